Source: an optimization exercise on an open RTL-to-GDS flow (aim: small area). Production flows keep margins and buffers that such runs may drop.
Function was checked by simulation only, so behaviour that the tests miss may differ from the original.
The runs stand in the order in which they began. Some may have run side by side, so a run need not build on the results above it, and the first need not be the original design.
Not every run is shown, and edits may drop behaviour that the tests do not exercise.
Power and IR drop assume default switching activity.

==> flow/design.v <==
package mg_pkg;
  typedef logic [8*8-1:0] data_t;
  typedef logic [8-1:0] keep_t;
  typedef logic [82*8-1:0] buf_t;
  typedef logic [6:0] buf_len_t;
  typedef logic [8*8-1:0] sn_t;
  typedef logic [6*8-1:0] name_t;
  typedef logic [31:0] ip_addr_t;
  typedef logic [15:0] ip_port_t;
  typedef logic [47:0] mac_addr_t;
  typedef logic [4*8-1:0] sgap_t;
  typedef enum logic [1:0] {IDLE, DECODE, APPLY} ctrl_state_e;
  typedef enum logic [1:0] {OP_NONE, OP_RESN, OP_SGAP} cfg_op_e;
endpackage
`timescale 1ns/1ps
module mg_node (
  input  logic              clk_in,
  input  logic              rst_in,
  input  logic              rx_valid,
  input  mg_pkg::data_t     rx_data,
  input  mg_pkg::keep_t     rx_keep,
  input  logic              rx_last,
  output logic              credit_return,
  output logic              dev_en,
  output mg_pkg::sn_t       dev_sn,
  output mg_pkg::ip_addr_t  mcgroup_addr,
  output mg_pkg::ip_port_t  mcgroup_port,
  output mg_pkg::mac_addr_t src_mac_addr,
  output mg_pkg::ip_addr_t  src_ip_addr,
  output mg_pkg::ip_port_t  src_port,
  output mg_pkg::sgap_t     local_sgap
);
  localparam logic [95:0] CMD_RESN   = "fonwin:resn:";
  localparam logic [31:0] LOCAL_SGAP = "sgap";
  localparam logic [47:0] DEV_NAME   = "f9pcap";
  localparam logic [1:0] C_MID  = 2'd0;
  localparam logic [1:0] C_NONE = 2'd1;
  localparam logic [1:0] C_RESN = 2'd2;
  localparam logic [1:0] C_SGAP = 2'd3;
  logic [2:0] cnt;
  logic [1:0] wp, rp;
  logic [1:0] qcode [4];
  logic [1:0] hold;      
  logic [1:0] op_q;
  logic       pop;
  logic       apply_resn, apply_sgap, apply_any;
  logic [1:0] frame_code;
  assign pop        = (cnt != 3'd0) && (hold == 2'd0);
  assign apply_any  = (hold == 2'd3) && op_q[1];
  assign apply_resn = apply_any && !op_q[0];
  assign apply_sgap = apply_any &&  op_q[0];
  always_ff @(posedge clk_in) begin
    if (rx_valid) qcode[wp] <= rx_last ? frame_code : C_MID;
  end
  always_ff @(posedge clk_in) begin
    if (rst_in) begin
      cnt           <= '0;
      wp            <= '0;
      rp            <= '0;
      hold          <= '0;
      credit_return <= 1'b0;
    end else begin
      credit_return <= pop;
      if (rx_valid) wp <= wp + 2'd1;
      if (pop)      rp <= rp + 2'd1;
      case ({rx_valid, pop})
        2'b10:   cnt <= cnt + 3'd1;
        2'b01:   cnt <= cnt - 3'd1;
        default: cnt <= cnt;
      endcase
      if (hold != 2'd0) hold <= hold + 2'd1;
      else if (pop && qcode[rp] != C_MID) hold <= 2'd1;
    end
  end
  always_ff @(posedge clk_in) begin
    if (pop) op_q <= qcode[rp];
  end
  logic [5:0] acnt;
  logic [3:0] nbytes;
  logic [5:0] len_next;
  logic [7:0] lane_d [8];
  logic       lane_k [8];
  logic [7:0] s1_d [8], s2_d [8], rot_d [8];
  logic       s1_k [8], s2_k [8], rot_k [8];
  logic [2:0] row [8];
  logic [43:0] we;
  assign nbytes   = 4'($countones(rx_keep));
  assign len_next = acnt + 6'(nbytes);
  always_comb begin
    for (int i = 0; i < 8; i++) begin
      lane_d[i] = rx_data[(7-i)*8 +: 8];
      lane_k[i] = rx_keep[7-i];
    end
    for (int j = 0; j < 8; j++) begin
      s1_d[j]  = acnt[0] ? lane_d[(j+7)%8] : lane_d[j];
      s1_k[j]  = acnt[0] ? lane_k[(j+7)%8] : lane_k[j];
    end
    for (int j = 0; j < 8; j++) begin
      s2_d[j]  = acnt[1] ? s1_d[(j+6)%8] : s1_d[j];
      s2_k[j]  = acnt[1] ? s1_k[(j+6)%8] : s1_k[j];
    end
    for (int j = 0; j < 8; j++) begin
      rot_d[j] = acnt[2] ? s2_d[(j+4)%8] : s2_d[j];
      rot_k[j] = acnt[2] ? s2_k[(j+4)%8] : s2_k[j];
    end
    for (int j = 0; j < 8; j++) begin
      row[j] = acnt[5:3] + ((3'(j) < acnt[2:0]) ? 3'd1 : 3'd0);
    end
    for (int p = 0; p < 44; p++) begin
      we[p] = rot_k[p%8] && (row[p%8] == 3'(p/8));
    end
  end
  logic        hr, hs, hn;         
  logic        ok_r, ok_s, ok_n;
  logic        pend_resn;          
  logic        pend_name;          
  logic        wb, ab;             
  logic [7:0]  bank0 [18:31];
  logic [7:0]  bank1 [18:31];
  logic [7:0]  tail  [32:43];
  logic [7:0]  abank [18:31];
  logic [63:0] sn_ref;
  logic        resn_done, sgap_done;
  always_comb begin
    for (int p = 18; p < 32; p++) abank[p] = ab ? bank1[p] : bank0[p];
  end
  assign sn_ref = pend_resn ? {abank[18], abank[19], abank[20], abank[21],
                               abank[22], abank[23], abank[24], abank[25]}
                            : dev_sn;
  always_comb begin
    ok_r = 1'b1;
    ok_s = 1'b1;
    ok_n = 1'b1;
    for (int p = 0; p < 12; p++) begin
      if (we[p] && rot_d[p%8] != CMD_RESN[(11-p)*8 +: 8]) ok_r = 1'b0;
    end
    for (int p = 0; p < 8; p++) begin
      if (we[p] && rot_d[p%8] != sn_ref[(7-p)*8 +: 8]) ok_s = 1'b0;
    end
    for (int p = 8; p < 12; p++) begin
      if (we[p] && rot_d[p%8] != LOCAL_SGAP[(11-p)*8 +: 8]) ok_s = 1'b0;
    end
    for (int p = 12; p < 18; p++) begin
      if (we[p] && rot_d[p%8] != DEV_NAME[(17-p)*8 +: 8]) ok_n = 1'b0;
    end
  end
  assign resn_done  = hr && ok_r && (len_next == 6'd44);
  assign sgap_done  = hs && ok_s && (len_next == 6'd22);
  assign frame_code = resn_done ? C_RESN : (sgap_done ? C_SGAP : C_NONE);
  always_ff @(posedge clk_in) begin
    if (rst_in) begin
      acnt      <= '0;
      hr        <= 1'b1;
      hs        <= 1'b1;
      hn        <= 1'b1;
      wb        <= 1'b0;
      ab        <= 1'b0;
      pend_resn <= 1'b0;
    end else begin
      if (rx_valid) begin
        if (rx_last) begin
          acnt <= '0;
          hr   <= 1'b1;
          hs   <= 1'b1;
          hn   <= 1'b1;
          if (resn_done || sgap_done) wb <= !wb;
        end else begin
          if (!(acnt[5] && acnt[4])) acnt <= len_next;
          hr <= hr && ok_r;
          hs <= hs && ok_s;
          hn <= hn && ok_n;
        end
      end
      if (apply_any) ab <= !ab;
      if (rx_valid && rx_last && resn_done) pend_resn <= 1'b1;
      else if (apply_resn) pend_resn <= 1'b0;
    end
  end
  always_ff @(posedge clk_in) begin
    if (rx_valid && rx_last && resn_done) pend_name <= hn && ok_n;
  end
  always_ff @(posedge clk_in) begin
    for (int p = 18; p < 32; p++) begin
      if (rx_valid && we[p] && !wb) bank0[p] <= rot_d[p%8];
      if (rx_valid && we[p] &&  wb) bank1[p] <= rot_d[p%8];
    end
    for (int p = 32; p < 44; p++) begin
      if (rx_valid && we[p]) tail[p] <= rot_d[p%8];
    end
  end
  logic name_ok;
  always_ff @(posedge clk_in) begin
    if (rst_in) begin
      dev_en       <= 1'b0;
      name_ok      <= 1'b0;
      dev_sn       <= '0;
      mcgroup_addr <= '0;
      mcgroup_port <= '0;
      src_mac_addr <= '0;
      src_ip_addr  <= '0;
      src_port     <= '0;
      local_sgap   <= '0;
    end else begin
      dev_en <= name_ok;
      if (apply_resn) begin
        name_ok      <= pend_name;
        dev_sn       <= {abank[18], abank[19], abank[20], abank[21],
                         abank[22], abank[23], abank[24], abank[25]};
        mcgroup_addr <= {abank[26], abank[27], abank[28], abank[29]};
        mcgroup_port <= {abank[30], abank[31]};
        src_mac_addr <= {tail[32], tail[33], tail[34], tail[35], tail[36], tail[37]};
        src_ip_addr  <= {tail[38], tail[39], tail[40], tail[41]};
        src_port     <= {tail[42], tail[43]};
      end
      if (apply_sgap) begin
        local_sgap   <= {abank[18], abank[19], abank[20], abank[21]};
      end
    end
  end
endmodule
==> flow/run.sh <==
#!/bin/bash
# synth_recipe.tcl (not shown) runs the flow's synth.tcl, then flattens the netlist and writes it again
# the make line also repeats each setting of config.mk as NAME=value (left out here)
make -C /OpenROAD-flow-scripts/flow DESIGN_CONFIG=/design/flow/config.mk WORK_HOME=/design/flow/orfs CLKGATE_MAP_FILE= SYNTH_SCRIPT=/design/flow/synth_recipe.tcl finish
==> flow/config.mk <==
export PLATFORM = sky130hd
export DESIGN_NAME = mg_node
export DESIGN_NICKNAME = mg_node
export VERILOG_FILES = /design/flow/design.v
export SDC_FILE = /design/flow/constraint.sdc
export NUM_CORES = 8
export LEC_CHECK = 0
export ABC_AREA = 1
export CAP_MARGIN = 20
export CORE_MARGIN = 2
export CORE_UTILIZATION = 30
export SLEW_MARGIN = 20
==> flow/constraint.sdc <==
create_clock -name core_clock -period 8.0 [get_ports {clk_in}]
set_input_delay 1.6000 -clock core_clock [delete_from_list [all_inputs] [get_ports {clk_in}]]
set_output_delay 1.6000 -clock core_clock [all_outputs]
set_load 0.01 [all_outputs]
==> flow_summary.json, run 1 <==
{
  "max_freq_mhz": 181,
  "synth_simple_gate_area_share_pct": 24.4,
  "grt_pass1_vias": 20900,
  "p_per_area_nw_per_um2": 256,
  "synthArstFlopShare_pct": 0,
  "peakVddDrop_mv": 0.139,
  "syn2layout_area_growth_pct": 23.3,
  "slew-limit-headroom_pct": 15.8,
  "pre_cts_ws_ps": 1940,
  "synthFlopType": "edfxtp_1",
  "leakagePower_nw": 13.0,
  "drive_above_1_share_pct": 5.65,
  "initial_core_util_pct": 30.2,
  "synth_warnings": 14,
  "rows": 109,
  "post-cts-setup-buffers": 0,
  "synth_xor_area_share_pct": 0.525,
  "drv_cap": 0,
  "wire_per_inst_um": 21.9,
  "drc_errors": 0,
  "final_cell_mix": "nand2_1, edfxtp_1, nand3_1",
  "avgSynthCellArea_um2": 8.62,
  "nets": 3436,
  "start_kind": "input port",
  "grt_first_pass_wirelength_um": 142000,
  "vias_per_cell": 5.03,
  "hold_violations": 0,
  "vias": 22900,
  "synth_comb_area_leader": "simple AND/OR/NAND/NOR gates",
  "finalCriticalPeriod_ps": 5520,
  "cts_made_buffers": 66,
  "cts_max_level": 3,
  "final_antenna_net_count": 0,
  "synth_edf_count": 331,
  "post-route-util_pct": 37.3,
  "fill_cells": 8878,
  "hpwl_um": 72300,
  "synth_mux_area_share_pct": 0.0375,
  "finalSetupViolations": 0,
  "holdCritPathClass": "flip-flop to flip-flop",
  "final_common_cell": "nand2_1",
  "worstPathArrival_ps": 5850,
  "yosysSeqAreaShare_pct": 57.2,
  "totalWireLength_um": 99700,
  "totalPowerFinal_w": 0.00843,
  "io_buffers": 317,
  "dr.pass1.iters": 5,
  "yosys.cell_types.count": 46,
  "die_x_um": 302,
  "endpoint_kind": "flip-flop",
  "clk-insertion-delay-late_ps": 620,
  "status": "finished clean",
  "ctsRootBufferMaster": "clkbuf_16",
  "fin_crit_sh_pct": 69.0,
  "cts.sinks": 597,
  "synth_compound_area_share_pct": 10.4,
  "cp.required_ps": 8330,
  "cts_hold_buffers": 0,
  "coreArea_um2": 88200,
  "grtUsageTotal_pct": 21.3,
  "skew_ps": 44.9,
  "yosys.area_share.adder_pct": 1.72,
  "drv_slew": 0,
  "syn_area_um2": 26700,
  "synth_nets": 3204,
  "overflow": 0,
  "worst-setup-path-type": "input port to flip-flop",
  "tightest_slew_ps": 1250,
  "cts_resized": 0,
  "gp_congestion": 0.975,
  "grt_max_degree": 205,
  "critPathMaxFanout": 3,
  "tns_ps": 0,
  "path_clk_slew_ps": 60,
  "dieArea_um2": 91400,
  "holdWs_ps": 462,
  "cts_max_path_buffers": 3,
  "rsz0062_at_grt": "no",
  "drtIter0Drc": 2349,
  "cts_tree": "done",
  "antenna_found_initial": 17,
  "die_h_um": 302,
  "setup_ws_ps": 2480,
  "ios": 318,
  "yosys_register_bits": 597,
  "synthCells": 3095
}
## final timing paths
kind / from / end / slack [ps] / cells past startpoint
setup / recovery: rx_keep[3] / pend_name / 2480 / 15
hold reg to reg: tail[37][1] / src_mac_addr[1] / 460 / 2
setup reg to reg: ab / qcode[3][1] / 3860 / 16
hold / removal: tail[37][1] / src_mac_addr[1] / 460 / 2
## logic make-up after synthesis
family,count (synthesis)
adders and majority gates,33
DFF,597
and+or+nand+nor,1568
buffers and inverters,365
muxes,1
AOI/OAI and AO/OA,515
xor gates and xnor gates,16
## critical path: stages
cell and delay (ps):
clkdlybuf4s50_1 480, fa_1 560, inv_1 50, fa_1 490
fa_1 430, fa_1 430, fa_1 470, o21ai_0 240
xor2_1 230, inv_1 90, nor3_1 360, nand4_2 200
inv_2 100, nand2_1 70, inv_1 60
## power breakdown
| group | switching [W] | leakage [nW] | internal [W] | total [W] |
|---|---|---|---|---|
| Combinational | 0.00140 | 6.86 | 0.000505 | 0.00191 |
| Clock | 0.00126 | 1.04 | 0.00171 | 0.00297 |
| Sequential | 0.0000718 | 5.13 | 0.00348 | 0.00355 |
| Total | 0.00273 | 13.0 | 0.00570 | 0.00843 |
## metal layers
metal,global-route usage (%),vias to the layer above,wire length (µm)
met5,0,-,84
met4,8.50,14,3920
met3,5.16,181,8390
met2,34.6,875,46300
met1,27.3,10900,41000
li1,-,10900,-
## cells in the mapped netlist (6+ instances only)
master	number	area share (%)
a211oi_1	15	0.42
a21oi_1	72	1.4
a31oi_1	88	2.1
buf_1	8	0.11
buf_2	44	0.83
buf_6	7	0.30
clkbuf_1	111	1.6
dfxtp_1	266	20
edfxtp_1	331	37
fa_1	6	0.45
ha_1	27	1.3
inv_1	173	2.4
inv_2	13	0.18
nand2_1	833	12
nand2_2	14	0.33
nand3_1	328	6.2
nand3b_1	9	0.25
nand4_1	17	0.40
nor2_1	314	4.4
nor3_1	27	0.51
o21ai_0	312	5.9
o21ai_1	12	0.23
or2_2	14	0.33
xor2_1	13	0.43
## state kept, by name, summed over array words and instances, names as in the netlist, 3 cells and up, named ones only
signal        count
acnt              6
bank0           112
bank1           112
cnt               3
dev_sn           64
local_sgap       32
mcgroup_addr     32
mcgroup_port     16
qcode             8
src_ip_addr      32
src_mac_addr     48
src_port         16
tail             96
## final cells by class
type,instances,area [µm²],share of cell area (%)
well taps,1165,1460,4.43
clock buffers,88,1860,5.65
clock inverters,31,236,0.719
multi-input cells,2133,9960,30.3
diodes,9,22.5,0.0684
inverters,189,722,2.19
repair buffers,340,3370,10.3
flip-flops and latches,597,15300,46.4
## metrics by stage
stage | std cells | area (µm²)
finish | 4552 | 32900
global route | 4550 | 32900
CTS | 4542 | 32900
detailed placement | 4423 | 30800
global placement | 4423 | 30800
floorplan | 3095 | 26700
==> run 2: changes to the inputs <==
==> flow/flow/run.sh (new file) <==
#!/bin/bash
# Standard ORFS layout, with small port buffers and a clock tree of small buffers.
set -euo pipefail
export BUFFER_PORTS_ARGS="-buffer_cell sky130_fd_sc_hd__buf_1"
export CTS_ARGS="-sink_clustering_enable -repair_clock_nets -dont_use_dummy_load -buf_list {sky130_fd_sc_hd__clkbuf_4 sky130_fd_sc_hd__clkbuf_8}"
bash standard.sh finish > standard.log 2>&1
==> flow/standard.sh (new file) <==
#!/bin/bash
# synth_recipe.tcl (not shown) runs the flow's synth.tcl, then flattens the netlist and writes it again
# the make line also repeats each setting of config.mk as NAME=value (left out here)
make -C /OpenROAD-flow-scripts/flow DESIGN_CONFIG=/design/flow/config.mk WORK_HOME=/design/flow/orfs CLKGATE_MAP_FILE= SYNTH_SCRIPT=/design/flow/synth_recipe.tcl "${@:-finish}"
removed: flow/run.sh
==> flow_summary.json, run 2 <==
{
  "grtUsageTotal_pct": 21.2,
  "wire_per_inst_um": 21.8,
  "grt_pass1_vias": 21200,
  "cpMostUsedCell": "fa_1",
  "cts_made_buffers": 98,
  "path_cells": "buf_1 > fa_1 > inv_1 > fa_1 > fa_1 > fa_1 > fa_1 > o21ai_0 > xor2_1 > inv_1 > nor3_1 > nand4_2 > a21oi_1",
  "critPathMaxFanout": 4,
  "slowest_stage": "fa_1",
  "gr-max-usage-layer": "met2",
  "synth_mux_area_share_pct": 0.0375,
  "synth_warnings": 14,
  "overflow": 0,
  "hold_violations": 0,
  "netlist_top_cells_area": "edfxtp_1, dfxtp_1, nand2_1",
  "post-cts-setup-buffers": 0,
  "peakVddDrop_mv": 0.116,
  "finalSetupViolations": 0,
  "skew_ps": 70.5,
  "worstPathArrival_ps": 5430,
  "ys_top_cells_by_count": "nand2_1, edfxtp_1, nand3_1",
  "coreArea_um2": 88200,
  "clk-insertion-delay-late_ps": 730,
  "synth_simple_gate_area_share_pct": 24.4,
  "synth_comb_area_leader": "simple AND/OR/NAND/NOR gates",
  "yosys_register_bits": 597,
  "synthFlopType": "edfxtp_1",
  "grt_first_pass_wirelength_um": 141000,
  "totalWireLength_um": 98800,
  "nets": 3469,
  "drv_cap": 0,
  "drive_above_1_share_pct": 5.81,
  "synth_xor_area_share_pct": 0.525,
  "die_h_um": 302,
  "synth.most_common_cell": "nand2_1",
  "dr.pass1.iters": 7,
  "fin_crit_sh_pct": 61.6,
  "hpwl_um": 72100,
  "cts_tree": "done",
  "path_clk_slew_ps": 60,
  "synth_edf_count": 331,
  "r2r_start": "acnt[0]",
  "drtIter0Drc": 2250,
  "status": "finished clean",
  "worst_hold_path.endpoint": "src_mac_addr[34]",
  "endpoint_kind": "flip-flop",
  "gp_congestion": 0.977,
  "grt_max_degree": 157,
  "hold_path_startpoint": "tail[33][2]",
  "fin_area_um2": 30200,
  "worst-setup-path-type": "input port to flip-flop",
  "synth_compound_area_share_pct": 10.4,
  "final_cell_mix": "nand2_1, edfxtp_1, nand3_1",
  "cts_resized": 0,
  "use_met3_pct": 5.77,
  "reg_top3": "bank0 x112, bank1 x112, tail x96",
  "cts.sinks": 597,
  "fill_cells": 9173,
  "cts_max_path_buffers": 3,
  "cts_hold_buffers": 0,
  "rows": 109,
  "rsz0062_at_grt": "no",
  "netlist.area_leader.share_pct": 37.2,
  "finalCriticalPeriod_ps": 4920,
  "avgSynthCellArea_um2": 8.62,
  "place_area_um2": 28800,
  "critPathMaxStageDelay_ps": 540,
  "grt_use_met2_pct": 33.3,
  "synth_nets": 3204,
  "drc_errors": 0,
  "slew-limit-headroom_pct": 30.3,
  "holdCritPathClass": "flip-flop to flip-flop",
  "start_kind": "input port",
  "syn_area_um2": 26700,
  "yosys.area.top_type": "edfxtp_1",
  "yosys.cell_types.count": 46,
  "tightest_slew_ps": 1040,
  "dieArea_um2": 91400,
  "max_freq_mhz": 203,
  "cp.required_ps": 8500,
  "drv_slew": 0,
  "synthArstFlopShare_pct": 0,
  "r2r_end": "qcode[1][1]",
  "vias_per_cell": 5.02,
  "use_met1_pct": 26.6,
  "p_per_area_nw_per_um2": 250,
  "synthCells": 3095,
  "io_buffers": 317,
  "vias": 22800,
  "tns_ps": 0,
  "initial_core_util_pct": 30.2,
  "ios": 318,
  "yosys.area_share.adder_pct": 1.72,
  "syn2layout_area_growth_pct": 13.1,
  "ff2ff_setup_slack_ps": 3570,
  "worstRegToRegCells": 11,
  "leakagePower_nw": 12.0,
  "cts_max_level": 3,
  "final_antenna_net_count": 0,
  "ctsRootBufferMaster": "clkbuf_8",
  "yosysSeqAreaShare_pct": 57.2,
  "final_common_cell": "nand2_1",
  "die_x_um": 302,
  "antenna_found_initial": 26,
  "worstHoldPathCells": 2
}
[run 2: cell count changes in the layout (fill, tap and decap cells not counted), moves of 13 or more]
cell,before,now
clkinv_2,13,0
clkbuf_8,4,98
clkbuf_1,14,0
clkdlybuf4s50_1,316,0
buf_1,0,316
clkbuf_16,70,0
[run 2: final cells by class]
type,instances,area (µm²),share of cell area [%]
Multi-Input combinational cell,2133,9970,33.0
Tap cell,1165,1460,4.83
Antenna cell,16,40.0,0.133
Clock buffer,98,1350,4.47
Sequential cell,597,15300,50.6
Inverter,189,722,2.39
Timing Repair Buffer,341,1370,4.54
[run 2: metrics by stage]
step	worst slack [ps]	total power (W)	hold WS, ps	utilization (%)	instances
floorplan	2800	0.00467	410	-	3095
global placement	2430	0.00537	451	32.6	4425
detailed placement	2340	0.00539	455	32.6	4425
CTS	3100	0.00756	426	34.2	4523
global route	2830	0.00789	438	34.2	4538
finish	3080	0.00753	418	34.2	4539
[run 2: logic make-up after synthesis]
| group | count (synthesis) |
|---|---|
| simple gates | 1568 |
| flops | 597 |
| compound gates | 515 |
| buf+inv | 365 |
| fa+ha+maj | 33 |
| xor+xnor | 16 |
| mux | 1 |
[run 2: metal layers]
metal	wire, µm	part of all wire [%]
met5	115	0.12
met4	4770	4.8
met3	8970	9.1
met2	44600	45
met1	40300	41
[run 2: worst max path at each step]
| stage | from | slack, ps | end |
|---|---|---|---|
| 2_1_floorplan | rx_keep[3] | 2800 | pend_name |
| 3_3_place_gp | rx_keep[3] | 2430 | pend_name |
| 3_5_place_dp | rx_keep[3] | 2340 | pend_name |
| 4_1_cts | rx_keep[3] | 3100 | pend_name |
| 5_1_grt | rx_keep[3] | 2830 | pend_name |
| 6_report | rx_keep[3] | 3080 | qcode[1][1] |
[run 2: critical path, delay by kind of cell]
family | cells | cell delay (ps)
adder cells (fa/ha/maj) | 5 | 2370
AO/OA/AOI/OAI | 2 | 540
AND/OR/NAND/NOR | 2 | 450
buffers and inverters | 3 | 250
XOR/XNOR | 1 | 210
[run 2: power breakdown]
group / leakage [nW] / internal (W) / switching (W)
combinational: 6.11 / 0.000408 / 0.00142
sequential: 5.13 / 0.00349 / 0.0000565
clock: 0.705 / 0.00107 / 0.00109
total: 12.0 / 0.00497 / 0.00257
==> run 3: changes to the inputs <==
==> flow/flow/run.sh (replaced) <==
#!/bin/bash
set -euo pipefail
export BUFFER_PORTS_ARGS="-buffer_cell sky130_fd_sc_hd__buf_1"
export CTS_ARGS="-sink_clustering_enable -repair_clock_nets -dont_use_dummy_load -buf_list {sky130_fd_sc_hd__clkbuf_2}"
bash standard.sh finish > standard.log 2>&1
--- a/flow/config.mk
+++ b/flow/config.mk
@@ -10,3 +10,3 @@
 export CORE_MARGIN = 2
-export CORE_UTILIZATION = 30
+export CORE_UTILIZATION = 60
 export SLEW_MARGIN = 20
==> flow_summary.json, run 3 <==
{
  "p_per_area_nw_per_um2": 238,
  "holdCritPathClass": "flip-flop to flip-flop",
  "netlist.area_leader.share_pct": 37.2,
  "final_common_cell": "nand2_1",
  "final_cell_mix": "nand2_1, edfxtp_1, nand3_1",
  "peakVddDrop_mv": 0.175,
  "worst-setup-path-type": "input port to flip-flop",
  "critPathBufInv": 3,
  "totalWireLength_um": 88600,
  "synth_warnings": 14,
  "yosys.cell_types.count": 46,
  "cp.required_ps": 8980,
  "ctsRootBufferMaster": "clkbuf_2",
  "overflow": 0,
  "holdWs_ps": 356,
  "slowest_stage": "fa_1",
  "drive_above_1_share_pct": 7.00,
  "swShare_pct": 36.4,
  "fin_crit_sh_pct": 56.9,
  "die_x_um": 215,
  "ios": 318,
  "grt_pass1_vias": 22200,
  "syn_area_um2": 26700,
  "post-route-util_pct": 65.5,
  "reg_top3": "bank0 x112, bank1 x112, tail x96",
  "fill_cells": 3715,
  "drv_slew": 0,
  "worstPathArrival_ps": 5520,
  "pwr-share-comb_pct": 26.0,
  "grt_first_pass_wirelength_um": 131000,
  "synth_edf_count": 331,
  "cts_made_buffers": 146,
  "coreArea_um2": 44000,
  "cts_max_path_buffers": 3,
  "synthFlopType": "edfxtp_1",
  "fin_area_um2": 28800,
  "max_freq_mhz": 220,
  "synth_nets": 3204,
  "io_buffers": 317,
  "die_h_um": 215,
  "path_clk_slew_ps": 90,
  "path_cells": "buf_1 > fa_1 > inv_1 > fa_1 > fa_1 > fa_1 > fa_1 > o21ai_0 > xor2_1 > inv_1 > nor3_1 > nand4_2 > a21oi_1",
  "hold_violations": 0,
  "clock_power_share_pct": 22.3,
  "yosys.area.top_type": "edfxtp_1",
  "synth_compound_area_share_pct": 10.4,
  "clk-insertion-delay-late_ps": 1370,
  "grt_max_degree": 256,
  "status": "finished clean",
  "finalSetupViolations": 0,
  "critPathMaxFanout": 4,
  "ys_top_cells_by_count": "nand2_1, edfxtp_1, nand3_1",
  "leakagePower_nw": 11.9,
  "cts_hold_buffers": 0,
  "synth.most_common_cell": "nand2_1",
  "ff2ff_setup_slack_ps": 4020,
  "cts_tree": "done",
  "grtUsageTotal_pct": 38.2,
  "antenna_found_initial": 1,
  "seq_power_share_pct": 51.7,
  "cts_max_level": 4,
  "path_delay_family": "adder cells",
  "post-cts-setup-buffers": 0,
  "nets": 3524,
  "synthCells": 3095,
  "synth_xor_area_share_pct": 0.525,
  "yosysSeqAreaShare_pct": 57.2,
  "cts_resized": 0,
  "skew_ps": 196,
  "hpwl_um": 63400,
  "wire_per_inst_um": 22.1,
  "synth_mux_area_share_pct": 0.0375,
  "internal-power_w": 0.00436,
  "yosys_register_bits": 597,
  "avgSynthCellArea_um2": 8.62,
  "vias_per_cell": 5.99,
  "netlist_top_cells_area": "edfxtp_1, dfxtp_1, nand2_1",
  "yosys.area_share.adder_pct": 1.72,
  "final_antenna_net_count": 0,
  "initial_core_util_pct": 60.6,
  "finalCriticalPeriod_ps": 4550,
  "tns_ps": 0,
  "cts.sinks": 597,
  "start_kind": "input port",
  "drtIter0Drc": 2834,
  "endpoint_kind": "flip-flop",
  "critPathMaxStageDelay_ps": 540,
  "synthArstFlopShare_pct": 0,
  "drc_errors": 0,
  "dr.pass1.iters": 8,
  "gp_congestion": 1.01,
  "vias": 24000,
  "rows": 77,
  "cpMostUsedCell": "fa_1",
  "rsz0062_at_grt": "no",
  "p_sw_w": 0.00250,
  "place_area_um2": 28100,
  "slew-limit-headroom_pct": 18.1,
  "synth_simple_gate_area_share_pct": 24.4,
  "synth_comb_area_leader": "simple AND/OR/NAND/NOR gates",
  "tightest_slew_ps": 1230,
  "syn2layout_area_growth_pct": 7.99,
  "dieArea_um2": 46200,
  "drv_cap": 0
}
run 3: changes by cell type in the layout (fill, tap and decap cells not counted), moves of 6 or more:
cell,previous run,this run
clkbuf_8,98,0
buf_4,24,30
clkbuf_2,1,147
nor3_2,11,2
nor3_1,17,26
diode_2,16,1
run 3: area by class of cell:
class | instances | area (µm²) | share of cell area (%)
Antenna cell | 1 | 2.50 | 0.00868
Clock buffer | 146 | 731 | 2.54
Inverter | 189 | 717 | 2.49
Multi-Input combinational cell | 2133 | 9920 | 34.4
Sequential cell | 597 | 15300 | 53.0
Tap cell | 592 | 741 | 2.57
Timing Repair Buffer | 348 | 1440 | 4.98
run 3: final timing paths:
path                 from              end  depth (start not counted)
min reg2reg  bank0[31][5]  mcgroup_port[5]                          2
min          bank0[31][5]  mcgroup_port[5]                          2
max reg2reg       acnt[0]      qcode[1][1]                         10
max            rx_keep[3]      qcode[1][1]                         13
run 3: metrics by stage:
| stage | setup WS (ps) | total power [W] | std cells |
|---|---|---|---|
| 4_1_cts | 3570 | 0.00682 | 4005 |
| 6_report | 3450 | 0.00686 | 4006 |
| 3_3_place_gp | 2490 | 0.00529 | 3859 |
| 5_1_grt | 3330 | 0.00716 | 4006 |
| 3_5_place_dp | 2290 | 0.00533 | 3859 |
| 2_1_floorplan | 2800 | 0.00467 | 3095 |
run 3: layer usage:
| layer | track usage (%) | part of all wire [%] | vias up | wire (µm) |
|---|---|---|---|---|
| met5 | 0 | 0 | - | 0 |
| met4 | 18.0 | 4.4 | 0 | 3880 |
| met3 | 8.31 | 10 | 223 | 9190 |
| met2 | 58.9 | 45 | 1420 | 40300 |
| met1 | 51.7 | 40 | 11300 | 35300 |
| li1 | - | - | 11100 | - |
run 3: power groups by stage:
stage | sequential, W | clock (W) | combinational [W]
6_report | 0.00355 | 0.00153 | 0.00178
5_1_grt | 0.00356 | 0.00169 | 0.00192
4_1_cts | 0.00355 | 0.00155 | 0.00172
3_5_place_dp | 0.00362 | 0 | 0.00171
3_3_place_gp | 0.00361 | 0 | 0.00168
2_1_floorplan | 0.00361 | 0 | 0.00106
run 3: tightest hold or removal path, stage by stage (launching register included):
cell	delay, ps
edfxtp_1	350
nand2_1	70
a31oi_1	70
run 3: cells by family (layout without fill, tap and decap cells):
family	count (synthesis)	in the layout
mux	1	1
simple gates	1568	1568
compound gates	515	515
xor+xnor	16	16
other cells	0	1
buf+inv	365	683
flops	597	597
fa+ha+maj	33	33
==> run 4: changes to the inputs <==
--- a/flow/flow/run.sh
+++ b/flow/flow/run.sh
@@ -1,3 +1,66 @@
 #!/bin/bash
+# Layout flow: the standard synthesis, then the combinational logic between
+# the (untouched) registers is remapped by ABC for area and proved equivalent
+# to the standard netlist; then the standard ORFS layout with single-size port
+# buffers and a clock tree of small buffers.
 set -euo pipefail
+F=$(pwd)/flow
+R=$(pwd)/orfs/results/sky130hd/mg_node/base
+LIB=$FLOW_HOME/platforms/sky130hd/lib/sky130_fd_sc_hd__tt_025C_1v80.lib
+
+bash standard.sh synth > synth_std.log 2>&1
+
+# --- remap combinational logic ---
+cp $R/1_2_yosys.v $R/1_2_yosys.std.v
+cat > resynth.ys <<EOY
+read_liberty -ignore_miss_func $LIB
+blackbox $(cat $F/seqcells.txt)
+read_verilog $R/1_2_yosys.std.v
+hierarchy -top $FLOW_TOP
+flatten
+opt_clean
+abc -script $F/area.script -liberty $LIB $(cat $F/dontuse.txt) -D 8000
+opt_clean -purge
+hilomap -singleton -hicell sky130_fd_sc_hd__conb_1 HI -locell sky130_fd_sc_hd__conb_1 LO
+splitnets
+opt_clean -purge
+stat -liberty $LIB
+write_verilog -noattr -noexpr -nohex -nodec $R/1_2_yosys.new.v
+EOY
+ok=0
+if yosys -l resynth.log -q resynth.ys > /dev/null 2>&1; then
+  # combinational equivalence with the registers as cut points
+  python3 $F/cutff.py $R/1_2_yosys.std.v eq_a.v $F/seqcells.txt
+  python3 $F/cutff.py $R/1_2_yosys.new.v eq_b.v $F/seqcells.txt
+  cat > eq.ys <<EOY
+read_liberty -ignore_miss_func $LIB
+read_verilog eq_a.v
+rename $FLOW_TOP gold
+read_verilog eq_b.v
+rename $FLOW_TOP gate
+flatten gold gate
+miter -equiv -flatten gold gate miter
+hierarchy -top miter
+opt_clean
+techmap
+opt -fast
+aigmap
+write_aiger -zinit eq_miter.aig
+EOY
+  if yosys -l eq_yosys.log -q eq.ys > /dev/null 2>&1; then
+    yosys-abc -c "read_aiger eq_miter.aig; strash; iprove" > eq_abc.log 2>&1 || true
+    na=$(grep -c '^\s*sky130_fd_sc_hd__\(dfxtp\|edfxtp\|dfrtp\|dfxbp\)' $R/1_2_yosys.std.v || true)
+    nb=$(grep -c '^\s*sky130_fd_sc_hd__\(dfxtp\|edfxtp\|dfrtp\|dfxbp\)' $R/1_2_yosys.new.v || true)
+    if grep -q "^UNSATISFIABLE" eq_abc.log && [ "$na" = "$nb" ]; then ok=1; fi
+  fi
+fi
+if [ $ok = 1 ]; then
+  echo "remapped netlist proved equivalent; using it" > resynth_status.log
+  cp $R/1_2_yosys.new.v $R/1_2_yosys.v
+else
+  echo "remap not used" > resynth_status.log
+fi
+rm -f $R/1_synth.odb
+touch $R/1_2_yosys.v
+
 export BUFFER_PORTS_ARGS="-buffer_cell sky130_fd_sc_hd__buf_1"
==> flow/flow/area.script (new file) <==
strash
dc2
dch -f
amap -m -F 4 -A 10
topo
==> flow/flow/cutff.py (new file) <==
import re,sys
# cutff.py IN.v OUT.v seqcells.txt : replace sequential cell instances with ports
seq=set(open(sys.argv[3]).read().split())
txt=open(sys.argv[1]).read()
m=re.search(r'module\s+(\w+)\s*\((.*?)\);',txt,re.S)
head_ports=m.group(2)
newports=[];decls=[];assigns=[]
def repl(mm):
    typ,inst,body=mm.group(1),mm.group(2),mm.group(3)
    if typ not in seq: return mm.group(0)
    pins=re.findall(r'\.(\w+)\(([^()]*)\)',body)
    base=re.sub(r'[^A-Za-z0-9_]','_',inst.strip().lstrip('\\'))
    for p,net in pins:
        net=net.strip()
        if p in ('Q','Q_N'):
            pn=f'ff_{base}_{p}'; newports.append(pn); decls.append(f'input {pn};'); assigns.append(f'assign {net} = {pn} ;')
        elif p in ('CLK','GATE','CLK_N'):
            continue
        else:
            pn=f'ffin_{base}_{p}'; newports.append(pn); decls.append(f'output {pn};'); assigns.append(f'assign {pn} = {net} ;')
    return ''
body=re.sub(r'^\s*(sky130_fd_sc_hd__\w+)\s+(\S+)\s*\((.*?)\);',repl,txt,flags=re.S|re.M)
newports.sort()
body=body.replace(m.group(0),f'module {m.group(1)}({head_ports}, {", ".join(newports)});\n'+'\n'.join(sorted(decls)),1)
body=body.replace('endmodule','\n'.join(assigns)+'\nendmodule')
open(sys.argv[2],'w').write(body)
==> flow/flow/dontuse.txt (new file) <==
-dont_use sky130_fd_sc_hd__probe_p_8 -dont_use sky130_fd_sc_hd__probec_p_8 -dont_use sky130_fd_sc_hd__lpflow_bleeder_1 -dont_use sky130_fd_sc_hd__lpflow_clkbufkapwr_1 -dont_use sky130_fd_sc_hd__lpflow_clkbufkapwr_16 -dont_use sky130_fd_sc_hd__lpflow_clkbufkapwr_2 -dont_use sky130_fd_sc_hd__lpflow_clkbufkapwr_4 -dont_use sky130_fd_sc_hd__lpflow_clkbufkapwr_8 -dont_use sky130_fd_sc_hd__lpflow_clkinvkapwr_1 -dont_use sky130_fd_sc_hd__lpflow_clkinvkapwr_16 -dont_use sky130_fd_sc_hd__lpflow_clkinvkapwr_2 -dont_use sky130_fd_sc_hd__lpflow_clkinvkapwr_4 -dont_use sky130_fd_sc_hd__lpflow_clkinvkapwr_8 -dont_use sky130_fd_sc_hd__lpflow_decapkapwr_12 -dont_use sky130_fd_sc_hd__lpflow_decapkapwr_3 -dont_use sky130_fd_sc_hd__lpflow_decapkapwr_4 -dont_use sky130_fd_sc_hd__lpflow_decapkapwr_6 -dont_use sky130_fd_sc_hd__lpflow_decapkapwr_8 -dont_use sky130_fd_sc_hd__lpflow_inputiso0n_1 -dont_use sky130_fd_sc_hd__lpflow_inputiso0p_1 -dont_use sky130_fd_sc_hd__lpflow_inputiso1n_1 -dont_use sky130_fd_sc_hd__lpflow_inputiso1p_1 -dont_use sky130_fd_sc_hd__lpflow_inputisolatch_1 -dont_use sky130_fd_sc_hd__lpflow_isobufsrc_1 -dont_use sky130_fd_sc_hd__lpflow_isobufsrc_16 -dont_use sky130_fd_sc_hd__lpflow_isobufsrc_2 -dont_use sky130_fd_sc_hd__lpflow_isobufsrc_4 -dont_use sky130_fd_sc_hd__lpflow_isobufsrc_8 -dont_use sky130_fd_sc_hd__lpflow_isobufsrckapwr_16 -dont_use sky130_fd_sc_hd__lpflow_lsbuf_lh_hl_isowell_tap_1 -dont_use sky130_fd_sc_hd__lpflow_lsbuf_lh_hl_isowell_tap_2 -dont_use sky130_fd_sc_hd__lpflow_lsbuf_lh_hl_isowell_tap_4 -dont_use sky130_fd_sc_hd__lpflow_lsbuf_lh_isowell_4 -dont_use sky130_fd_sc_hd__lpflow_lsbuf_lh_isowell_tap_1 -dont_use sky130_fd_sc_hd__lpflow_lsbuf_lh_isowell_tap_2 -dont_use sky130_fd_sc_hd__lpflow_lsbuf_lh_isowell_tap_4 
==> flow/flow/seqcells.txt (new file) <==
sky130_fd_sc_hd__dfbbn_1 sky130_fd_sc_hd__dfbbn_2 sky130_fd_sc_hd__dfbbp_1 sky130_fd_sc_hd__dfrbp_1 sky130_fd_sc_hd__dfrbp_2 sky130_fd_sc_hd__dfrtn_1 sky130_fd_sc_hd__dfrtp_1 sky130_fd_sc_hd__dfrtp_2 sky130_fd_sc_hd__dfrtp_4 sky130_fd_sc_hd__dfsbp_1 sky130_fd_sc_hd__dfsbp_2 sky130_fd_sc_hd__dfstp_1 sky130_fd_sc_hd__dfstp_2 sky130_fd_sc_hd__dfstp_4 sky130_fd_sc_hd__dfxbp_1 sky130_fd_sc_hd__dfxbp_2 sky130_fd_sc_hd__dfxtp_1 sky130_fd_sc_hd__dfxtp_2 sky130_fd_sc_hd__dfxtp_4 sky130_fd_sc_hd__dlrbn_1 sky130_fd_sc_hd__dlrbn_2 sky130_fd_sc_hd__dlrbp_1 sky130_fd_sc_hd__dlrbp_2 sky130_fd_sc_hd__dlrtn_1 sky130_fd_sc_hd__dlrtn_2 sky130_fd_sc_hd__dlrtn_4 sky130_fd_sc_hd__dlrtp_1 sky130_fd_sc_hd__dlrtp_2 sky130_fd_sc_hd__dlrtp_4 sky130_fd_sc_hd__dlxbn_1 sky130_fd_sc_hd__dlxbn_2 sky130_fd_sc_hd__dlxbp_1 sky130_fd_sc_hd__dlxtn_1 sky130_fd_sc_hd__dlxtn_2 sky130_fd_sc_hd__dlxtn_4 sky130_fd_sc_hd__dlxtp_1 sky130_fd_sc_hd__edfxbp_1 sky130_fd_sc_hd__edfxtp_1 sky130_fd_sc_hd__lpflow_inputisolatch_1 sky130_fd_sc_hd__sdfbbn_1 sky130_fd_sc_hd__sdfbbn_2 sky130_fd_sc_hd__sdfbbp_1 sky130_fd_sc_hd__sdfrbp_1 sky130_fd_sc_hd__sdfrbp_2 sky130_fd_sc_hd__sdfrtn_1 sky130_fd_sc_hd__sdfrtp_1 sky130_fd_sc_hd__sdfrtp_2 sky130_fd_sc_hd__sdfrtp_4 sky130_fd_sc_hd__sdfsbp_1 sky130_fd_sc_hd__sdfsbp_2 sky130_fd_sc_hd__sdfstp_1 sky130_fd_sc_hd__sdfstp_2 sky130_fd_sc_hd__sdfstp_4 sky130_fd_sc_hd__sdfxbp_1 sky130_fd_sc_hd__sdfxbp_2 sky130_fd_sc_hd__sdfxtp_1 sky130_fd_sc_hd__sdfxtp_2 sky130_fd_sc_hd__sdfxtp_4 sky130_fd_sc_hd__sedfxbp_1 sky130_fd_sc_hd__sedfxbp_2 sky130_fd_sc_hd__sedfxtp_1 sky130_fd_sc_hd__sedfxtp_2 sky130_fd_sc_hd__sedfxtp_4
--- a/flow/config.mk
+++ b/flow/config.mk
@@ -10,3 +10,3 @@
 export CORE_MARGIN = 2
-export CORE_UTILIZATION = 60
+export CORE_UTILIZATION = 45
 export SLEW_MARGIN = 20
==> flow_summary.json, run 4 <==
{
  "status": "finished clean",
  "cpMostUsedCell": "nor2_1",
  "drv_cap": 0,
  "wire_per_inst_um": 24.3,
  "cts_hold_buffers": 0,
  "worstHoldPathCells": 2,
  "die_x_um": 231,
  "totalPowerFinal_w": 0.00597,
  "avgSynthCellArea_um2": 11.8,
  "cts_made_buffers": 150,
  "vias": 19600,
  "io_buffers": 317,
  "ios": 318,
  "cp.required_ps": 9120,
  "holdCritPathClass": "flip-flop to flip-flop",
  "hold_path_startpoint": "name_ok",
  "synth_nets": 2050,
  "rows": 83,
  "tns_ps": 0,
  "final_cell_count_no_fill": 3180,
  "clk-insertion-delay-late_ps": 1310,
  "die_h_um": 231,
  "slew-limit-headroom_pct": 15.3,
  "worst_hold_path.endpoint": "dev_en",
  "cts.sinks": 597,
  "rsz0062_at_grt": "no",
  "grt_max_degree": 106,
  "ff2ff_setup_slack_ps": 2430,
  "drv_slew": 0,
  "p_per_area_nw_per_um2": 225,
  "worstRegToRegCells": 18,
  "nets": 2572,
  "placed_cells": 3023,
  "path_delay_family": "compound AO/OA/AOI/OAI gates",
  "path_clk_slew_ps": 90,
  "hpwl_um": 52900,
  "dieArea_um2": 53500,
  "hold_violations": 0,
  "final_common_cell": "o22ai_1",
  "cts_max_level": 4,
  "initial_core_util_pct": 45.4,
  "reg_top3": "bank0 x112, bank1 x112, tail x96",
  "peakVddDrop_mv": 0.135,
  "r2r_start": "ab",
  "gp_congestion": 0.919,
  "grt_pass1_vias": 18400,
  "post-route-util_pct": 51.8,
  "worst-setup-path-type": "flip-flop to flip-flop",
  "cts_tree": "done",
  "syn2layout_area_growth_pct": 14.0,
  "final_cell_mix": "o22ai_1, edfxtp_1, buf_1",
  "syn_area_um2": 23300,
  "totalWireLength_um": 77400,
  "overflow": 0,
  "synth_warnings": 14,
  "drive_above_1_share_pct": 8.82,
  "coreArea_um2": 51200,
  "critPathBufInv": 3,
  "max_freq_mhz": 179,
  "slowest_stage": "buf_4",
  "dr.pass1.iters": 5,
  "fin_crit_sh_pct": 69.7,
  "worstPathArrival_ps": 6690,
  "synthCells": 1974,
  "finalSetupViolations": 0,
  "start_kind": "flip-flop",
  "antenna_found_initial": 5,
  "leakagePower_nw": 8.47,
  "critPathMaxFanout": 57,
  "cts_resized": 0,
  "post-cts-setup-buffers": 0,
  "drtIter0Drc": 1890,
  "r2r_end": "wb",
  "ctsRootBufferMaster": "clkbuf_2",
  "cts_max_path_buffers": 3,
  "critPathMaxStageDelay_ps": 720,
  "skew_ps": 139,
  "grtUsageTotal_pct": 28.6,
  "vias_per_cell": 6.16,
  "grt_first_pass_wirelength_um": 114000,
  "tightest_slew_ps": 1270,
  "path_cells": "clkinv_2 > buf_4 > buf_4 > o22ai_1 > a21oi_1 > nand2_1 > o21ai_0 > o221ai_1 > a2111oi_0 > a311oi_1 > nor4_1 > o2111ai_1 > or4_1 > nor2_1 > a21oi_1 > nor2_1 > nor2_1 > a211oi_1",
  "drc_errors": 0,
  "endpoint_kind": "flip-flop",
  "final_antenna_net_count": 0,
  "finalCriticalPeriod_ps": 5570
}
run 4: cell type report:
cell class,instances,area [µm²]
antenna,6,15.0
clock buffer,150,751
fill,4652,24700
timing repair buffer,371,1610
multi-input combinational,1226,7470
inverter,150,568
sequential,597,15300
tap,680,851
run 4: metrics by stage:
| stage | instance area [µm²] | hold WS (ps) | setup slack, ps |
|---|---|---|---|
| after global placement | 25700 | 411 | 2450 |
| after global routing | 26500 | 466 | 2100 |
| final | 26500 | 435 | 2430 |
| after floorplan | 23300 | 398 | 263 |
| after detailed placement | 25700 | 430 | 2330 |
| after CTS | 26500 | 442 | 2620 |
run 4: worst min-delay path, delay by kind of cell, from the launching register on:
family        cells  cell delay, ps
simple gates      1              40
flops             1             310
buf+inv           1              50
run 4: per-layer routing:
layer  global-route usage [%]  vias up  part of all wire (%)
li1                         -     9015                     -
met1                     39.1     9565                    43
met2                     42.1      902                    44
met3                     10.3      117                    11
met4                     10.1        2                   2.4
met5                        0        -                 0.016
run 4: where the power goes:
part | switching, W | internal [W] | total, W
logic | 0.000700 | 0.000284 | 0.000984
registers | 0.0000586 | 0.00337 | 0.00343
clock network | 0.00107 | 0.000488 | 0.00155
total | 0.00182 | 0.00414 | 0.00597
run 4: worst max-delay path by stage:
stage	cells after the start	slack, ps	from	end
finish	18	2430	ab	wb
global route	18	2100	ab	wb
CTS	18	2620	ab	wb
detailed placement	19	2330	rx_data[60]	wb
global placement	19	2450	rx_data[60]	wb
floorplan	17	260	ab	wb
==> run 5: changes to the inputs <==
--- a/flow/config.mk
+++ b/flow/config.mk
@@ -8,5 +8,5 @@
 export ABC_AREA = 1
-export CAP_MARGIN = 20
+export CAP_MARGIN = 5
 export CORE_MARGIN = 2
 export CORE_UTILIZATION = 45
-export SLEW_MARGIN = 20
+export SLEW_MARGIN = 5
==> flow_summary.json, run 5 <==
{
  "leakagePower_nw": 8.46,
  "r2r_end": "wb",
  "place_area_um2": 25700,
  "grt_first_pass_wirelength_um": 114000,
  "final_common_cell": "o22ai_1",
  "finalCriticalPeriod_ps": 5500,
  "critPathBufInv": 3,
  "path_clk_slew_ps": 80,
  "critPathMaxFanout": 39,
  "cts_made_buffers": 152,
  "antenna_found_initial": 4,
  "nets": 2573,
  "slew-limit-headroom_pct": 6.30,
  "cpMostUsedCell": "nor2_1",
  "cts_max_level": 4,
  "coreArea_um2": 51200,
  "ff2ff_setup_slack_ps": 2500,
  "initial_core_util_pct": 45.4,
  "dieArea_um2": 53500,
  "die_x_um": 231,
  "setup_ws_ps": 2500,
  "overflow": 0,
  "drv_cap": 0,
  "reg_top3": "bank0 x112, bank1 x112, tail x96",
  "pre_cts_ws_ps": 2340,
  "ios": 318,
  "grt_max_degree": 106,
  "synth_nets": 2050,
  "dr.pass1.iters": 6,
  "peakVddDrop_mv": 0.115,
  "post-route-util_pct": 51.8,
  "fin_crit_sh_pct": 68.8,
  "io_buffers": 317,
  "gp_congestion": 0.919,
  "worstRegToRegCells": 20,
  "syn_area_um2": 23300,
  "vias": 19700,
  "clk-insertion-delay-late_ps": 1290,
  "worst_hold_path.endpoint": "dev_en",
  "worst-setup-path-type": "flip-flop to flip-flop",
  "p_per_area_nw_per_um2": 226,
  "slowest_stage": "o22ai_1",
  "crit_start": "acnt[0]",
  "drtIter0Drc": 1829,
  "finalSetupViolations": 0,
  "cp.required_ps": 9170,
  "hold_path_startpoint": "name_ok",
  "path_cells": "inv_2 > buf_4 > o22ai_1 > o22a_1 > o22ai_1 > clkinv_1 > a22o_1 > or4_1 > nor4_1 > nor3_1 > nor2_1 > nand3_1 > nor2_1 > o2111ai_1 > or4_1 > nor2_1 > a21oi_1 > nor2_1 > nor2_1 > a211oi_1",
  "worstHoldPathCells": 2,
  "rsz0062_at_grt": "no",
  "worstPathArrival_ps": 6670,
  "die_h_um": 231,
  "hold_violations": 0,
  "tightest_slew_ps": 1410,
  "final_antenna_net_count": 0,
  "ctsRootBufferMaster": "clkbuf_2",
  "start_kind": "flip-flop",
  "synthCells": 1974,
  "holdCritPathClass": "flip-flop to flip-flop",
  "vias_per_cell": 6.18,
  "wire_per_inst_um": 24.4,
  "cts.sinks": 597,
  "avgSynthCellArea_um2": 11.8,
  "totalWireLength_um": 77600,
  "max_freq_mhz": 182,
  "status": "finished clean",
  "grtUsageTotal_pct": 28.7,
  "final_cell_mix": "o22ai_1, edfxtp_1, buf_1",
  "path_delay_family": "simple AND/OR/NAND/NOR gates",
  "tns_ps": 0,
  "r2r_start": "acnt[0]",
  "cts_max_path_buffers": 3,
  "cts_hold_buffers": 0,
  "post-cts-setup-buffers": 0,
  "fill_cells": 4633,
  "drv_slew": 0,
  "grt_pass1_vias": 18600,
  "syn2layout_area_growth_pct": 14.0,
  "critPathMaxStageDelay_ps": 690,
  "hpwl_um": 52900,
  "drc_errors": 0,
  "skew_ps": 139,
  "endpoint_kind": "flip-flop",
  "rows": 83,
  "cts_tree": "done",
  "synth_warnings": 14,
  "cts_resized": 0,
  "fin_area_um2": 26500,
  "drive_above_1_share_pct": 8.82
}
-- run 5: worst max-delay path by stage --
stage          endpoint  slack [ps]  depth (start not counted)
3_5_place_dp         wb        2340                         19
3_3_place_gp         wb        2450                         19
4_1_cts              wb        2670                         20
2_1_floorplan        wb         260                         17
6_report             wb        2500                         20
5_1_grt              wb        2150                         20
-- run 5: cell type report --
class                           count  area (µm²)  share of cell area (%)
Antenna cell                        6        15.0                  0.0566
Sequential cell                   597       15300                    57.6
Tap cell                          680         851                    3.21
Inverter                          150         568                    2.14
Multi-Input combinational cell   1226        7460                    28.1
Timing Repair Buffer              370        1590                    5.99
Clock buffer                      152         761                    2.87
-- run 5: report_power, final --
group | total, W | switching (W) | internal [W] | leakage (nW)
logic | 0.000979 | 0.000697 | 0.000282 | 2.71
clock network | 0.00158 | 0.00108 | 0.000494 | 0.631
registers | 0.00343 | 0.0000582 | 0.00337 | 5.12
-- run 5: per-stage QoR --
step                      total power [W]  hold slack (ps)  cells
after floorplan                   0.00404              398   1974
after global placement            0.00443              411   3023
after detailed placement          0.00446              423   3023
after CTS                         0.00600              437   3175
after global routing              0.00626              445   3181
final                             0.00599              431   3181
-- run 5: worst reg2reg max path: stages (launching register included) --
cell	delay, ps
dfxtp_2	330
inv_2	490
buf_4	470
o22ai_1	160
o22a_1	260
o22ai_1	690
clkinv_1	300
a22o_1	250
or4_1	510
nor4_1	280
nor3_1	110
nor2_1	110
nand3_1	80
nor2_1	120
o2111ai_1	190
or4_1	450
nor2_1	100
a21oi_1	90
nor2_1	160
nor2_1	60
a211oi_1	160
-- run 5: layer usage --
metal | global-route usage [%] | part of all wire [%] | vias to the layer above
li1 | - | - | 9027
met1 | 38.2 | 41 | 9496
met4 | 10.5 | 2.8 | 4
met3 | 11.7 | 12 | 149
met5 | 0 | 0.044 | -
met2 | 42.1 | 44 | 976
==> run 6: changes to the inputs <==
--- a/flow/flow/run.sh
+++ b/flow/flow/run.sh
@@ -66,3 +66,3 @@
 export BUFFER_PORTS_ARGS="-buffer_cell sky130_fd_sc_hd__buf_1"
-export CTS_ARGS="-sink_clustering_enable -repair_clock_nets -dont_use_dummy_load -buf_list {sky130_fd_sc_hd__clkbuf_2}"
+export CTS_ARGS="-sink_clustering_enable -repair_clock_nets -dont_use_dummy_load -buf_list {sky130_fd_sc_hd__clkbuf_4}"
 bash standard.sh finish > standard.log 2>&1
--- a/flow/config.mk
+++ b/flow/config.mk
@@ -8,5 +8,5 @@
 export ABC_AREA = 1
-export CAP_MARGIN = 5
+export CAP_MARGIN = 20
 export CORE_MARGIN = 2
 export CORE_UTILIZATION = 45
-export SLEW_MARGIN = 5
+export SLEW_MARGIN = 20
==> flow_summary.json, run 6 <==
{
  "status": "finished clean",
  "fill_cells": 4620,
  "skew_ps": 93.8,
  "hold_path_startpoint": "name_ok",
  "final_cell_mix": "o22ai_1, edfxtp_1, buf_1",
  "ff2ff_setup_slack_ps": 2440,
  "dr.pass1.iters": 5,
  "cts.sinks": 597,
  "final_common_cell": "o22ai_1",
  "antenna_found_initial": 5,
  "drive_above_1_share_pct": 8.97,
  "slew-limit-headroom_pct": 13.9,
  "rows": 83,
  "nets": 2576,
  "grt_first_pass_wirelength_um": 114000,
  "endpoint_kind": "flip-flop",
  "holdCritPathClass": "flip-flop to flip-flop",
  "drv_cap": 0,
  "hold_violations": 0,
  "clk-insertion-delay-late_ps": 1000,
  "cts_max_path_buffers": 3,
  "final_antenna_net_count": 0,
  "peakVddDrop_mv": 0.147,
  "io_buffers": 317,
  "drtIter0Drc": 1920,
  "finalCriticalPeriod_ps": 5560,
  "worstHoldPathCells": 2,
  "grt_pass1_vias": 18400,
  "die_h_um": 231,
  "path_clk_slew_ps": 60,
  "drc_errors": 0,
  "initial_core_util_pct": 45.4,
  "gp_congestion": 0.919,
  "vias": 19700,
  "avgSynthCellArea_um2": 11.8,
  "die_x_um": 231,
  "cts_made_buffers": 154,
  "synthCells": 1974,
  "holdWs_ps": 433,
  "cts_tree": "done",
  "cts_max_level": 4,
  "worst_hold_path.endpoint": "dev_en",
  "start_kind": "flip-flop",
  "r2r_start": "ab",
  "cts_hold_buffers": 0,
  "critPathMaxFanout": 57,
  "leakagePower_nw": 8.55,
  "cts_resized": 0,
  "overflow": 0,
  "rsz0062_at_grt": "no",
  "grtUsageTotal_pct": 28.6,
  "worst-setup-path-type": "flip-flop to flip-flop",
  "fin_crit_sh_pct": 69.5,
  "cp.required_ps": 8830,
  "totalWireLength_um": 77400,
  "tightest_slew_ps": 1290,
  "reg_top3": "bank0 x112, bank1 x112, tail x96",
  "placed_cells": 3023,
  "grt_max_degree": 106,
  "syn2layout_area_growth_pct": 15.8,
  "final_cell_count_no_fill": 3181,
  "post-cts-setup-buffers": 0,
  "synth_nets": 2050,
  "worstPathArrival_ps": 6390,
  "tns_ps": 0,
  "hpwl_um": 52900,
  "ios": 318,
  "syn_area_um2": 23300,
  "finalSetupViolations": 0,
  "r2r_end": "wb",
  "dieArea_um2": 53500,
  "worstRegToRegCells": 18,
  "coreArea_um2": 51200,
  "ctsRootBufferMaster": "clkbuf_4",
  "wire_per_inst_um": 24.3,
  "max_freq_mhz": 180,
  "vias_per_cell": 6.19,
  "drv_slew": 0,
  "p_per_area_nw_per_um2": 236,
  "synth_warnings": 14
}
==> run 6: per-layer routing <==
metal  vias up  wire (µm)  share of wire (%)  global-route usage, %
met2       927      34300                 44                   42.4
li1       9034          -                  -                      -
met3       110       8140                 11                   9.72
met5         -         17              0.022                      0
met4         4       1830                2.4                   9.29
met1      9603      33100                 43                   39.5
==> run 6: area by class of cell <==
class,count,area (µm²),share of cell area (%)
sequential,597,15300,56.7
multi-input combinational,1226,7470,27.7
timing repair buffer,371,1610,5.97
clock buffer,154,1160,4.29
tap,680,851,3.16
inverter,150,568,2.11
antenna,3,7.51,0.0279
==> run 6: how the worst max path moves through the flow <==
stage	cells past startpoint	end	slack (ps)	from
after floorplan	17	wb	260	ab
after global placement	19	wb	2450	rx_data[60]
after detailed placement	19	wb	2330	rx_data[60]
after CTS	18	wb	2630	ab
after global routing	20	wb	2210	acnt[0]
final	18	wb	2440	ab
==> run 6: metrics by stage <==
step,setup slack [ps],utilization [%],power [W],cell area [µm²]
after floorplan,263,-,0.00404,23300
after global placement,2450,50.3,0.00443,25700
after detailed placement,2330,50.3,0.00446,25700
after CTS,2630,52.6,0.00638,26900
after global routing,2210,52.6,0.00664,26900
final,2440,52.6,0.00636,26900
==> run 6: critical path: stages (launching register included) <==
cell,delay (ps)
dfxtp_4,530
clkinv_2,90
buf_4,580
buf_4,720
o22ai_1,260
a21oi_1,230
nand2_1,70
o21ai_0,120
o221ai_1,170
a2111oi_0,670
a311oi_1,290
nor4_1,370
o2111ai_1,280
or4_1,460
nor2_1,110
a21oi_1,90
nor2_1,160
nor2_1,50
a211oi_1,160
==> run 6: power by group <==
group | internal [W] | total (W) | switching (W) | leakage [nW]
registers | 0.00338 | 0.00344 | 0.0000585 | 5.12
logic | 0.000283 | 0.000984 | 0.000701 | 2.72
clock network | 0.000872 | 0.00194 | 0.00107 | 0.709
==> run 7: changes to the inputs <==
--- a/flow/flow/run.sh
+++ b/flow/flow/run.sh
@@ -66,3 +66,3 @@
 export BUFFER_PORTS_ARGS="-buffer_cell sky130_fd_sc_hd__buf_1"
-export CTS_ARGS="-sink_clustering_enable -repair_clock_nets -dont_use_dummy_load -buf_list {sky130_fd_sc_hd__clkbuf_4}"
+export CTS_ARGS="-sink_clustering_enable -repair_clock_nets -dont_use_dummy_load -buf_list {sky130_fd_sc_hd__clkbuf_2}"
 bash standard.sh finish > standard.log 2>&1
--- a/flow/config.mk
+++ b/flow/config.mk
@@ -11,2 +11,3 @@
 export CORE_UTILIZATION = 45
+export GPL_TIMING_DRIVEN = 0
 export SLEW_MARGIN = 20
==> flow_summary.json, run 7 <==
{
  "endpoint_kind": "flip-flop",
  "synth_warnings": 14,
  "worstPathArrival_ps": 7260,
  "grt_max_degree": 81,
  "ios": 318,
  "finalSetupViolations": 0,
  "antenna_found_initial": 2,
  "cts_tree": "done",
  "grtUsageTotal_pct": 28.2,
  "grt_first_pass_wirelength_um": 112000,
  "nets": 2544,
  "p_per_area_nw_per_um2": 223,
  "final_common_cell": "o22ai_1",
  "clk-insertion-delay-late_ps": 1290,
  "hold_violations": 0,
  "die_x_um": 231,
  "ctsRootBufferMaster": "clkbuf_2",
  "drc_errors": 0,
  "leakagePower_nw": 8.47,
  "final_antenna_net_count": 0,
  "syn2layout_area_growth_pct": 14.8,
  "placed_cells": 2993,
  "pre_cts_ws_ps": 1930,
  "io_buffers": 317,
  "rsz0062_at_grt": "no",
  "grt_pass1_vias": 18300,
  "coreArea_um2": 51200,
  "cts_max_level": 4,
  "hpwl_um": 52400,
  "dieArea_um2": 53500,
  "initial_core_util_pct": 45.4,
  "drv_cap": 0,
  "cp.required_ps": 9180,
  "cts_made_buffers": 151,
  "tightest_slew_ps": 1210,
  "status": "finished clean",
  "gp_congestion": 0.919,
  "tns_ps": 0,
  "worstRegToRegCells": 19,
  "holdCritPathClass": "flip-flop to flip-flop",
  "fin_crit_sh_pct": 75.9,
  "worst-setup-path-type": "flip-flop to flip-flop",
  "slew-limit-headroom_pct": 19.5,
  "drive_above_1_share_pct": 8.43,
  "start_kind": "flip-flop",
  "final_cell_count_no_fill": 3147,
  "vias_per_cell": 6.23,
  "cts_hold_buffers": 0,
  "die_h_um": 231,
  "syn_area_um2": 23300,
  "cts.sinks": 597,
  "post-cts-setup-buffers": 0,
  "reg_top3": "bank0 x112, bank1 x112, tail x96",
  "critPathMaxFanout": 77,
  "drv_slew": 0,
  "post-route-util_pct": 52.2,
  "cts_max_path_buffers": 3,
  "wire_per_inst_um": 24.2,
  "synthCells": 1974,
  "dr.pass1.iters": 6,
  "skew_ps": 129,
  "final_cell_mix": "o22ai_1, edfxtp_1, buf_1",
  "avgSynthCellArea_um2": 11.8,
  "fill_cells": 4633,
  "vias": 19600,
  "finalCriticalPeriod_ps": 6080,
  "path_clk_slew_ps": 100,
  "rows": 83,
  "totalWireLength_um": 76200,
  "synth_nets": 2050,
  "peakVddDrop_mv": 0.112,
  "max_freq_mhz": 165,
  "setup_ws_ps": 1920,
  "drtIter0Drc": 2208,
  "overflow": 0,
  "worstHoldPathCells": 2,
  "cts_resized": 0
}
-- run 7: path summary, 6_finish.rpt --
check	startpoint	endpoint	slack, ps
worst max register to register	acnt[1]	wb	1920
worst max-delay path	acnt[1]	wb	1920
worst min register to register	name_ok	dev_en	420
worst min-delay path	name_ok	dev_en	420
-- run 7: per-stage QoR --
step / cell area [µm²] / hold WS (ps) / total power [W]
4_1_cts: 26700 / 423 / 0.00598
6_report: 26700 / 422 / 0.00596
2_1_floorplan: 23300 / 398 / 0.00404
5_1_grt: 26700 / 461 / 0.00623
3_3_place_gp: 25300 / 412 / 0.00440
3_5_place_dp: 25900 / 410 / 0.00445
-- run 7: layout make-up --
| cell class | count | area (µm²) | area share [%] |
|---|---|---|---|
| Sequential cell | 597 | 15300 | 57.2 |
| Multi-Input combinational cell | 1226 | 7550 | 28.3 |
| Timing Repair Buffer | 341 | 1690 | 6.31 |
| Tap cell | 680 | 851 | 3.18 |
| Clock buffer | 151 | 756 | 2.83 |
| Inverter | 150 | 587 | 2.20 |
| Buffer | 1 | 3.75 | 0.0140 |
| Antenna cell | 1 | 2.50 | 0.00936 |
-- run 7: report_power, final --
group,internal (W),switching (W),total (W),leakage [nW]
Sequential,0.00337,0.0000694,0.00344,5.12
Clock,0.000491,0.00106,0.00156,0.627
Combinational,0.000274,0.000688,0.000963,2.72
-- run 7: per-layer routing --
metal  track usage, %  routed length [µm]
met2             42.0               34100
met5                0                  16
met4             8.99                1750
met3             7.28                7360
met1             40.3               33000
-- run 7: worst max-delay path, stage by stage (launching register included) --
cell,delay (ps)
dfxtp_4,880
clkinv_2,570
buf_12,350
o22a_1,250
o22ai_1,720
clkinv_1,350
a22o_1,250
or4_1,520
nor4_1,310
nor3_1,100
nor2_1,110
nand3_1,80
nor2_1,130
o2111ai_1,230
or4_1,460
nor2_1,120
a21oi_1,100
nor2_1,160
nor2_1,50
a211oi_1,200
==> run 8: changes to the inputs <==
--- a/flow/flow/run.sh
+++ b/flow/flow/run.sh
@@ -66,3 +66,3 @@
 export BUFFER_PORTS_ARGS="-buffer_cell sky130_fd_sc_hd__buf_1"
-export CTS_ARGS="-sink_clustering_enable -repair_clock_nets -dont_use_dummy_load -buf_list {sky130_fd_sc_hd__clkbuf_2}"
+export CTS_ARGS="-sink_clustering_enable -repair_clock_nets -dont_use_dummy_load -sink_clustering_size 9 -sink_clustering_max_diameter 45 -buf_list {sky130_fd_sc_hd__clkbuf_4}"
 bash standard.sh finish > standard.log 2>&1
--- a/flow/config.mk
+++ b/flow/config.mk
@@ -11,3 +11,2 @@
 export CORE_UTILIZATION = 45
-export GPL_TIMING_DRIVEN = 0
 export SLEW_MARGIN = 20
==> flow_summary.json, run 8 <==
{
  "status": "finished clean",
  "dr.pass1.iters": 5,
  "grtUsageTotal_pct": 28.2,
  "drc_errors": 0,
  "hpwl_um": 52900,
  "cts_max_level": 3,
  "pwr-share-comb_pct": 16.8,
  "cp.depth": 18,
  "worstHoldPathCells": 2,
  "setup_ws_ps": 2350,
  "tns_ps": 0,
  "pre_cts_ws_ps": 2330,
  "slew-limit-headroom_pct": 14.4,
  "p_per_area_nw_per_um2": 222,
  "final_common_cell": "o22ai_1",
  "path_clk_slew_ps": 100,
  "clk-insertion-delay-late_ps": 820,
  "grt_pass1_vias": 17900,
  "finalSetupViolations": 0,
  "ios": 318,
  "vias": 19400,
  "io_buffers": 317,
  "drive_above_1_share_pct": 6.23,
  "cts_tree": "done",
  "drtIter0Drc": 1899,
  "p_sw_w": 0.00172,
  "critPathBufInv": 3,
  "final_cell_mix": "o22ai_1, edfxtp_1, buf_1",
  "slowest_stage": "buf_4",
  "final_antenna_net_count": 0,
  "nets": 2503,
  "initial_core_util_pct": 45.4,
  "peakVddDrop_mv": 0.128,
  "coreArea_um2": 51200,
  "cts_hold_buffers": 0,
  "skew_ps": 82.9,
  "synthCells": 1974,
  "grt_first_pass_wirelength_um": 113000,
  "cp.required_ps": 8740,
  "critPathMaxStageDelay_ps": 720,
  "placed_cells": 3023,
  "wire_per_inst_um": 24.7,
  "clock_power_share_pct": 24.5,
  "start_kind": "flip-flop",
  "rows": 83,
  "syn_area_um2": 23300,
  "dieArea_um2": 53500,
  "worst-setup-path-type": "flip-flop to flip-flop",
  "critPathMaxFanout": 57,
  "cpMostUsedCell": "nor2_1",
  "path_cells": "clkinv_2 > buf_4 > buf_4 > o22ai_1 > a21oi_1 > nand2_1 > o21ai_0 > o221ai_1 > a2111oi_0 > a311oi_1 > nor4_1 > o2111ai_1 > or4_1 > nor2_1 > a21oi_1 > nor2_1 > nor2_1 > a211oi_1",
  "syn2layout_area_growth_pct": 13.3,
  "totalWireLength_um": 76800,
  "cts_made_buffers": 82,
  "antenna_found_initial": 2,
  "grt_max_degree": 106,
  "final_cell_count_no_fill": 3108,
  "swShare_pct": 29.4,
  "cts_resized": 0,
  "die_h_um": 231,
  "hold_violations": 0,
  "leakagePower_nw": 8.21,
  "gp_congestion": 0.919,
  "avgSynthCellArea_um2": 11.8,
  "cts_max_path_buffers": 3,
  "endpoint_kind": "flip-flop",
  "overflow": 0,
  "synth_warnings": 14,
  "seq_power_share_pct": 58.7,
  "drv_cap": 0,
  "tightest_slew_ps": 1280,
  "reg_top3": "bank0 x112, bank1 x112, tail x96",
  "synth_nets": 2050,
  "fin_crit_sh_pct": 70.6,
  "ctsRootBufferMaster": "clkbuf_4",
  "cts.sinks": 597,
  "die_x_um": 231,
  "path_delay_family": "compound AO/OA/AOI/OAI gates",
  "ff2ff_setup_slack_ps": 2350,
  "holdCritPathClass": "flip-flop to flip-flop",
  "post-cts-setup-buffers": 0,
  "finalCriticalPeriod_ps": 5650,
  "vias_per_cell": 6.23,
  "internal-power_w": 0.00413,
  "rsz0062_at_grt": "no",
  "max_freq_mhz": 177,
  "worstPathArrival_ps": 6390,
  "totalPowerFinal_w": 0.00585,
  "drv_slew": 0,
  "worstRegToRegCells": 18
}
run 8: power groups by stage:
stage | Combinational (W) | Sequential [W] | Clock (W)
5_1_grt | 0.00105 | 0.00344 | 0.00158
3_3_place_gp | 0.000936 | 0.00350 | 0
6_report | 0.000982 | 0.00343 | 0.00143
2_1_floorplan | 0.000516 | 0.00352 | 0
3_5_place_dp | 0.000954 | 0.00350 | 0
4_1_cts | 0.000958 | 0.00343 | 0.00146
run 8: area by class of cell:
cell class | instances | area (µm²)
fill | 4624 | 24800
sequential | 597 | 15300
multi-input combinational | 1226 | 7470
timing repair buffer | 370 | 1590
tap | 680 | 851
clock buffer | 82 | 616
inverter | 150 | 568
antenna | 3 | 7.51
run 8: through the flow:
step / util [%] / hold slack [ps] / cell area, µm²
CTS: 51.5 / 444 / 26400
detailed placement: 50.3 / 430 / 25700
floorplan: - / 398 / 23300
global placement: 50.3 / 411 / 25700
finish: 51.5 / 438 / 26400
global route: 51.5 / 468 / 26400
run 8: worst paths after layout:
path / to / startpoint
setup reg to reg: wb / ab
setup / recovery: wb / ab
hold / removal: dev_en / name_ok
hold reg to reg: dev_en / name_ok
run 8: routing by layer:
layer | up-vias | GRT usage, % | part of all wire (%)
met5 | - | 0 | 0.016
met4 | 2 | 8.81 | 2.3
met3 | 112 | 7.36 | 10
met2 | 895 | 42.3 | 44
met1 | 9484 | 39.9 | 44
li1 | 8870 | - | -
run 8: worst min-delay path: stages (launching register included):
cell      delay (ps)
dfxtp_1          320
clkinv_1          50
nor2_1            40
==> run 9: changes to the inputs <==
--- a/flow/design.v
+++ b/flow/design.v
@@ -86,3 +86,5 @@
   logic [43:0] we;
-  assign nbytes   = 4'($countones(rx_keep));
+  assign nbytes   = rx_keep[0] ? 4'd8 : rx_keep[1] ? 4'd7 : rx_keep[2] ? 4'd6 :
+                    rx_keep[3] ? 4'd5 : rx_keep[4] ? 4'd4 : rx_keep[5] ? 4'd3 :
+                    rx_keep[6] ? 4'd2 : 4'd1;
   assign len_next = acnt + 6'(nbytes);
@@ -109,3 +111,3 @@
     for (int p = 0; p < 44; p++) begin
-      we[p] = rot_k[p%8] && (row[p%8] == 3'(p/8));
+      we[p] = (acnt <= 6'(p)) && (len_next > 6'(p));
     end
@@ -191,29 +193,33 @@
   logic name_ok;
-  always_ff @(posedge clk_in) begin
-    if (rst_in) begin
-      dev_en       <= 1'b0;
-      name_ok      <= 1'b0;
-      dev_sn       <= '0;
-      mcgroup_addr <= '0;
-      mcgroup_port <= '0;
-      src_mac_addr <= '0;
-      src_ip_addr  <= '0;
-      src_port     <= '0;
-      local_sgap   <= '0;
-    end else begin
-      dev_en <= name_ok;
-      if (apply_resn) begin
-        name_ok      <= pend_name;
-        dev_sn       <= {abank[18], abank[19], abank[20], abank[21],
-                         abank[22], abank[23], abank[24], abank[25]};
-        mcgroup_addr <= {abank[26], abank[27], abank[28], abank[29]};
-        mcgroup_port <= {abank[30], abank[31]};
-        src_mac_addr <= {tail[32], tail[33], tail[34], tail[35], tail[36], tail[37]};
-        src_ip_addr  <= {tail[38], tail[39], tail[40], tail[41]};
-        src_port     <= {tail[42], tail[43]};
-      end
-      if (apply_sgap) begin
-        local_sgap   <= {abank[18], abank[19], abank[20], abank[21]};
-      end
-    end
+  logic r_ld0, r_ld1, r_hold, g_ld0, g_ld1, g_hold;
+  logic [111:0] rb0, rb1, rq, rd;
+  logic [95:0]  tl, tq, td;
+  logic [31:0]  gb0, gb1, gq, gd;
+  assign r_ld0  = apply_resn && !ab && !rst_in;
+  assign r_ld1  = apply_resn &&  ab && !rst_in;
+  assign r_hold = !apply_resn && !rst_in;
+  assign g_ld0  = apply_sgap && !ab && !rst_in;
+  assign g_ld1  = apply_sgap &&  ab && !rst_in;
+  assign g_hold = !apply_sgap && !rst_in;
+  always_comb begin
+    for (int p = 18; p < 32; p++) begin
+      rb0[(31-p)*8 +: 8] = bank0[p];
+      rb1[(31-p)*8 +: 8] = bank1[p];
+    end
+    for (int p = 32; p < 44; p++) tl[(43-p)*8 +: 8] = tail[p];
+    gb0 = rb0[111:80];
+    gb1 = rb1[111:80];
+  end
+  assign rq = {dev_sn, mcgroup_addr, mcgroup_port};
+  assign tq = {src_mac_addr, src_ip_addr, src_port};
+  assign gq = local_sgap;
+  assign rd = ({112{r_ld0}} & rb0) | ({112{r_ld1}} & rb1) | ({112{r_hold}} & rq);
+  assign td = ({96{r_ld0 | r_ld1}} & tl) | ({96{r_hold}} & tq);
+  assign gd = ({32{g_ld0}} & gb0) | ({32{g_ld1}} & gb1) | ({32{g_hold}} & gq);
+  always_ff @(posedge clk_in) begin
+    {dev_sn, mcgroup_addr, mcgroup_port}    <= rd;
+    {src_mac_addr, src_ip_addr, src_port}   <= td;
+    local_sgap                              <= gd;
+    dev_en  <= name_ok && !rst_in;
+    name_ok <= ((r_ld0 | r_ld1) && pend_name) || (r_hold && name_ok);
   end
--- a/flow/flow/run.sh
+++ b/flow/flow/run.sh
@@ -66,3 +66,3 @@
 export BUFFER_PORTS_ARGS="-buffer_cell sky130_fd_sc_hd__buf_1"
-export CTS_ARGS="-sink_clustering_enable -repair_clock_nets -dont_use_dummy_load -sink_clustering_size 9 -sink_clustering_max_diameter 45 -buf_list {sky130_fd_sc_hd__clkbuf_4}"
+export CTS_ARGS="-sink_clustering_enable -repair_clock_nets -dont_use_dummy_load -buf_list {sky130_fd_sc_hd__clkbuf_2}"
 bash standard.sh finish > standard.log 2>&1
==> flow_summary.json, run 9 <==
{
  "initial_core_util_pct": 45.5,
  "tightest_slew_ps": 1040,
  "cp.required_ps": 9190,
  "drv_cap": 0,
  "totalWireLength_um": 80400,
  "syn_area_um2": 22800,
  "max_freq_mhz": 161,
  "grtUsageTotal_pct": 30.1,
  "hpwl_um": 55500,
  "peakVddDrop_mv": 0.167,
  "hold_violations": 0,
  "gp_congestion": 1.02,
  "status": "finished clean",
  "start_kind": "input port",
  "grt_first_pass_wirelength_um": 117000,
  "drtIter0Drc": 1782,
  "path_clk_slew_ps": 100,
  "leakagePower_nw": 8.34,
  "finalSetupViolations": 0,
  "final_cell_count_no_fill": 3071,
  "rsz0062_at_grt": "no",
  "grt_max_degree": 104,
  "ctsRootBufferMaster": "clkbuf_2",
  "overflow": 0,
  "drc_errors": 0,
  "wl_met3_um": 7020,
  "final_cell_mix": "o22ai_1, edfxtp_1, buf_1",
  "cts_hold_buffers": 0,
  "final_antenna_net_count": 0,
  "die_h_um": 229,
  "worstPathArrival_ps": 7410,
  "dr.pass1.iters": 6,
  "worst-setup-path-type": "input port to flip-flop",
  "critPathMaxFanout": 8,
  "fill_cells": 4617,
  "holdWs_ps": 379,
  "rows": 82,
  "vias_per_cell": 6.27,
  "multi_input_area_um2": 6690,
  "cpMostUsedCell": "nor2_1",
  "cts_resized": 0,
  "final_common_cell": "o22ai_1",
  "coreArea_um2": 50100,
  "post-cts-setup-buffers": 0,
  "register_area_um2": 15300,
  "synthCells": 1866,
  "cts_tree": "done",
  "placed_cells": 2918,
  "reg_top3": "bank0 x112, bank1 x112, tail x96",
  "nets": 2476,
  "finalCriticalPeriod_ps": 6220,
  "holdCritPathClass": "flip-flop to flip-flop",
  "fin_crit_sh_pct": 77.7,
  "antenna_found_initial": 1,
  "io_buffers": 316,
  "skew_ps": 165,
  "die_x_um": 229,
  "synth_warnings": 14,
  "slowest_stage": "nor3_1",
  "cts.sinks": 597,
  "p_per_area_nw_per_um2": 224,
  "ios": 318,
  "dieArea_um2": 52400,
  "cts_max_path_buffers": 3,
  "avgSynthCellArea_um2": 12.2,
  "drt-met1-wl_um": 32000,
  "wire_per_inst_um": 26.2,
  "cts_max_level": 4,
  "grt_pass1_vias": 18600,
  "drive_above_1_share_pct": 10.1,
  "synth_nets": 1942,
  "syn2layout_area_growth_pct": 14.8,
  "routed.top_layer": "met4",
  "dr_wl_met2_um": 38200,
  "clk-insertion-delay-late_ps": 1350,
  "slew-limit-headroom_pct": 31.0,
  "endpoint_kind": "flip-flop",
  "drv_slew": 0,
  "cts_made_buffers": 151,
  "critPathMaxStageDelay_ps": 500,
  "vias": 19300
}
-- run 9: path summary, 6_finish.rpt --
check                         end  slack (ps)  depth (start not counted)    startpoint
setup / recovery               wb        1780                         31    rx_keep[5]
hold / removal    mcgroup_addr[3]         380                          2  bank1[29][3]
setup reg to reg               wb        2050                         22       acnt[2]
hold reg to reg   mcgroup_addr[3]         380                          2  bank1[29][3]
-- run 9: layout make-up --
cell class / instances / share of cell area (%)
clock buffers: 151 / 2.89
diodes: 1 / 0.00956
well taps: 672 / 3.21
inverters: 239 / 3.43
repair buffers: 382 / 6.52
multi-input cells: 1029 / 25.6
flip-flops and latches: 597 / 58.4
-- run 9: routing by layer --
metal,track usage [%],vias to the layer above
li1,-,8653
met1,38.6,9430
met2,48.8,984
met3,7.00,185
met4,13.6,0
met5,0,-
-- run 9: power breakdown --
group	switching, W	total, W	internal (W)
registers	0.0000523	0.00342	0.00336
clock network	0.00106	0.00155	0.000491
logic	0.000643	0.000886	0.000243
total	0.00176	0.00585	0.00410
-- run 9: critical path, delay by kind of cell --
family / cells / cell delay, ps
AOI/OAI and AO/OA: 8 / 1220
buffers and inverters: 6 / 1220
and+or+nand+nor: 17 / 3340
-- run 9: per-stage QoR --
step | instance area, µm² | utilization, % | worst slack [ps] | TNS (ps) | total power, W
after CTS | 26100 | 52.2 | 2080 | 0 | 0.00589
after detailed placement | 25400 | 50.7 | 673 | 0 | 0.00435
final | 26200 | 52.3 | 1780 | 0 | 0.00585
after floorplan | 22800 | - | -1880 | -115630 | 0.00396
after global routing | 26200 | 52.3 | 1300 | 0 | 0.00611
after global placement | 25400 | 50.6 | 726 | 0 | 0.00434
==> run 10: changes to the inputs <==
==> flow/design.v: back to that of run 1 <==
--- a/flow/flow/run.sh
+++ b/flow/flow/run.sh
@@ -66,3 +66,3 @@
 export BUFFER_PORTS_ARGS="-buffer_cell sky130_fd_sc_hd__buf_1"
-export CTS_ARGS="-sink_clustering_enable -repair_clock_nets -dont_use_dummy_load -buf_list {sky130_fd_sc_hd__clkbuf_2}"
+export CTS_ARGS="-sink_clustering_enable -repair_clock_nets -dont_use_dummy_load -sink_clustering_size 18 -sink_clustering_max_diameter 60 -buf_list {sky130_fd_sc_hd__clkbuf_8}"
 bash standard.sh finish > standard.log 2>&1
==> flow_summary.json, run 10 <==
{
  "status": "finished clean",
  "initial_core_util_pct": 45.4,
  "gp_congestion": 0.919,
  "wire_per_inst_um": 24.9,
  "endpoint_kind": "flip-flop",
  "avgSynthCellArea_um2": 11.8,
  "tightest_slew_ps": 1240,
  "fin_area_um2": 26400,
  "grt_use_met2_pct": 42.2,
  "worstHoldPathCells": 2,
  "grtUsageTotal_pct": 27.8,
  "ios": 318,
  "drv_cap": 0,
  "cts_max_level": 2,
  "slew-limit-headroom_pct": 17.6,
  "overflow": 0,
  "vias": 19100,
  "die_x_um": 231,
  "final_cell_mix": "o22ai_1, edfxtp_1, buf_1",
  "drtIter0Drc": 2002,
  "ctsRootBufferMaster": "clkbuf_8",
  "drv_slew": 0,
  "clk-insertion-delay-late_ps": 670,
  "final_antenna_net_count": 0,
  "nets": 2466,
  "grt_pass1_vias": 17500,
  "synth_nets": 2050,
  "place_area_um2": 25700,
  "synth_warnings": 14,
  "hold_path_startpoint": "name_ok",
  "dieArea_um2": 53500,
  "final_common_cell": "o22ai_1",
  "synthCells": 1974,
  "hpwl_um": 52900,
  "path_clk_slew_ps": 110,
  "totalPowerFinal_w": 0.00585,
  "io_buffers": 317,
  "cts.sinks": 597,
  "cts_max_path_buffers": 3,
  "leakagePower_nw": 8.16,
  "antenna_found_initial": 1,
  "cts_resized": 0,
  "reg_top3": "bank0 x112, bank1 x112, tail x96",
  "syn2layout_area_growth_pct": 13.3,
  "cts_hold_buffers": 0,
  "cts_tree": "done",
  "worst_hold_path.endpoint": "dev_en",
  "grt_max_degree": 106,
  "use_met3_pct": 5.38,
  "worstPathArrival_ps": 6080,
  "rsz0062_at_grt": "no",
  "num_antenna_cells": 0,
  "fin_crit_sh_pct": 68.8,
  "dr.pass1.iters": 5,
  "r2r_end": "wb",
  "post-route-util_pct": 51.5,
  "worstRegToRegCells": 18,
  "coreArea_um2": 51200,
  "max_freq_mhz": 182,
  "r2r_start": "ab",
  "rows": 83,
  "post-cts-setup-buffers": 0,
  "start_kind": "flip-flop",
  "cp.required_ps": 8580,
  "tns_ps": 0,
  "holdCritPathClass": "flip-flop to flip-flop",
  "cts_made_buffers": 45,
  "grt_first_pass_wirelength_um": 112000,
  "finalSetupViolations": 0,
  "drive_above_1_share_pct": 4.77,
  "die_h_um": 231,
  "syn_area_um2": 23300,
  "drc_errors": 0,
  "fill_cells": 4598,
  "use_met1_pct": 41.3,
  "gr-max-usage-layer": "met2",
  "critPathMaxFanout": 57,
  "finalCriticalPeriod_ps": 5500,
  "ff2ff_setup_slack_ps": 2500,
  "vias_per_cell": 6.23,
  "hold_violations": 0,
  "p_per_area_nw_per_um2": 222,
  "skew_ps": 63.5,
  "worst-setup-path-type": "flip-flop to flip-flop",
  "placed_cells": 3023,
  "peakVddDrop_mv": 0.0998,
  "totalWireLength_um": 76300,
  "final_cell_count_no_fill": 3068
}
run 10: stage by stage:
step	setup slack [ps]	hold slack, ps
after detailed placement	2330	430
after global placement	2450	411
after CTS	2610	440
after global routing	2210	462
after floorplan	263	398
final	2500	433
run 10: worst max-delay path: stages, from the launching register on:
cell and delay [ps]:
dfxtp_4 540, clkinv_2 90, buf_4 590, buf_4 730
o22ai_1 260, a21oi_1 230, nand2_1 60, o21ai_0 110
o221ai_1 160, a2111oi_0 630, a311oi_1 290, nor4_1 360
o2111ai_1 270, or4_1 460, nor2_1 100, a21oi_1 90
nor2_1 160, nor2_1 50, a211oi_1 160
run 10: report_power, final:
group	internal (W)	leakage, nW	total, W	switching [W]
clock	0.000506	0.324	0.00144	0.000934
sequential	0.00337	5.12	0.00343	0.0000589
combinational	0.000283	2.71	0.000980	0.000697
run 10: worst max-delay path by stage:
| stage | cells after the start | from | slack [ps] | endpoint |
|---|---|---|---|---|
| final | 18 | ab | 2500 | wb |
| after global routing | 18 | ab | 2210 | wb |
| after CTS | 16 | ab | 2610 | qcode[0][1] |
| after detailed placement | 19 | rx_data[60] | 2330 | wb |
| after global placement | 19 | rx_data[60] | 2450 | wb |
| after floorplan | 17 | ab | 260 | wb |
run 10: area by class of cell:
| cell class | instances | area (µm²) | share of cell area (%) |
|---|---|---|---|
| flip-flops and latches | 597 | 15300 | 57.9 |
| multi-input cells | 1226 | 7470 | 28.3 |
| repair buffers | 370 | 1590 | 6.02 |
| well taps | 680 | 851 | 3.23 |
| clock buffers | 45 | 619 | 2.35 |
| inverters | 150 | 568 | 2.15 |
run 10: per-layer routing:
metal	up-vias	routed length, µm	part of all wire, %
met4	2	1640	2.1
met2	825	33800	44
met5	-	12	0.016
met1	9422	33900	44
li1	8749	-	-
met3	107	6960	9.1
==> run 11: changes to the inputs <==
==> flow/design.v: back to that of run 9 <==
--- a/flow/flow/run.sh
+++ b/flow/flow/run.sh
@@ -66,3 +66,3 @@
 export BUFFER_PORTS_ARGS="-buffer_cell sky130_fd_sc_hd__buf_1"
-export CTS_ARGS="-sink_clustering_enable -repair_clock_nets -dont_use_dummy_load -sink_clustering_size 18 -sink_clustering_max_diameter 60 -buf_list {sky130_fd_sc_hd__clkbuf_8}"
+export CTS_ARGS="-sink_clustering_enable -repair_clock_nets -dont_use_dummy_load -sink_clustering_size 35 -sink_clustering_max_diameter 80 -buf_list {sky130_fd_sc_hd__clkbuf_16}"
 bash standard.sh finish > standard.log 2>&1
==> flow_summary.json, run 11 <==
{
  "grt_pass1_vias": 17700,
  "rsz0062_at_grt": "no",
  "fin_crit_sh_pct": 86.2,
  "status": "finished clean",
  "p_per_area_nw_per_um2": 224,
  "dr.pass1.iters": 6,
  "coreArea_um2": 50100,
  "start_kind": "input port",
  "vias_per_cell": 6.27,
  "drv_slew": 0,
  "reg_top3": "bank0 x112, bank1 x112, tail x96",
  "clock_power_share_pct": 26.6,
  "drc_errors": 0,
  "peakVddDrop_mv": 0.150,
  "critPathMaxStageDelay_ps": 470,
  "max_freq_mhz": 145,
  "vias": 18500,
  "slew-limit-headroom_pct": 30.2,
  "final_cell_mix": "o22ai_1, edfxtp_1, buf_1",
  "internal-power_w": 0.00425,
  "antenna_found_initial": 0,
  "p_sw_w": 0.00160,
  "hpwl_um": 55500,
  "rows": 82,
  "gp_congestion": 1.02,
  "worstPathArrival_ps": 7370,
  "placed_cells": 2918,
  "synth_warnings": 14,
  "holdWs_ps": 419,
  "cts_hold_buffers": 0,
  "dieArea_um2": 52400,
  "leakagePower_nw": 8.07,
  "drv_cap": 0,
  "grt_max_degree": 104,
  "nets": 2354,
  "cts.sinks": 597,
  "register_area_um2": 15300,
  "endpoint_kind": "flip-flop",
  "skew_ps": 84.0,
  "fill_cells": 4526,
  "critPathMaxFanout": 8,
  "fin_area_um2": 26100,
  "cts_max_path_buffers": 3,
  "synthCells": 1866,
  "hold_path_startpoint": "name_ok",
  "avgSynthCellArea_um2": 12.2,
  "grt_first_pass_wirelength_um": 115000,
  "slowest_stage": "nor3_1",
  "cts_resized": 0,
  "totalWireLength_um": 79200,
  "path_clk_slew_ps": 90,
  "ctsRootBufferMaster": "clkbuf_16",
  "place_area_um2": 25400,
  "drive_above_1_share_pct": 5.23,
  "hold_violations": 0,
  "pwr-share-comb_pct": 15.1,
  "die_h_um": 229,
  "clk-insertion-delay-late_ps": 640,
  "seq_power_share_pct": 58.3,
  "wire_per_inst_um": 26.8,
  "ios": 318,
  "cp.required_ps": 8470,
  "holdCritPathClass": "flip-flop to flip-flop",
  "cts_max_level": 1,
  "final_antenna_net_count": 0,
  "finalCriticalPeriod_ps": 6900,
  "cts_made_buffers": 29,
  "final_common_cell": "o22ai_1",
  "final_cell_count_no_fill": 2949,
  "worst-setup-path-type": "input port to flip-flop",
  "grtUsageTotal_pct": 29.1,
  "overflow": 0,
  "crit_start": "rx_keep[5]",
  "multi_input_area_um2": 6690,
  "swShare_pct": 27.4,
  "io_buffers": 316,
  "finalSetupViolations": 0,
  "post-cts-setup-buffers": 0,
  "cts_tree": "done",
  "synth_nets": 1942,
  "initial_core_util_pct": 45.5,
  "syn2layout_area_growth_pct": 14.7,
  "tightest_slew_ps": 1050,
  "drtIter0Drc": 1771,
  "cpMostUsedCell": "nor2_1",
  "totalPowerFinal_w": 0.00586,
  "syn_area_um2": 22800,
  "die_x_um": 229,
  "r2r_start": "acnt[2]"
}
-- run 11: power by group through the flow --
stage / logic (W) / registers (W) / clock network [W]
after global placement: 0.000852 / 0.00348 / 0
after CTS: 0.000868 / 0.00342 / 0.00158
after floorplan: 0.000467 / 0.00350 / 0
final: 0.000883 / 0.00342 / 0.00156
after detailed placement: 0.000865 / 0.00349 / 0
after global routing: 0.000943 / 0.00343 / 0.00168
-- run 11: cell type report --
type | instances | area share (%)
clock buffer | 29 | 2.78
sequential | 597 | 58.4
antenna | 1 | 0.00958
inverter | 239 | 3.44
timing repair buffer | 382 | 6.53
tap | 672 | 3.22
multi-input combinational | 1029 | 25.6
-- run 11: critical path, delay by kind of cell --
kind	cells	cell delay (ps)
simple gates	17	3290
compound gates	8	1240
buf+inv	6	1230
-- run 11: per-layer routing --
metal / track usage, % / wire length (µm) / vias up / part of all wire, %
li1: - / - / 8355 / -
met5: 0.551 / 0 / - / 0
met1: 39.0 / 32400 / 9183 / 41
met2: 48.9 / 38400 / 809 / 48
met3: 4.13 / 6050 / 132 / 7.6
met4: 9.50 / 2350 / 0 / 3.0
-- run 11: metrics by stage --
step	TNS, ps	worst slack, ps	utilization (%)
after CTS	0	1210	52.1
after global routing	0	573	52.2
after detailed placement	0	673	50.7
after floorplan	-115630	-1880	-
final	0	1100	52.2
after global placement	0	726	50.6
-- run 11: final timing paths --
| path | to | slack, ps | cells after the start |
|---|---|---|---|
| setup / recovery | wb | 1100 | 31 |
| hold / removal | dev_en | 420 | 1 |
| setup reg to reg | wb | 2030 | 22 |
| hold reg to reg | dev_en | 420 | 1 |
==> run 12: changes to the inputs <==
--- a/flow/flow/run.sh
+++ b/flow/flow/run.sh
@@ -65,4 +65,6 @@
 
+export DONT_USE_CELLS="sky130_fd_sc_hd__buf_4 sky130_fd_sc_hd__buf_6 sky130_fd_sc_hd__buf_8 sky130_fd_sc_hd__buf_12 sky130_fd_sc_hd__buf_16"
+export GPL_KEEP_OVERFLOW=0
 export BUFFER_PORTS_ARGS="-buffer_cell sky130_fd_sc_hd__buf_1"
-export CTS_ARGS="-sink_clustering_enable -repair_clock_nets -dont_use_dummy_load -sink_clustering_size 35 -sink_clustering_max_diameter 80 -buf_list {sky130_fd_sc_hd__clkbuf_16}"
+export CTS_ARGS="-sink_clustering_enable -repair_clock_nets -dont_use_dummy_load -sink_clustering_size 9 -sink_clustering_max_diameter 45 -buf_list {sky130_fd_sc_hd__clkbuf_4}"
 bash standard.sh finish > standard.log 2>&1
==> flow_summary.json, run 12 <==
{
  "status": "finished clean",
  "vias": 18800,
  "fill_cells": 4556,
  "register_area_um2": 15300,
  "synth_warnings": 14,
  "cp.required_ps": 8750,
  "hold_path_startpoint": "bank0[31][5]",
  "ios": 318,
  "fin_area_um2": 26200,
  "cts.sinks": 597,
  "drv_cap": 0,
  "reg_top3": "bank0 x112, bank1 x112, tail x96",
  "overflow": 0,
  "max_freq_mhz": 142,
  "ff2ff_setup_slack_ps": 1370,
  "die_h_um": 229,
  "gp_congestion": 0.959,
  "r2r_end": "wb",
  "cts_hold_buffers": 0,
  "avgSynthCellArea_um2": 12.2,
  "drive_above_1_share_pct": 6.71,
  "post-route-util_pct": 52.4,
  "finalCriticalPeriod_ps": 7060,
  "syn2layout_area_growth_pct": 15.1,
  "rows": 82,
  "cts_max_path_buffers": 3,
  "grtUsageTotal_pct": 29.2,
  "final_antenna_net_count": 0,
  "path_clk_slew_ps": 100,
  "slew-limit-headroom_pct": 23.3,
  "worst_hold_path.endpoint": "mcgroup_port[5]",
  "clk-insertion-delay-late_ps": 860,
  "die_x_um": 229,
  "vias_per_cell": 6.32,
  "tightest_slew_ps": 1150,
  "grt_pass1_vias": 17700,
  "endpoint_kind": "flip-flop",
  "fin_crit_sh_pct": 88.2,
  "totalPowerFinal_w": 0.00573,
  "drv_slew": 0,
  "final_common_cell": "o22ai_1",
  "multi_input_area_um2": 6780,
  "antenna_found_initial": 1,
  "worstRegToRegCells": 24,
  "drc_errors": 0,
  "grt_first_pass_wirelength_um": 114000,
  "dr.pass1.iters": 8,
  "holdCritPathClass": "flip-flop to flip-flop",
  "synth_nets": 1942,
  "worstPathArrival_ps": 7810,
  "coreArea_um2": 50100,
  "place_area_um2": 25600,
  "hold_violations": 0,
  "io_buffers": 316,
  "drtIter0Drc": 1656,
  "wire_per_inst_um": 26.6,
  "peakVddDrop_mv": 0.157,
  "post-cts-setup-buffers": 0,
  "hpwl_um": 56700,
  "worst-setup-path-type": "input port to flip-flop",
  "grt_max_degree": 72,
  "slowest_stage": "nor4_1",
  "initial_core_util_pct": 45.5,
  "worstHoldPathCells": 2,
  "cpMostUsedCell": "nor2_1",
  "syn_area_um2": 22800,
  "skew_ps": 106,
  "synthCells": 1866,
  "path_delay_family": "simple AND/OR/NAND/NOR gates",
  "p_per_area_nw_per_um2": 218,
  "final_cell_mix": "o22ai_1, edfxtp_1, buf_1",
  "leakagePower_nw": 8.08,
  "r2r_start": "acnt[0]",
  "nets": 2373,
  "ctsRootBufferMaster": "clkbuf_4",
  "critPathMaxFanout": 8,
  "critPathBufInv": 6,
  "cts_resized": 0,
  "start_kind": "input port",
  "rsz0062_at_grt": "no",
  "critPathMaxStageDelay_ps": 470,
  "totalWireLength_um": 79000,
  "dieArea_um2": 52400,
  "cts_max_level": 3,
  "finalSetupViolations": 0,
  "cts_tree": "done",
  "cts_made_buffers": 82
}
[run 12: per-layer routing]
| layer | vias to the layer above | routed length (µm) | track usage [%] |
|---|---|---|---|
| li1 | 8441 | - | - |
| met1 | 9332 | 33000 | 39.3 |
| met2 | 858 | 38000 | 48.4 |
| met3 | 127 | 5730 | 4.35 |
| met4 | 0 | 2220 | 10.2 |
| met5 | - | 0 | 0 |
[run 12: stage by stage]
step	cells	TNS [ps]	setup WS (ps)	hold WS, ps
CTS	2966	0	1330	416
floorplan	1866	-115630	-1880	422
finish	2968	0	945	420
detailed placement	2884	0	454	445
global route	2968	0	635	437
global placement	2853	-1475900	-9230	441
[run 12: where the power goes]
| group | switching [W] | total, W | leakage [nW] | internal (W) |
|---|---|---|---|---|
| logic | 0.000630 | 0.000870 | 2.57 | 0.000240 |
| clock network | 0.000958 | 0.00143 | 0.377 | 0.000471 |
| registers | 0.0000638 | 0.00343 | 5.13 | 0.00336 |
| total | 0.00165 | 0.00573 | 8.08 | 0.00408 |
[run 12: tightest hold or removal path: cells and delay by family (launching register included)]
family	cells	cell delay, ps
buf+inv	1	40
compound gates	1	80
flops	1	320
[run 12: final cells by class]
class | instances | share of cell area, %
antenna | 1 | 0.00954
clock buffer | 82 | 2.35
inverter | 239 | 3.53
multi-input combinational | 1029 | 25.9
sequential | 597 | 58.3
tap | 672 | 3.21
timing repair buffer | 348 | 6.76
[run 12: worst max-delay path by stage]
stage | start | to | cells past startpoint
final | rx_keep[5] | wb | 31
after global routing | rx_keep[5] | wb | 31
after global placement | rst_in | dev_sn[29] | 4
after detailed placement | rx_keep[5] | wb | 31
after floorplan | rst_in | dev_sn[0] | 3
after CTS | rx_keep[5] | wb | 31
==> run 13: changes to the inputs <==
--- a/flow/flow/run.sh
+++ b/flow/flow/run.sh
@@ -66,3 +66,2 @@
 export DONT_USE_CELLS="sky130_fd_sc_hd__buf_4 sky130_fd_sc_hd__buf_6 sky130_fd_sc_hd__buf_8 sky130_fd_sc_hd__buf_12 sky130_fd_sc_hd__buf_16"
-export GPL_KEEP_OVERFLOW=0
 export BUFFER_PORTS_ARGS="-buffer_cell sky130_fd_sc_hd__buf_1"
==> flow_summary.json, run 13 <==
{
  "ios": 318,
  "critPathMaxFanout": 8,
  "post-cts-setup-buffers": 0,
  "holdCritPathClass": "flip-flop to flip-flop",
  "path_delay_family": "simple AND/OR/NAND/NOR gates",
  "dr.pass1.iters": 8,
  "tightest_slew_ps": 1090,
  "grtUsageTotal_pct": 29.7,
  "skew_ps": 83.2,
  "drv_cap": 0,
  "leakagePower_nw": 8.10,
  "slowest_stage": "nor3_1",
  "r2r_start": "acnt[2]",
  "coreArea_um2": 50100,
  "worst-setup-path-type": "input port to flip-flop",
  "syn2layout_area_growth_pct": 14.3,
  "totalWireLength_um": 79900,
  "cpMostUsedCell": "nor2_1",
  "io_buffers": 316,
  "nets": 2408,
  "hold_violations": 0,
  "reg_top3": "bank0 x112, bank1 x112, tail x96",
  "syn_area_um2": 22800,
  "vias_per_cell": 6.24,
  "cts_hold_buffers": 0,
  "pre_cts_ws_ps": 673,
  "cp.required_ps": 8750,
  "drive_above_1_share_pct": 7.42,
  "dieArea_um2": 52400,
  "final_common_cell": "o22ai_1",
  "synth_nets": 1942,
  "gp_congestion": 1.02,
  "grt_first_pass_wirelength_um": 116000,
  "synthCells": 1866,
  "cts_max_path_buffers": 3,
  "tns_ps": 0,
  "fin_crit_sh_pct": 84.0,
  "grt_pass1_vias": 18100,
  "status": "finished clean",
  "crit_start": "rx_keep[5]",
  "path_clk_slew_ps": 100,
  "cts.sinks": 597,
  "totalPowerFinal_w": 0.00573,
  "hold_path_startpoint": "bank0[28][4]",
  "cts_max_level": 3,
  "peakVddDrop_mv": 0.158,
  "overflow": 0,
  "max_freq_mhz": 149,
  "drv_slew": 0,
  "start_kind": "input port",
  "cts_tree": "done",
  "critPathMaxStageDelay_ps": 520,
  "endpoint_kind": "flip-flop",
  "initial_core_util_pct": 45.5,
  "cts_resized": 0,
  "critPathBufInv": 6,
  "vias": 18800,
  "synth_warnings": 14,
  "rsz0062_at_grt": "no",
  "rows": 82,
  "antenna_found_initial": 2,
  "p_per_area_nw_per_um2": 220,
  "avgSynthCellArea_um2": 12.2,
  "drtIter0Drc": 1817,
  "holdWs_ps": 417,
  "post-route-util_pct": 52.0,
  "drc_errors": 0,
  "grt_max_degree": 104,
  "clk-insertion-delay-late_ps": 880,
  "ctsRootBufferMaster": "clkbuf_4",
  "worstPathArrival_ps": 7470,
  "final_cell_mix": "o22ai_1, edfxtp_1, buf_1",
  "die_x_um": 229,
  "final_antenna_net_count": 0,
  "wire_per_inst_um": 26.6,
  "finalCriticalPeriod_ps": 6720,
  "setup_ws_ps": 1280,
  "hpwl_um": 55500,
  "slew-limit-headroom_pct": 27.2,
  "die_h_um": 229,
  "finalSetupViolations": 0,
  "cts_made_buffers": 83
}
run 13: routing by layer:
layer	vias to the layer above	part of all wire [%]	global-route usage [%]
met5	-	0	0
met4	0	3.7	11.7
met3	171	7.5	5.45
met2	856	48	48.9
met1	9207	41	39.0
li1	8520	-	-
run 13: area by class of cell:
cell class	instances	area [µm²]
diodes	3	7.51
clock buffers	83	623
fillers	4596	24000
inverters	239	898
multi-input cells	1029	6690
flip-flops and latches	597	15300
well taps	672	841
repair buffers	382	1710
run 13: worst paths after layout:
kind,depth (start not counted),end,slack (ps)
min reg2reg,2,mcgroup_addr[12],420
max,31,wb,1280
max reg2reg,22,wb,1980
min,2,mcgroup_addr[12],420
run 13: tightest hold or removal path, stage by stage (launching register included):
cell	delay, ps
edfxtp_1	330
a222oi_1	80
clkinv_1	50
run 13: through the flow:
step           instances  cell area (µm²)
6_report            3005            26000
3_5_place_dp        2918            25400
4_1_cts             3001            26000
2_1_floorplan       1866            22800
3_3_place_gp        2917            25400
5_1_grt             3005            26000
run 13: power by group:
part           leakage (nW)  switching, W  internal [W]  total (W)
Combinational          2.59      0.000642      0.000243   0.000885
Sequential             5.13     0.0000517       0.00336    0.00342
Clock                 0.382      0.000955      0.000477    0.00143
Total                  8.10       0.00165       0.00408    0.00573
==> run 14: changes to the inputs <==
--- a/flow/flow/run.sh
+++ b/flow/flow/run.sh
@@ -67,3 +67,3 @@
 export BUFFER_PORTS_ARGS="-buffer_cell sky130_fd_sc_hd__buf_1"
-export CTS_ARGS="-sink_clustering_enable -repair_clock_nets -dont_use_dummy_load -sink_clustering_size 9 -sink_clustering_max_diameter 45 -buf_list {sky130_fd_sc_hd__clkbuf_4}"
+export CTS_ARGS="-sink_clustering_enable -repair_clock_nets -dont_use_dummy_load -sink_clustering_size 20 -sink_clustering_max_diameter 60 -buf_list {sky130_fd_sc_hd__clkbuf_8}"
 bash standard.sh finish > standard.log 2>&1
==> flow_summary.json, run 14 <==
{
  "num_antenna_cells": 0,
  "cts_tree": "done",
  "overflow": 0,
  "path_clk_slew_ps": 110,
  "drv_cap": 0,
  "cts.sinks": 597,
  "finalCriticalPeriod_ps": 6850,
  "leakagePower_nw": 8.03,
  "ctsRootBufferMaster": "clkbuf_8",
  "internal-power_w": 0.00410,
  "vias_per_cell": 6.26,
  "vias": 18500,
  "drive_above_1_share_pct": 5.85,
  "holdCritPathClass": "flip-flop to flip-flop",
  "grt_max_degree": 104,
  "dr.pass1.iters": 6,
  "coreArea_um2": 50100,
  "rows": 82,
  "die_x_um": 229,
  "syn2layout_area_growth_pct": 14.2,
  "reg_top3": "bank0 x112, bank1 x112, tail x96",
  "endpoint_kind": "flip-flop",
  "p_sw_w": 0.00161,
  "dieArea_um2": 52400,
  "clk-insertion-delay-late_ps": 660,
  "initial_core_util_pct": 45.5,
  "placed_cells": 2918,
  "drc_errors": 0,
  "final_cell_mix": "o22ai_1, edfxtp_1, buf_1",
  "critPathMaxFanout": 8,
  "start_kind": "input port",
  "cts_resized": 0,
  "antenna_found_initial": 0,
  "swShare_pct": 28.2,
  "syn_area_um2": 22800,
  "hold_violations": 0,
  "grtUsageTotal_pct": 29.3,
  "tightest_slew_ps": 1070,
  "status": "finished clean",
  "synth_warnings": 14,
  "worstPathArrival_ps": 7410,
  "cpMostUsedCell": "nor2_1",
  "totalPowerFinal_w": 0.00571,
  "pre_cts_ws_ps": 673,
  "rsz0062_at_grt": "no",
  "avgSynthCellArea_um2": 12.2,
  "setup_ws_ps": 1150,
  "totalWireLength_um": 79500,
  "io_buffers": 316,
  "grt_first_pass_wirelength_um": 115000,
  "skew_ps": 71.6,
  "worst-setup-path-type": "input port to flip-flop",
  "seq_power_share_pct": 59.8,
  "clock_power_share_pct": 24.7,
  "cp.required_ps": 8560,
  "peakVddDrop_mv": 0.155,
  "nets": 2369,
  "grt_pass1_vias": 17800,
  "post-cts-setup-buffers": 0,
  "cts_max_level": 2,
  "final_cell_count_no_fill": 2963,
  "finalSetupViolations": 0,
  "holdWs_ps": 448,
  "max_freq_mhz": 146,
  "p_per_area_nw_per_um2": 220,
  "synth_nets": 1942,
  "ios": 318,
  "die_h_um": 229,
  "drv_slew": 0,
  "cts_max_path_buffers": 3,
  "gp_congestion": 1.02,
  "fin_crit_sh_pct": 85.6,
  "final_antenna_net_count": 0,
  "wire_per_inst_um": 26.8,
  "slowest_stage": "nor3_1",
  "final_common_cell": "o22ai_1",
  "synthCells": 1866,
  "critPathMaxStageDelay_ps": 510,
  "cts_hold_buffers": 0,
  "hpwl_um": 55500,
  "cts_made_buffers": 44,
  "slew-limit-headroom_pct": 28.8,
  "drtIter0Drc": 1817,
  "pwr-share-comb_pct": 15.5
}
==> run 14: power groups by stage <==
stage | clock, W | combinational (W) | sequential, W
floorplan | 0 | 0.000467 | 0.00350
global placement | 0 | 0.000852 | 0.00348
detailed placement | 0 | 0.000865 | 0.00349
CTS | 0.00144 | 0.000868 | 0.00342
global route | 0.00154 | 0.000942 | 0.00343
finish | 0.00141 | 0.000884 | 0.00342
==> run 14: worst max-delay path, delay by kind of cell <==
family / cells / cell delay (ps)
buffers and inverters: 6 / 1220
AO/OA/AOI/OAI: 8 / 1210
AND/OR/NAND/NOR: 17 / 3340
==> run 14: layer usage <==
| layer | part of all wire (%) | track usage [%] | vias to the layer above |
|---|---|---|---|
| li1 | - | - | 8392 |
| met1 | 41 | 39.1 | 9165 |
| met2 | 48 | 48.6 | 847 |
| met3 | 7.7 | 4.63 | 142 |
| met4 | 3.6 | 10.9 | 0 |
| met5 | 0 | 0 | - |
==> run 14: final cells by class <==
class / count / area [µm²]
fill: 4559 / 24100
sequential: 597 / 15300
multi-input combinational: 1029 / 6690
timing repair buffer: 382 / 1710
inverter: 239 / 898
tap: 672 / 841
clock buffer: 44 / 606
==> run 14: final timing paths <==
check / endpoint / start / depth (start not counted) / slack (ps)
worst max-delay path: wb / rx_keep[5] / 31 / 1150
worst min-delay path: mcgroup_addr[26] / bank1[26][2] / 2 / 450
worst max register to register: wb / acnt[2] / 22 / 2030
worst min register to register: mcgroup_addr[26] / bank1[26][2] / 2 / 450
==> run 14: stage by stage <==
stage / utilization (%) / instance area (µm²) / TNS (ps)
2_1_floorplan: - / 22800 / -115630
3_3_place_gp: 50.6 / 25400 / 0
3_5_place_dp: 50.7 / 25400 / 0
4_1_cts: 51.9 / 26000 / 0
5_1_grt: 51.9 / 26000 / 0
6_report: 51.9 / 26000 / 0
==> run 15: changes to the inputs <==
--- a/flow/flow/run.sh
+++ b/flow/flow/run.sh
@@ -67,3 +67,3 @@
 export BUFFER_PORTS_ARGS="-buffer_cell sky130_fd_sc_hd__buf_1"
-export CTS_ARGS="-sink_clustering_enable -repair_clock_nets -dont_use_dummy_load -sink_clustering_size 20 -sink_clustering_max_diameter 60 -buf_list {sky130_fd_sc_hd__clkbuf_8}"
+export CTS_ARGS="-sink_clustering_enable -repair_clock_nets -dont_use_dummy_load -sink_clustering_size 9 -sink_clustering_max_diameter 45 -buf_list {sky130_fd_sc_hd__clkbuf_4}"
 bash standard.sh finish > standard.log 2>&1
--- a/flow/config.mk
+++ b/flow/config.mk
@@ -10,3 +10,3 @@
 export CORE_MARGIN = 2
-export CORE_UTILIZATION = 45
+export CORE_UTILIZATION = 55
 export SLEW_MARGIN = 20
==> flow_summary.json, run 15 <==
{
  "coreArea_um2": 40800,
  "finalCriticalPeriod_ps": 6610,
  "hold_violations": 0,
  "worst-setup-path-type": "input port to flip-flop",
  "reg_top3": "bank0 x112, bank1 x112, tail x96",
  "post-cts-setup-buffers": 0,
  "vias_per_cell": 6.60,
  "vias": 18900,
  "final_cell_mix": "o22ai_1, edfxtp_1, buf_1",
  "fin_area_um2": 25800,
  "cts_resized": 0,
  "p_per_area_nw_per_um2": 220,
  "cts_max_path_buffers": 3,
  "drv_slew": 0,
  "antenna_found_initial": 4,
  "critPathMaxFanout": 8,
  "cts_max_level": 3,
  "hpwl_um": 53600,
  "internal-power_w": 0.00407,
  "peakVddDrop_mv": 0.186,
  "rows": 74,
  "grt_max_degree": 80,
  "synth_warnings": 14,
  "grt_first_pass_wirelength_um": 111000,
  "nets": 2406,
  "cts_tree": "done",
  "path_delay_family": "simple AND/OR/NAND/NOR gates",
  "wire_per_inst_um": 26.4,
  "dieArea_um2": 43100,
  "clock_power_share_pct": 24.7,
  "die_h_um": 208,
  "cpMostUsedCell": "nor2_1",
  "io_buffers": 316,
  "status": "finished clean",
  "pwr-share-comb_pct": 15.2,
  "cts_made_buffers": 81,
  "clk-insertion-delay-late_ps": 820,
  "slew-limit-headroom_pct": 22.4,
  "leakagePower_nw": 8.08,
  "synthCells": 1866,
  "drive_above_1_share_pct": 7.17,
  "syn2layout_area_growth_pct": 13.2,
  "critPathMaxStageDelay_ps": 590,
  "path_clk_slew_ps": 100,
  "skew_ps": 107,
  "fin_crit_sh_pct": 82.7,
  "swShare_pct": 28.4,
  "cts_hold_buffers": 0,
  "endpoint_kind": "flip-flop",
  "grt_pass1_vias": 17800,
  "final_common_cell": "o22ai_1",
  "synth_nets": 1942,
  "setup_ws_ps": 1390,
  "syn_area_um2": 22800,
  "drv_cap": 0,
  "start_kind": "input port",
  "cp.required_ps": 8710,
  "final_antenna_net_count": 0,
  "p_sw_w": 0.00162,
  "max_freq_mhz": 151,
  "cts.sinks": 597,
  "slowest_stage": "nor4_1",
  "place_area_um2": 25200,
  "grtUsageTotal_pct": 34.4,
  "totalWireLength_um": 75600,
  "totalPowerFinal_w": 0.00568,
  "ios": 318,
  "holdCritPathClass": "flip-flop to flip-flop",
  "overflow": 0,
  "drtIter0Drc": 2294,
  "dr.pass1.iters": 9,
  "worstPathArrival_ps": 7320,
  "critPathBufInv": 7,
  "pre_cts_ws_ps": 895,
  "rsz0062_at_grt": "no",
  "initial_core_util_pct": 55.8,
  "drc_errors": 0,
  "avgSynthCellArea_um2": 12.2,
  "seq_power_share_pct": 60.1,
  "tightest_slew_ps": 1130,
  "finalSetupViolations": 0,
  "gp_congestion": 1.02,
  "ctsRootBufferMaster": "clkbuf_4",
  "die_x_um": 208
}
-- run 15: final cells by class --
class | count | area, µm²
sequential | 597 | 15300
fill | 3325 | 15000
multi-input combinational | 1029 | 6670
timing repair buffer | 382 | 1680
inverter | 239 | 898
tap | 532 | 666
clock buffer | 81 | 608
antenna | 4 | 10.0
-- run 15: metal layers --
layer,vias up,global-route usage [%],share of wire [%]
li1,8501,-,-
met1,9181,46.2,40
met2,1040,56.2,48
met3,168,6.58,8.6
met4,0,12.1,3.5
met5,-,0,0
-- run 15: power by group through the flow --
stage	registers [W]	logic, W	clock network (W)
after CTS	0.00341	0.000847	0.00142
after global placement	0.00348	0.000829	0
after floorplan	0.00350	0.000467	0
final	0.00341	0.000865	0.00140
after detailed placement	0.00348	0.000844	0
after global routing	0.00342	0.000922	0.00154
-- run 15: path summary, 6_finish.rpt --
| check | start | end | slack (ps) | cells past startpoint |
|---|---|---|---|---|
| worst max-delay path | rx_keep[5] | wb | 1390 | 32 |
| worst min-delay path | bank0[28][6] | mcgroup_addr[14] | 430 | 2 |
| worst min register to register | bank0[28][6] | mcgroup_addr[14] | 430 | 2 |
| worst max register to register | acnt[0] | wb | 2010 | 25 |
-- run 15: worst reg2reg max path: cells and delay by family (launching register included) --
family | cells | cell delay, ps
simple gates | 13 | 3010
compound gates | 7 | 1200
flops | 1 | 820
buf+inv | 5 | 900
-- run 15: stage by stage --
step	hold slack [ps]	setup TNS, ps	util (%)	std cells
finish	430	0	63.2	2864
global route	431	0	63.2	2863
CTS	405	0	63.2	2860
detailed placement	445	0	61.7	2779
global placement	438	0	61.7	2779
floorplan	422	-115630	-	1866
==> run 16: changes to the inputs <==
--- a/flow/config.mk
+++ b/flow/config.mk
@@ -10,3 +10,3 @@
 export CORE_MARGIN = 2
-export CORE_UTILIZATION = 55
+export CORE_UTILIZATION = 65
 export SLEW_MARGIN = 20
==> flow_summary.json, run 16 <==
{
  "status": "finished clean",
  "hpwl_um": 52100,
  "slowest_stage": "nor4_1",
  "cts_max_level": 3,
  "totalWireLength_um": 73400,
  "synthCells": 1866,
  "cts_max_path_buffers": 3,
  "final_cell_mix": "o22ai_1, edfxtp_1, buf_1",
  "cts_resized": 0,
  "drive_above_1_share_pct": 6.90,
  "holdWs_ps": 449,
  "coreArea_um2": 34500,
  "overflow": 0,
  "skew_ps": 70.9,
  "drv_cap": 0,
  "vias_per_cell": 7.06,
  "vias": 19600,
  "synth_nets": 1942,
  "critPathMaxStageDelay_ps": 610,
  "setup_ws_ps": 1460,
  "die_x_um": 191,
  "drtIter0Drc": 2692,
  "nets": 2397,
  "ctsRootBufferMaster": "clkbuf_4",
  "worstPathArrival_ps": 7250,
  "syn2layout_area_growth_pct": 12.7,
  "cp-endpoint": "wb",
  "fin_crit_sh_pct": 81.8,
  "antenna_found_initial": 3,
  "finalCriticalPeriod_ps": 6540,
  "synth_warnings": 14,
  "final_antenna_net_count": 0,
  "ff2ff_setup_slack_ps": 1610,
  "rows": 68,
  "p_per_area_nw_per_um2": 220,
  "final_common_cell": "o22ai_1",
  "path_clk_slew_ps": 100,
  "r2r_end": "wb",
  "die_h_um": 191,
  "worst-setup-path-type": "input port to flip-flop",
  "hold_violations": 0,
  "drv_slew": 0,
  "post-cts-setup-buffers": 0,
  "avgSynthCellArea_um2": 12.2,
  "ios": 318,
  "place_area_um2": 25000,
  "totalPowerFinal_w": 0.00564,
  "cts_tree": "done",
  "grt_max_degree": 105,
  "cts_made_buffers": 78,
  "grt_pass1_vias": 18400,
  "reg_top3": "bank0 x112, bank1 x112, tail x96",
  "max_freq_mhz": 153,
  "cts.sinks": 597,
  "tightest_slew_ps": 1180,
  "cpMostUsedCell": "nor2_1",
  "gp_congestion": 1.04,
  "leakagePower_nw": 8.04,
  "crit_start": "rx_keep[5]",
  "io_buffers": 316,
  "critPathMaxFanout": 8,
  "start_kind": "input port",
  "cp.required_ps": 8710,
  "r2r_start": "acnt[0]",
  "wire_per_inst_um": 26.4,
  "initial_core_util_pct": 66.0,
  "rsz0062_at_grt": "no",
  "cts_hold_buffers": 0,
  "worstRegToRegCells": 17,
  "post-route-util_pct": 74.3,
  "holdCritPathClass": "flip-flop to flip-flop",
  "grtUsageTotal_pct": 39.5,
  "dieArea_um2": 36600,
  "dr.pass1.iters": 7,
  "fin_area_um2": 25700,
  "endpoint_kind": "flip-flop",
  "grt_first_pass_wirelength_um": 108000,
  "syn_area_um2": 22800,
  "drc_errors": 0,
  "finalSetupViolations": 0,
  "peakVddDrop_mv": 0.214,
  "slew-limit-headroom_pct": 21.6,
  "pre_cts_ws_ps": 884,
  "clk-insertion-delay-late_ps": 840
}
==> run 16: per-stage QoR <==
stage,TNS (ps),std cells
final,0,2779
after floorplan,-115630,1866
after global routing,0,2777
after detailed placement,0,2695
after global placement,0,2695
after CTS,0,2773
==> run 16: report_power, final <==
part | internal [W] | total [W] | switching (W)
logic | 0.000234 | 0.000861 | 0.000626
registers | 0.00336 | 0.00342 | 0.0000543
clock network | 0.000449 | 0.00136 | 0.000916
==> run 16: worst max-delay path, delay by kind of cell <==
kind	cells	cell delay, ps
AND/OR/NAND/NOR	18	3490
buffers and inverters	7	1180
AO/OA/AOI/OAI	8	980
==> run 16: worst min-delay path by stage <==
stage	startpoint	endpoint	depth (start not counted)
finish	bank1[28][1]	mcgroup_addr[9]	2
global route	bank1[28][1]	mcgroup_addr[9]	2
CTS	bank0[31][5]	mcgroup_port[5]	2
detailed placement	mcgroup_addr[16]	mcgroup_addr[16]	2
global placement	rp[1]	flip-flop	1
floorplan	rp[1]	flip-flop	1
==> run 16: cell type report <==
class	instances	area, µm²
clock buffer	78	586
fill	2245	8880
inverter	239	898
tap	455	569
sequential	597	15300
antenna	5	12.5
timing repair buffer	376	1650
multi-input combinational	1029	6680
==> run 16: layer usage <==
metal  up-vias  global-route usage (%)  share of wire, %
li1       8459                       -                 -
met1      9287                    51.2                36
met2      1558                    64.4                47
met3       326                    7.14                11
met4         0                    19.9               5.7
met5         -                       0                 0
==> run 17: changes to the inputs <==
--- a/flow/config.mk
+++ b/flow/config.mk
@@ -10,3 +10,3 @@
 export CORE_MARGIN = 2
-export CORE_UTILIZATION = 65
+export CORE_UTILIZATION = 75
 export SLEW_MARGIN = 20
==> flow_summary.json, run 17 <==
{
  "status": "finished clean",
  "vias_per_cell": 8.06,
  "final_common_cell": "o22ai_1",
  "drc_errors": 0,
  "grtUsageTotal_pct": 53.5,
  "finalCriticalPeriod_ps": 6880,
  "ios": 318,
  "ctsRootBufferMaster": "clkbuf_4",
  "drv_cap": 0,
  "use_met1_pct": 62.6,
  "place_area_um2": 24900,
  "drtIter0Drc": 5298,
  "cts_max_level": 3,
  "reg_top3": "bank0 x112, bank1 x112, tail x96",
  "peakVddDrop_mv": 0.226,
  "vias": 21800,
  "syn2layout_area_growth_pct": 11.9,
  "initial_core_util_pct": 76.5,
  "grt_use_met2_pct": 81.7,
  "dieArea_um2": 31800,
  "wire_per_inst_um": 31.6,
  "cts_tree": "done",
  "fin_area_um2": 25500,
  "rows": 63,
  "dr.pass1.iters": 17,
  "grt_first_pass_wirelength_um": 125000,
  "die_h_um": 178,
  "fill_cells": 1340,
  "final_antenna_net_count": 0,
  "critPathMaxFanout": 8,
  "final_cell_count_no_fill": 2699,
  "nets": 2385,
  "p_per_area_nw_per_um2": 227,
  "endpoint_kind": "flip-flop",
  "cp.required_ps": 8670,
  "fin_crit_sh_pct": 86.0,
  "cts_resized": 0,
  "io_buffers": 316,
  "slew-limit-headroom_pct": 17.8,
  "skew_ps": 101,
  "setup_ws_ps": 1120,
  "hpwl_um": 54600,
  "cts.sinks": 597,
  "holdCritPathClass": "flip-flop to flip-flop",
  "use_met3_pct": 18.8,
  "placed_cells": 2620,
  "tightest_slew_ps": 1230,
  "clk-insertion-delay-late_ps": 780,
  "drv_slew": 0,
  "synth_nets": 1942,
  "leakagePower_nw": 7.99,
  "hold_violations": 0,
  "totalWireLength_um": 85200,
  "gp_congestion": 1.14,
  "rsz0062_at_grt": "no",
  "syn_area_um2": 22800,
  "overflow": 0,
  "totalPowerFinal_w": 0.00580,
  "drive_above_1_share_pct": 6.55,
  "synth_warnings": 14,
  "die_x_um": 178,
  "cpMostUsedCell": "nor2_1",
  "start_kind": "input port",
  "avgSynthCellArea_um2": 12.2,
  "pre_cts_ws_ps": 828,
  "worstPathArrival_ps": 7550,
  "cts_hold_buffers": 0,
  "path_clk_slew_ps": 90,
  "grt_max_degree": 105,
  "max_freq_mhz": 145,
  "gr-max-usage-layer": "met2",
  "post-cts-setup-buffers": 0,
  "cts_made_buffers": 77,
  "grt_pass1_vias": 21100,
  "worst-setup-path-type": "input port to flip-flop",
  "coreArea_um2": 29800,
  "tns_ps": 0,
  "synthCells": 1866,
  "critPathMaxStageDelay_ps": 520,
  "cts_max_path_buffers": 3,
  "finalSetupViolations": 0,
  "final_cell_mix": "o22ai_1, edfxtp_1, buf_1",
  "antenna_found_initial": 2,
  "slowest_stage": "nor4_1"
}
run 17: layout make-up:
cell class	count	area, µm²	share of cell area [%]
Multi-Input combinational cell	1029	6690	26.3
Tap cell	390	488	1.91
Timing Repair Buffer	365	1560	6.11
Clock buffer	77	578	2.27
Antenna cell	2	5.00	0.0196
Inverter	239	897	3.52
Sequential cell	597	15300	59.9
run 17: through the flow:
stage / hold slack [ps] / utilization [%]
detailed placement: 447 / 83.5
global placement: 436 / 83.5
finish: 470 / 85.5
CTS: 469 / 85.4
global route: 484 / 85.5
floorplan: 422 / -
run 17: layer usage:
layer | part of all wire [%] | vias up
met3 | 16 | 856
li1 | - | 8426
met5 | 0 | -
met2 | 44 | 2738
met4 | 9.8 | 0
met1 | 30 | 9744
run 17: critical path: cells and delay by family:
family                 cells  cell delay, ps
AOI/OAI and AO/OA          8            1370
buffers and inverters      6            1120
and+or+nand+nor           17            3450
run 17: path summary, 6_finish.rpt:
| check | end | from | slack (ps) | cells past startpoint |
|---|---|---|---|---|
| worst max register to register | wb | acnt[0] | 1390 | 17 |
| worst max-delay path | wb | rx_keep[5] | 1120 | 31 |
| worst min-delay path | local_sgap[23] | local_sgap[23] | 470 | 2 |
| worst min register to register | local_sgap[23] | local_sgap[23] | 470 | 2 |
run 17: power by group:
part	internal (W)	switching [W]	total, W
combinational	0.000233	0.000714	0.000946
clock	0.000444	0.000984	0.00143
sequential	0.00337	0.0000561	0.00342
total	0.00404	0.00175	0.00580
==> run 18: changes to the inputs <==
==> flow/flow/run.sh (replaced) <==
#!/bin/bash
# Layout flow: the standard synthesis, then the combinational logic between
# the (untouched) registers is remapped by ABC for area a few times, keeping
# the smallest netlist, which is proved equivalent to the standard netlist;
# then the standard ORFS layout with single-size port buffers and a clock tree
# of small buffers.
set -euo pipefail
F=$(pwd)/flow
R=$(pwd)/orfs/results/sky130hd/mg_node/base
LIB=$FLOW_HOME/platforms/sky130hd/lib/sky130_fd_sc_hd__tt_025C_1v80.lib

bash standard.sh synth > synth_std.log 2>&1
cp $R/1_2_yosys.v $R/1_2_yosys.std.v

# remap IN OUT TAG: one ABC area pass over the logic between the registers
remap() {
  cat > resynth_$3.ys <<EOY
read_liberty -ignore_miss_func $LIB
blackbox $(cat $F/seqcells.txt)
read_verilog $1
hierarchy -top $FLOW_TOP
flatten
opt_clean
abc -script $F/area.script -liberty $LIB $(cat $F/dontuse.txt) -D 8000
opt_clean -purge
hilomap -singleton -hicell sky130_fd_sc_hd__conb_1 HI -locell sky130_fd_sc_hd__conb_1 LO
splitnets
opt_clean -purge
stat -liberty $LIB
write_verilog -noattr -noexpr -nohex -nodec $2
EOY
  yosys -l resynth_$3.log -q resynth_$3.ys > /dev/null 2>&1 || return 1
  grep "Chip area for module" resynth_$3.log | tail -1 | awk '{print $NF}'
}

best=""; best_area=""; cur=$R/1_2_yosys.std.v
for i in 1 2 3 4 5 6; do
  out=$R/1_2_yosys.r$i.v
  if a=$(remap $cur $out $i); then
    echo "pass $i: $a" >> resynth_status.log
    if [ -z "$best" ] || awk "BEGIN{exit !($a < $best_area)}"; then best=$out; best_area=$a; fi
    cur=$out
  else
    echo "pass $i failed" >> resynth_status.log
    break
  fi
done

ok=0
if [ -n "$best" ]; then
  # combinational equivalence with the registers as cut points
  python3 $F/cutff.py $R/1_2_yosys.std.v eq_a.v $F/seqcells.txt
  python3 $F/cutff.py $best eq_b.v $F/seqcells.txt
  cat > eq.ys <<EOY
read_liberty -ignore_miss_func $LIB
read_verilog eq_a.v
rename $FLOW_TOP gold
read_verilog eq_b.v
rename $FLOW_TOP gate
flatten gold gate
miter -equiv -flatten gold gate miter
hierarchy -top miter
opt_clean
techmap
opt -fast
aigmap
write_aiger -zinit eq_miter.aig
EOY
  if yosys -l eq_yosys.log -q eq.ys > /dev/null 2>&1; then
    yosys-abc -c "read_aiger eq_miter.aig; strash; iprove" > eq_abc.log 2>&1 || true
    na=$(grep -c '^\s*sky130_fd_sc_hd__\(dfxtp\|edfxtp\|dfrtp\|dfxbp\)' $R/1_2_yosys.std.v || true)
    nb=$(grep -c '^\s*sky130_fd_sc_hd__\(dfxtp\|edfxtp\|dfrtp\|dfxbp\)' $best || true)
    if grep -q "^UNSATISFIABLE" eq_abc.log && [ "$na" = "$nb" ]; then ok=1; fi
  fi
fi
if [ $ok = 1 ]; then
  echo "using $best ($best_area), proved equivalent" >> resynth_status.log
  cp $best $R/1_2_yosys.v
else
  echo "remap not used" >> resynth_status.log
fi
rm -f $R/1_synth.odb
touch $R/1_2_yosys.v

export BUFFER_PORTS_ARGS="-buffer_cell sky130_fd_sc_hd__buf_1"
export CTS_ARGS="-sink_clustering_enable -repair_clock_nets -dont_use_dummy_load -sink_clustering_size 9 -sink_clustering_max_diameter 45 -buf_list {sky130_fd_sc_hd__clkbuf_4}"
bash standard.sh finish > standard.log 2>&1
--- a/flow/config.mk
+++ b/flow/config.mk
@@ -10,3 +10,3 @@
 export CORE_MARGIN = 2
-export CORE_UTILIZATION = 75
+export CORE_UTILIZATION = 65
 export SLEW_MARGIN = 20
==> flow_summary.json, run 18 <==
{
  "avgSynthCellArea_um2": 12.1,
  "rsz0062_at_grt": "no",
  "cts_made_buffers": 79,
  "path_clk_slew_ps": 100,
  "tns_ps": 0,
  "io_buffers": 316,
  "grt_pass1_vias": 18000,
  "grtUsageTotal_pct": 39.3,
  "drtIter0Drc": 2558,
  "peakVddDrop_mv": 0.210,
  "drc_errors": 0,
  "seq_power_share_pct": 61.9,
  "post-route-util_pct": 73.7,
  "wire_per_inst_um": 26.1,
  "reg_top3": "bank0 x112, bank1 x112, tail x96",
  "die_x_um": 190,
  "coreArea_um2": 34400,
  "initial_core_util_pct": 65.6,
  "leakagePower_nw": 8.07,
  "synthCells": 1863,
  "critPathMaxFanout": 8,
  "worst-setup-path-type": "input port to flip-flop",
  "final_common_cell": "o22ai_1",
  "cts.sinks": 597,
  "tightest_slew_ps": 1140,
  "swShare_pct": 27.2,
  "totalWireLength_um": 72200,
  "dr_wl_met2_um": 33700,
  "grt_max_degree": 96,
  "gp_congestion": 0.983,
  "overflow": 0,
  "p_sw_w": 0.00149,
  "slew-limit-headroom_pct": 23.8,
  "antenna_found_initial": 2,
  "final_antenna_net_count": 0,
  "clk-insertion-delay-late_ps": 830,
  "holdWs_ps": 408,
  "ios": 318,
  "worstPathArrival_ps": 6910,
  "wl_met3_um": 8520,
  "synth_nets": 1939,
  "hold_violations": 0,
  "finalSetupViolations": 0,
  "final_cell_mix": "o22ai_1, edfxtp_1, buf_1",
  "holdCritPathClass": "flip-flop to flip-flop",
  "skew_ps": 90.2,
  "synth_warnings": 14,
  "fin_area_um2": 25300,
  "multi_input_area_um2": 6560,
  "fill_cells": 2373,
  "drt-met1-wl_um": 26600,
  "status": "finished clean",
  "post-cts-setup-buffers": 0,
  "place_area_um2": 24700,
  "setup_ws_ps": 1690,
  "fin_crit_sh_pct": 78.9,
  "cts_hold_buffers": 0,
  "routed.top_layer": "met4",
  "nets": 2382,
  "start_kind": "input port",
  "grt_first_pass_wirelength_um": 105000,
  "hpwl_um": 49900,
  "max_freq_mhz": 158,
  "internal-power_w": 0.00398,
  "drv_slew": 0,
  "drv_cap": 0,
  "cts_resized": 0,
  "pre_cts_ws_ps": 1150,
  "finalCriticalPeriod_ps": 6310,
  "pwr-share-comb_pct": 12.7,
  "die_h_um": 190,
  "endpoint_kind": "flip-flop",
  "syn2layout_area_growth_pct": 12.2,
  "vias_per_cell": 6.89,
  "clock_power_share_pct": 25.3,
  "vias": 19000,
  "syn_area_um2": 22600,
  "cts_max_level": 3,
  "cts_tree": "done",
  "p_per_area_nw_per_um2": 216,
  "ctsRootBufferMaster": "clkbuf_4",
  "rows": 68,
  "drive_above_1_share_pct": 6.25,
  "dr.pass1.iters": 10,
  "dieArea_um2": 36200,
  "cts_max_path_buffers": 3,
  "register_area_um2": 15300,
  "cp.required_ps": 8600
}
[run 18: final cells by class]
cell class              instances  area share [%]
multi-input cells            1056            25.9
repair buffers                362            6.05
inverters                     210            3.12
flip-flops and latches        597            60.3
diodes                          2          0.0198
well taps                     455            2.25
clock buffers                  79            2.34
[run 18: per-stage QoR]
step	cells	power, W
global placement	2680	0.00409
detailed placement	2680	0.00412
floorplan	1863	0.00383
global route	2761	0.00562
CTS	2759	0.00544
finish	2761	0.00547
[run 18: power groups by stage]
| stage | logic (W) | registers [W] | clock network [W] |
|---|---|---|---|
| after floorplan | 0.000374 | 0.00346 | 0 |
| after global placement | 0.000639 | 0.00345 | 0 |
| final | 0.000696 | 0.00338 | 0.00139 |
| after detailed placement | 0.000664 | 0.00345 | 0 |
| after global routing | 0.000733 | 0.00339 | 0.00150 |
| after CTS | 0.000670 | 0.00338 | 0.00139 |
[run 18: layer usage]
metal / vias to the layer above / global-route usage (%)
met5: - / 0
met4: 0 / 19.3
met3: 251 / 8.21
met2: 1399 / 62.3
met1: 9063 / 52.1
li1: 8308 / -
[run 18: worst paths after layout]
check | from | to | slack (ps) | cells after the start
max | rx_keep[4] | qcode[3][1] | 1690 | 27
min | name_ok | dev_en | 410 | 2
max reg2reg | acnt[2] | qcode[3][1] | 2190 | 21
min reg2reg | name_ok | dev_en | 410 | 2
[run 18: worst max-delay path, stage by stage]
cell and delay (ps):
buf_1 80, nor2_1 120, o21ai_0 100, a31oi_1 330, nand2_1 130, clkinv_1 80
o22ai_1 100, nor2_1 170, a21oi_1 90, o22ai_1 360, nand2_1 140, o21ai_0 200
clkinv_1 370, nor2_1 360, clkinv_1 230, nor2_1 220, clkinv_1 110, o22ai_1 230
a31oi_1 70, a21oi_1 190, o2111ai_1 120, a2111oi_0 360, buf_4 210, nand3_1 100
nor4_1 450, a31oi_1 140, nor2_1 240
==> run 19: changes to the inputs <==
--- a/flow/config.mk
+++ b/flow/config.mk
@@ -8,5 +8,5 @@
 export ABC_AREA = 1
-export CAP_MARGIN = 20
+export CAP_MARGIN = 5
 export CORE_MARGIN = 2
 export CORE_UTILIZATION = 65
-export SLEW_MARGIN = 20
+export SLEW_MARGIN = 5
==> flow_summary.json, run 19 <==
{
  "totalPowerFinal_w": 0.00547,
  "fin_area_um2": 25300,
  "cts_made_buffers": 79,
  "antenna_found_initial": 1,
  "die_x_um": 190,
  "p_per_area_nw_per_um2": 216,
  "nets": 2382,
  "leakagePower_nw": 8.07,
  "reg_top3": "bank0 x112, bank1 x112, tail x96",
  "holdCritPathClass": "flip-flop to flip-flop",
  "coreArea_um2": 34400,
  "endpoint_kind": "flip-flop",
  "drtIter0Drc": 2512,
  "synthCells": 1863,
  "syn_area_um2": 22600,
  "cts_tree": "done",
  "dr.pass1.iters": 8,
  "finalSetupViolations": 0,
  "vias_per_cell": 6.91,
  "hold_violations": 0,
  "avgSynthCellArea_um2": 12.1,
  "worst-setup-path-type": "input port to flip-flop",
  "syn2layout_area_growth_pct": 12.2,
  "ios": 318,
  "tns_ps": 0,
  "cts.sinks": 597,
  "worstPathArrival_ps": 6820,
  "critPathMaxStageDelay_ps": 500,
  "grt_max_degree": 96,
  "hold_path_startpoint": "name_ok",
  "start_kind": "input port",
  "rows": 68,
  "status": "finished clean",
  "grt_first_pass_wirelength_um": 105000,
  "crit_start": "rx_keep[5]",
  "cts_resized": 0,
  "final_antenna_net_count": 0,
  "hpwl_um": 49800,
  "io_buffers": 316,
  "die_h_um": 190,
  "gp_congestion": 0.983,
  "synth_nets": 1939,
  "clk-insertion-delay-late_ps": 820,
  "wire_per_inst_um": 26.1,
  "cpMostUsedCell": "nor2_1",
  "post-route-util_pct": 73.6,
  "slowest_stage": "nor4_1",
  "grt_pass1_vias": 18000,
  "drv_slew": 0,
  "final_cell_mix": "o22ai_1, edfxtp_1, buf_1",
  "overflow": 0,
  "worstHoldPathCells": 2,
  "ctsRootBufferMaster": "clkbuf_4",
  "r2r_start": "acnt[2]",
  "rsz0062_at_grt": "no",
  "synth_warnings": 14,
  "holdWs_ps": 429,
  "vias": 19100,
  "worstRegToRegCells": 14,
  "fin_crit_sh_pct": 77.7,
  "slew-limit-headroom_pct": 8.81,
  "critPathMaxFanout": 8,
  "dieArea_um2": 36200,
  "max_freq_mhz": 161,
  "initial_core_util_pct": 65.6,
  "cts_max_level": 3,
  "final_common_cell": "o22ai_1",
  "path_clk_slew_ps": 90,
  "post-cts-setup-buffers": 0,
  "cp.required_ps": 8600,
  "totalWireLength_um": 72100,
  "grtUsageTotal_pct": 39.2,
  "place_area_um2": 24700,
  "cts_max_path_buffers": 3,
  "drv_cap": 0,
  "tightest_slew_ps": 1370,
  "cts_hold_buffers": 0,
  "skew_ps": 95.7,
  "finalCriticalPeriod_ps": 6220,
  "drive_above_1_share_pct": 6.16,
  "peakVddDrop_mv": 0.220,
  "drc_errors": 0
}
==> run 19: stage by stage <==
step	worst slack, ps	instances
after floorplan	386	1863
after global placement	1230	2680
after detailed placement	1120	2680
after CTS	1970	2759
after global routing	1130	2760
final	1780	2760
==> run 19: final cells by class <==
cell class | count | area, µm²
Sequential cell | 597 | 15300
Multi-Input combinational cell | 1056 | 6540
Antenna cell | 1 | 2.50
Fill cell | 2359 | 9070
Timing Repair Buffer | 362 | 1530
Inverter | 210 | 791
Tap cell | 455 | 569
Clock buffer | 79 | 593
==> run 19: critical path: cells and delay by family <==
family	cells	cell delay [ps]
AOI/OAI and AO/OA	12	2030
and+or+nand+nor	10	2110
buffers and inverters	6	1040
==> run 19: worst paths after layout <==
| path | end | slack (ps) |
|---|---|---|
| hold reg to reg | dev_en | 430 |
| setup reg to reg | qcode[3][1] | 2080 |
| hold / removal | dev_en | 430 |
| setup / recovery | qcode[3][1] | 1780 |
==> run 19: layer usage <==
layer  vias up  GRT usage [%]  share of wire [%]
met5         -              0                  0
li1       8322              -                  -
met4         0           19.3                5.1
met2      1391           61.3                 46
met3       267           9.50                 12
met1      9096           51.9                 37
==> run 19: power by group <==
part           switching (W)  leakage (nW)  total [W]  internal, W
clock               0.000942         0.363    0.00140     0.000455
combinational       0.000500          2.57   0.000692     0.000191
sequential         0.0000502          5.13    0.00339      0.00334

separate check: timing with driven ports:
No port has a modelled driver above. Below, the same layouts with a new extraction and two added sets of constraints.
Step 1 sets driving cells, clkbuf_16 on the clock port and buf_2 on the other inputs (assumed; they add their load-dependent delay and slew).
Step 2 also shifts input and output timing later by t, the mid clock arrival at the registers, as if the neighbouring blocks saw the same clock.
a / b / c = ideal ports / drivers / drivers and shift; a / b = the first two.
| run | shift t [ns] | setup slack, ns | worst data-port slew with drivers (ns) | cell pins on the clock port's net |
|---|---|---|---|---|
| run 1 | 0.659 | 2.478 / 2.523 / 1.864 | 0.13 | 1 |
| run 2 | 0.752 | 3.075 / 3.119 / 2.367 | 0.14 | 1 |
| run 3 | 1.319 | 3.451 / 3.481 / 2.163 | 0.05 | 1 |
| run 4 | 1.306 | 2.426 / 2.426 / 2.103 | 0.08 | 1 |
| run 5 | 1.297 | 2.500 / 2.500 / 2.146 | 0.08 | 1 |
| run 6 | 1.008 | 2.441 / 2.441 / 2.135 | 0.08 | 1 |
| run 7 | 1.288 | 1.925 / 1.925 / 1.839 | 0.08 | 1 |
| run 8 | 0.842 | 2.352 / 2.352 / 2.106 | 0.08 | 1 |
| run 9 | 1.318 | 1.781 / 1.814 / 0.496 | 0.05 | 1 |
| run 10 | 0.698 | 2.497 / 2.497 / 2.196 | 0.08 | 1 |
| run 11 | 0.658 | 1.103 / 1.144 / 0.486 | 0.05 | 1 |
| run 12 | 0.877 | 0.945 / 0.968 / 0.091 | 0.05 | 1 |
| run 13 | 0.899 | 1.282 / 1.318 / 0.418 | 0.05 | 1 |
| run 14 | 0.681 | 1.148 / 1.184 / 0.503 | 0.06 | 1 |
| run 15 | 0.825 | 1.386 / 1.420 / 0.595 | 0.08 | 1 |
| run 16 | 0.839 | 1.457 / 1.489 / 0.651 | 0.06 | 1 |
| run 17 | 0.786 | 1.121 / 1.153 / 0.366 | 0.08 | 1 |
| run 18 | 0.837 | 1.686 / 1.721 / 0.884 | 0.07 | 1 |
| run 19 | 0.820 | 1.784 / 1.810 / 0.990 | 0.07 | 1 |
After both steps every run listed still meets setup and hold. The setup slack of run 3, which loses most, moves by +0.030 ns with the drivers and by -1.288 ns with both steps.
